Source: an optimization exercise on an open RTL-to-GDS flow (aim: small area, a short achievable clock period and few clock cycles per item). Production flows keep margins and buffers that such runs may drop. In this exercise RTL edits were held to simulation tests only and were not proved equivalent to the original. Runs are listed by start time; runs that overlapped did not see each other's results, and the first one shown may already differ from the original design. The series may have gaps, and a smaller design here may also do less where the tests do not look. Power is estimated from default activity; no workload was simulated.

<file path="config.mk">
export PLATFORM = sky130hd
export DESIGN_NAME = mlfq_scheduler_with_aging_top
export DESIGN_NICKNAME = mlfq_scheduler_with_aging_top
export VERILOG_FILES = /design/flow/design.v
export SDC_FILE = /design/flow/constraint.sdc
export NUM_CORES = 4
export LEC_CHECK = 0
export CAP_MARGIN = 20
export CORE_MARGIN = 2
export CORE_UTILIZATION = 40
export SETUP_SLACK_MARGIN = 5
export SLEW_MARGIN = 20
</file>
<file path="constraint.sdc">
create_clock -name core_clock -period 12.0 [get_ports {clock}]
set_input_delay 2.4000 -clock core_clock [delete_from_list [all_inputs] [get_ports {clock}]]
set_output_delay 2.4000 -clock core_clock [all_outputs]
set_load 0.01 [all_outputs]
</file>
<file path="design.v">
`timescale 1ns / 1ps
module mlfq_ram #(
   parameter int DEPTH = 64,
   parameter int WIDTH = 6,
   parameter int AW    = 6
) (
   input  logic                   clock,
   input  logic                   rm_en,
   input  logic [AW-1:0]          rm_pos,
   input  logic                   ap_en,
   input  logic [AW-1:0]          tail,
   input  logic [WIDTH-1:0]       ap_data,
   output logic [DEPTH*WIDTH-1:0] q
);
   logic [DEPTH-1:0][WIDTH-1:0] mem;
   logic [DEPTH-1:0]            at_tail, at_last;
   for (genvar j = 0; j < DEPTH; j++) begin : g_ent
      logic [WIDTH-1:0] nxt;
      logic             wr;
      assign at_tail[j] = (tail == AW'(j));
      assign at_last[j] = (tail == AW'(j + 1));
      assign wr = ap_en && (rm_en ? at_last[j] : at_tail[j]);
      if (j + 1 < DEPTH) begin : g_sh
         assign nxt = (rm_en && (AW'(j) >= rm_pos)) ? mem[j+1] : mem[j];
      end else begin : g_last
         assign nxt = mem[j];
      end
      always_ff @(posedge clock) begin
         if (wr) begin
            mem[j] <= ap_data;
         end else begin
            mem[j] <= nxt;
         end
      end
      assign q[j*WIDTH +: WIDTH] = mem[j];
   end
endmodule
`timescale 1ns / 1ps
module mlfq_ctrl (
   input  logic         clock,
   input  logic         reset,
   input  logic         start,
   output logic         busy,
   input  logic [2:0]   req_op,
   input  logic [5:0]   req_proc_id,
   input  logic [19:0]  req_burst_cycles,
   input  logic         req_requeue,
   output logic         rsp_valid,
   output logic [5:0]   rsp_granted_id,
   output logic [13:0]  rsp_slice_length,
   output logic [1:0]   rsp_status,
   input  logic         csr_valid,
   output logic         csr_ready,
   input  logic [11:0]  csr_data
);
   localparam int NP = 64;
   localparam int QD = 64;
   localparam int WS = 16;     
   localparam logic [2:0] OP_ADMIT    = 3'd0;
   localparam logic [2:0] OP_READY    = 3'd1;
   localparam logic [2:0] OP_DISPATCH = 3'd2;
   localparam logic [2:0] OP_SLICE    = 3'd3;
   localparam logic [2:0] OP_EXIT     = 3'd4;
   localparam logic [1:0] ST_OK    = 2'd0;
   localparam logic [1:0] ST_EMPTY = 2'd1;
   localparam logic [1:0] ST_ERR   = 2'd2;
   localparam logic [2:0] C_IDLE = 3'd0;
   localparam logic [2:0] C_AGE  = 3'd1;
   localparam logic [2:0] C_FIX  = 3'd2;
   localparam logic [2:0] C_SYNC = 3'd3;
   localparam logic [2:0] C_ADJ  = 3'd4;
   localparam logic [1:0] R_NONE = 2'd0;
   localparam logic [1:0] R_CAND = 2'd1;
   localparam logic [1:0] R_SRCH = 2'd2;
   logic [11:0]          q_r;
   logic [3:0][11:0]     qb_r;       
   logic                 csr_pend;
   logic [11:0]          csr_val;
   logic [3:0][6:0]      cnt;
   logic [NP-1:0]        act;
   logic [NP-1:0][1:0]   lvl;
   logic [NP-1:0][15:0]  vv;
   logic                 ir_v;
   logic [2:0]           ir_op;
   logic [5:0]           ir_p;
   logic                 ir_rq;
   logic                 ir_act;
   logic [1:0]           ir_lvl;
   logic [2:0]           ir_pr;      
   logic [14:0]          ir_bx;      
   logic [2:0]           cst;
   logic [3:1][1:0]      rs;
   logic [3:1][5:0]      rf;
   logic [3:1][5:0]      rp;
   logic [3:1][1:0]      rw;
   logic [5:0]           fix_p;
   logic [1:0]           adj_l;
   logic [15:0]          adj_x;
   logic                 busy_r;
   logic                 rsp_v_r;
   logic [5:0]           rsp_g_r;
   logic [13:0]          rsp_s_r;
   logic [1:0]           rsp_st_r;
   logic [3:0][QD*6-1:0] qent;
   logic [3:0]           rm_en, ap_en;
   logic [3:0][5:0]      rm_pos;
   logic [5:0]           ap_data;
   for (genvar k = 0; k < 4; k++) begin : g_q
      mlfq_ram #(.DEPTH(QD), .WIDTH(6), .AW(6)) u_q (
         .clock   (clock),
         .rm_en   (rm_en[k]),
         .rm_pos  (rm_pos[k]),
         .ap_en   (ap_en[k]),
         .tail    (cnt[k][5:0]),
         .ap_data (ap_data),
         .q       (qent[k])
      );
   end
   logic [13:0] sl [4];        
   logic [15:0] nt [4];        
   logic [NP-1:0] old;
   always_comb begin
      sl[0] = {2'b0, q_r};
      sl[1] = {1'b0, q_r, 1'b0};
      sl[2] = {2'b0, q_r} + {1'b0, q_r, 1'b0};
      sl[3] = {q_r, 2'b0};
      for (int l = 0; l < 4; l++) nt[l] = 16'd0 - {1'b0, sl[l], 1'b0};
      for (int i = 0; i < NP; i++) old[i] = ~vv[i][15];
   end
   logic [1:0]  sel;           
   logic        sel_any;
   always_comb begin
      sel     = 2'd1;
      sel_any = 1'b0;
      for (int k = 3; k >= 1; k--) begin
         if (rs[k] != R_NONE) begin
            sel     = 2'(k);
            sel_any = 1'b1;
         end
      end
   end
   logic [3:1]              s_found, s_more;
   logic [3:1][5:0]         s_f, s_p;
   logic [3:1][1:0]         s_w;
   logic [3:1][6:0]         s_base;
   logic [3:1][WS-1:0]      s_cand;
   logic [3:1][WS-1:0][5:0] s_sid;
   for (genvar k = 1; k < 4; k++) begin : g_srch
      always_comb begin
         s_w[k]    = (cst == C_AGE && sel == 2'(k)) ? rw[k] : 2'd0;
         s_base[k] = {1'b0, s_w[k], 4'd0};
         for (int j = 0; j < WS; j++) begin
            case (s_w[k])
               2'd0: s_sid[k][j] = qent[k][(j)*6 +: 6];
               2'd1: s_sid[k][j] = qent[k][(16 + j)*6 +: 6];
               2'd2: s_sid[k][j] = qent[k][(32 + j)*6 +: 6];
               default: s_sid[k][j] = qent[k][(48 + j)*6 +: 6];
            endcase
            s_cand[k][j] = ((s_base[k] + 7'(j)) < cnt[k]) && old[s_sid[k][j]];
         end
         s_found[k] = 1'b0;
         s_f[k]     = '0;
         s_p[k]     = '0;
         for (int j = WS - 1; j >= 0; j--) begin
            if (s_cand[k][j]) begin
               s_found[k] = 1'b1;
               s_f[k]     = 6'(s_base[k]) + 6'(j);
               s_p[k]     = s_sid[k][j];
            end
         end
         s_more[k] = !s_found[k] && ((s_base[k] + 7'd16) < cnt[k]);
      end
   end
   logic        exec_go;
   logic        ir_take;
   logic        in_act;
   logic [1:0]  in_lvl;
   logic        any_ne;
   logic [1:0]  l0;
   logic [5:0]  g;
   logic [1:0]  g_lvl;
   logic [3:1][1:0] rp_lvl;
   logic [1:0]  lk_lvl;
   logic [3:0][6:0]  cnt_n;
   logic             ld_en;
   logic [5:0]       ld_p;
   logic [1:0]       ld_n;
   logic             lw_en;
   logic [5:0]       lw_p;
   logic [1:0]       lw_v;
   logic             aw_en;
   logic [5:0]       aw_p;
   logic             aw_v;
   logic [2:0]       add_mode;    
   logic [15:0]      add_x;
   logic [2:0]       cst_n;
   logic [3:1][1:0]  rs_n;
   logic [3:1][5:0]  rf_n, rp_n;
   logic [3:1][1:0]  rw_n;
   logic [5:0]       fix_p_n;
   logic [1:0]       adj_l_n;
   logic [15:0]      adj_x_n;
   logic [11:0]      q_n;
   logic [3:0][11:0] qb_n;
   logic             csr_pend_n;
   logic             fin;
   logic [5:0]       fin_g;
   logic [13:0]      fin_s;
   logic [1:0]       fin_st;
   logic [1:0]  mv_n;
   logic        mv_full;
   logic        promote;
   logic [1:0]  sl_nl;
   assign exec_go = (cst == C_IDLE) && !csr_pend && ir_v;
   always_comb begin
      in_act = ir_act;
      in_lvl = ir_lvl;
      any_ne = 1'b0;
      l0     = 2'd0;
      for (int k = 3; k >= 0; k--) begin
         if (cnt[k] != 7'd0) begin
            any_ne = 1'b1;
            l0     = 2'(k);
         end
      end
      g = qent[l0][5:0];
      g_lvl = lvl[g];
      for (int k = 1; k < 4; k++) rp_lvl[k] = lvl[rp[k]];
      lk_lvl = rp_lvl[sel];
      promote = (in_lvl != 2'd3) && ir_pr[in_lvl];
      sl_nl   = promote ? in_lvl + 2'd1 : in_lvl;
      mv_n    = (lk_lvl == 2'd0) ? 2'd0 : lk_lvl - 2'd1;
      mv_full = cnt[mv_n][6];
   end
   always_comb begin
      rm_en    = '0;
      rm_pos   = '0;
      ap_en    = '0;
      ap_data  = '0;
      cnt_n    = cnt;
      ld_en    = 1'b0;
      ld_p     = '0;
      ld_n     = '0;
      lw_en    = 1'b0;
      lw_p     = '0;
      lw_v     = '0;
      aw_en    = 1'b0;
      aw_p     = ir_p;
      aw_v     = 1'b0;
      add_mode = 3'd0;
      add_x    = {1'b0, ir_bx};
      cst_n    = cst;
      rs_n     = rs;
      rf_n     = rf;
      rp_n     = rp;
      rw_n     = rw;
      fix_p_n  = fix_p;
      adj_l_n  = adj_l;
      adj_x_n  = adj_x;
      q_n      = q_r;
      qb_n     = qb_r;
      csr_pend_n = csr_pend;
      fin      = 1'b0;
      fin_g    = '0;
      fin_s    = '0;
      fin_st   = ST_OK;
      ir_take  = 1'b0;
      if (exec_go) begin
         ir_take = 1'b1;
         fin     = 1'b1;
         case (ir_op)
            OP_ADMIT: begin
               aw_en = 1'b1;
               aw_v  = 1'b1;
               lw_en = 1'b1;
               lw_p  = ir_p;
               lw_v  = 2'd0;
               ld_en = 1'b1;
               ld_p  = ir_p;
               ld_n  = 2'd0;
            end
            OP_READY: begin
               if (!in_act || cnt[in_lvl][6]) begin
                  fin_st = ST_ERR;
               end else begin
                  ap_en[in_lvl]  = 1'b1;
                  ap_data        = ir_p;
                  cnt_n[in_lvl]  = cnt[in_lvl] + 7'd1;
                  ld_en = 1'b1;
                  ld_p  = ir_p;
                  ld_n  = in_lvl;
               end
            end
            OP_SLICE: begin
               if (!in_act) begin
                  fin_st = ST_ERR;
               end else begin
                  add_mode = 3'd1;
                  lw_en = 1'b1;
                  lw_p  = ir_p;
                  lw_v  = sl_nl;
                  if (ir_rq && !cnt[sl_nl][6]) begin
                     ap_en[sl_nl]  = 1'b1;
                     ap_data       = ir_p;
                     cnt_n[sl_nl]  = cnt[sl_nl] + 7'd1;
                     ld_en = 1'b1;
                     ld_p  = ir_p;
                     ld_n  = sl_nl;
                  end else begin
                     if (ir_rq) fin_st = ST_ERR;
                     if (promote) begin
                        cst_n   = C_FIX;
                        fix_p_n = ir_p;
                     end
                  end
               end
            end
            OP_EXIT: begin
               if (!in_act) begin
                  fin_st = ST_ERR;
               end else begin
                  aw_en = 1'b1;
                  aw_v  = 1'b0;
               end
            end
            OP_DISPATCH: begin
               if (!any_ne) begin
                  fin_st = ST_EMPTY;
               end else begin
                  fin_g = g;
                  fin_s = sl[g_lvl];
                  rm_en[l0]  = 1'b1;
                  rm_pos[l0] = 6'd0;
                  cnt_n[l0]  = cnt[l0] - 7'd1;
                  for (int k = 1; k < 4; k++) begin
                     rw_n[k] = 2'd0;
                     rf_n[k] = s_f[k];
                     rp_n[k] = s_p[k];
                     if (l0 == 2'(k)) begin
                        rs_n[k] = (cnt[k] >= 7'd2) ? R_SRCH : R_NONE;
                     end else if (s_found[k]) begin
                        rs_n[k] = R_CAND;
                     end else if (s_more[k]) begin
                        rs_n[k] = R_SRCH;
                        rw_n[k] = 2'd1;
                     end else begin
                        rs_n[k] = R_NONE;
                     end
                  end
                  if (rs_n != '0) cst_n = C_AGE;
               end
            end
            default: begin
               fin_st = ST_ERR;
            end
         endcase
      end else if (cst == C_AGE) begin
         if (rs[sel] == R_CAND) begin
            rs_n[sel] = R_NONE;
            if (!mv_full) begin
               rm_en[sel]  = 1'b1;
               rm_pos[sel] = rf[sel];
               ap_en[mv_n]  = 1'b1;
               ap_data      = rp[sel];
               if (mv_n != sel) begin
                  cnt_n[sel]  = cnt[sel] - 7'd1;
                  cnt_n[mv_n] = cnt[mv_n] + 7'd1;
               end
               lw_en = 1'b1;
               lw_p  = rp[sel];
               lw_v  = mv_n;
               ld_en = 1'b1;
               ld_p  = rp[sel];
               ld_n  = mv_n;
               for (int k = 1; k < 4; k++) begin
                  if (2'(k) > sel) begin
                     if (q_r == 12'd0) begin
                        rs_n[k] = R_SRCH;
                        rw_n[k] = 2'd0;
                     end else if (rs[k] == R_CAND && rp[k] == rp[sel]) begin
                        rs_n[k] = R_SRCH;
                        rw_n[k] = 2'd0;
                     end
                  end
               end
            end
         end else begin
            for (int k = 1; k < 4; k++) begin
               if (2'(k) >= sel) begin
                  rf_n[k] = s_f[k];
                  rp_n[k] = s_p[k];
                  rw_n[k] = 2'd0;
                  if (s_found[k]) begin
                     rs_n[k] = R_CAND;
                  end else if (s_more[k]) begin
                     rs_n[k] = R_SRCH;
                     rw_n[k] = ((2'(k) == sel) ? rw[k] : 2'd0) + 2'd1;
                  end else begin
                     rs_n[k] = R_NONE;
                  end
               end
            end
         end
         if (rs_n == '0) cst_n = C_IDLE;
      end else if (cst == C_FIX) begin
         add_mode = 3'd2;
         add_x    = 16'd0 - {3'b0, q_r, 1'b0};    
         cst_n    = C_IDLE;
      end else if (cst == C_SYNC) begin
         cst_n = C_IDLE;
         for (int l = 3; l >= 0; l--) begin
            if (qb_r[l] != q_r) begin
               cst_n   = C_ADJ;
               adj_l_n = 2'(l);
            end
         end
         if (cst_n == C_ADJ) begin
            qb_n[adj_l_n] = q_r;
            case (adj_l_n)
               2'd0: adj_x_n = {{3{1'b0}}, qb_r[0], 1'b0} - {{3{1'b0}}, q_r, 1'b0};
               2'd1: adj_x_n = {{2{1'b0}}, qb_r[1], 2'b0} - {{2{1'b0}}, q_r, 2'b0};
               2'd2: adj_x_n = ({{2{1'b0}}, qb_r[2], 2'b0} + {{3{1'b0}}, qb_r[2], 1'b0})
                             - ({{2{1'b0}}, q_r, 2'b0} + {{3{1'b0}}, q_r, 1'b0});
               default: adj_x_n = {1'b0, qb_r[3], 3'b0} - {1'b0, q_r, 3'b0};
            endcase
         end
      end else if (cst == C_ADJ) begin
         add_mode = 3'd3;
         add_x    = adj_x;
         cst_n    = C_SYNC;
      end else if (cst == C_IDLE && csr_pend && !csr_valid) begin
         q_n        = csr_val;
         csr_pend_n = 1'b0;
         cst_n      = C_SYNC;
      end
      if (csr_valid) csr_pend_n = 1'b1;
   end
   logic accept;
   logic ir_v_n;
   assign accept = start && !busy_r;
   assign ir_v_n = accept || (ir_v && !ir_take);
   logic [5:0] f_p;
   logic       f_act;
   logic [1:0] f_lvl;
   always_comb begin
      f_p   = accept ? req_proc_id : ir_p;
      f_act = accept ? act[req_proc_id] : ir_act;
      f_lvl = accept ? lvl[req_proc_id] : ir_lvl;
      if (aw_en && aw_p == f_p) f_act = aw_v;
      if (lw_en && lw_p == f_p) f_lvl = lw_v;
   end
   always_ff @(posedge clock) begin
      if (reset) begin
         ir_v     <= 1'b0;
         busy_r   <= 1'b0;
         cst      <= C_IDLE;
         rs       <= '0;
         cnt      <= '0;
         act      <= '0;
         q_r      <= 12'd8;
         qb_r     <= {4{12'd8}};
         csr_pend <= 1'b0;
         rsp_v_r  <= 1'b0;
      end else begin
         ir_v     <= ir_v_n;
         busy_r   <= (ir_v_n && (cst_n != C_IDLE)) || csr_pend_n;
         cst      <= cst_n;
         rs       <= rs_n;
         cnt      <= cnt_n;
         if (aw_en) act[aw_p] <= aw_v;
         q_r      <= q_n;
         qb_r     <= qb_n;
         csr_pend <= csr_pend_n;
         rsp_v_r  <= fin;
      end
   end
   always_ff @(posedge clock) begin
      if (accept) begin
         ir_op <= req_op;
         ir_p  <= req_proc_id;
         ir_rq <= req_requeue;
         ir_bx <= (req_burst_cycles[19:15] != 5'd0) ? 15'h7FFF : req_burst_cycles[14:0];
         for (int l = 0; l < 3; l++) ir_pr[l] <= ({6'd0, req_burst_cycles} >= {6'd0, sl[l]});
      end
      ir_act <= f_act;
      ir_lvl <= f_lvl;
      if (csr_valid) csr_val <= csr_data;
      rf    <= rf_n;
      rp    <= rp_n;
      rw    <= rw_n;
      fix_p <= fix_p_n;
      adj_l <= adj_l_n;
      adj_x <= adj_x_n;
      if (lw_en) lvl[lw_p] <= lw_v;
      if (fin) begin
         rsp_g_r  <= fin_g;
         rsp_s_r  <= fin_s;
         rsp_st_r <= fin_st;
      end
   end
   logic [NP-1:0]       v_add, v_ld, v_ovf;
   logic [NP-1:0][15:0] v_sum;
   logic [15:0]         v_lv;
   assign v_lv = nt[ld_n];
   for (genvar i = 0; i < NP; i++) begin : g_v
      always_comb begin
         case (add_mode)
            3'd1:    v_add[i] = act[i];
            3'd2:    v_add[i] = (fix_p == 6'(i));
            3'd3:    v_add[i] = (lvl[i] == adj_l);
            default: v_add[i] = 1'b0;
         endcase
         v_ld[i]  = ld_en && (ld_p == 6'(i));
         v_sum[i] = vv[i] + add_x;
         v_ovf[i] = !vv[i][15] && !add_x[15] && v_sum[i][15];
      end
      always_ff @(posedge clock) begin
         if (v_ld[i]) begin
            vv[i] <= v_lv;
         end else if (v_add[i]) begin
            vv[i] <= v_ovf[i] ? 16'h7FFF : v_sum[i];
         end
      end
   end
   assign busy             = busy_r;
   assign csr_ready        = 1'b1;
   assign rsp_valid        = rsp_v_r;
   assign rsp_granted_id   = rsp_g_r;
   assign rsp_slice_length = rsp_s_r;
   assign rsp_status       = rsp_st_r;
endmodule
`timescale 1ns / 1ps
module mlfq_scheduler_with_aging_top (
   input  logic         clock,
   input  logic         reset,
   input  logic         start,
   output logic         busy,
   input  logic [2:0]   req_op,
   input  logic [5:0]   req_proc_id,
   input  logic [19:0]  req_burst_cycles,
   input  logic         req_requeue,
   output logic         rsp_valid,
   output logic [5:0]   rsp_granted_id,
   output logic [13:0]  rsp_slice_length,
   output logic [1:0]   rsp_status,
   input  logic         csr_valid,
   output logic         csr_ready,
   input  logic [11:0]  csr_data
);
   mlfq_ctrl u_ctrl (
      .clock            (clock),
      .reset            (reset),
      .start            (start),
      .busy             (busy),
      .req_op           (req_op),
      .req_proc_id      (req_proc_id),
      .req_burst_cycles (req_burst_cycles),
      .req_requeue      (req_requeue),
      .rsp_valid        (rsp_valid),
      .rsp_granted_id   (rsp_granted_id),
      .rsp_slice_length (rsp_slice_length),
      .rsp_status       (rsp_status),
      .csr_valid        (csr_valid),
      .csr_ready        (csr_ready),
      .csr_data         (csr_data)
   );
endmodule
</file>
<file path="run.sh">
#!/bin/bash
# synth_recipe.tcl (not shown) runs the flow's synth.tcl, then flattens the netlist and writes it again
# the make line also repeats each setting of config.mk as NAME=value (left out here)
make -C /OpenROAD-flow-scripts/flow DESIGN_CONFIG=/design/flow/config.mk WORK_HOME=/design/flow/orfs CLKGATE_MAP_FILE= SYNTH_SCRIPT=/design/flow/synth_recipe.tcl finish
</file>
==> results of run 1 <==
[routing by layer]
layer | wire length (microns) | GRT usage, %
met5 | 282 | 0
met4 | 113800 | 30.31
met3 | 154400 | 13.06
met2 | 478800 | 53.92
met1 | 423500 | 46.23
[final timing paths]
path	startpoint	end	slack, ps	depth (start not counted)
setup / recovery	u_ctrl.cnt[18]$_SDFFE_PP0P_	u_ctrl.busy_r$_SDFF_PP0_	4700	17
hold / removal	u_ctrl.qb_r[0]$_SDFFE_PP0P_	u_ctrl.qb_r[0]$_SDFFE_PP0P_	450	2
setup reg to reg	u_ctrl.cnt[18]$_SDFFE_PP0P_	u_ctrl.busy_r$_SDFF_PP0_	4700	17
hold reg to reg	u_ctrl.qb_r[0]$_SDFFE_PP0P_	u_ctrl.qb_r[0]$_SDFFE_PP0P_	450	2
[logic make-up after synthesis]
kind of cell / after synthesis / share of synthesized area [%]
fa+ha+maj: 1284 / 7.129
buf+inv: 2891 / 4.941
xor+xnor: 1080 / 4.064
compound gates: 8188 / 23.67
mux: 1779 / 9.832
flops: 2983 / 37.75
other cells: 1 / 0.001611
simple gates: 6498 / 12.61
[timing repair]
| action | in CTS | in global routing |
|---|---|---|
| setup endpoints to repair | 4627 | 2973 |
| cloned | 9 | 8 |
| gates resized for setup | 303 | 232 |
| pin swaps | 59 | 47 |
| hold buffers | 0 | 0 |
| setup buffers | 97 | 80 |
| hold endpoints to repair | 0 | 0 |
[cells in the final DEF (no fill, tap or decap), types with 213 or more instances in the layout]
cell type	n
o21bai_1	425
xor2_1	343
nand2b_1	218
mux4_2	344
a31oi_1	224
a222oi_1	292
a21o_1	307
o21ai_0	1190
inv_1	868
mux2_2	594
a221oi_1	213
nor2b_1	242
a211oi_1	402
clkbuf_16	371
o211ai_1	281
a22oi_1	1108
nand2_1	2258
edfxtp_1	2812
xnor2_1	734
nor2_1	2049
buf_4	940
mux2i_1	806
a21oi_1	2082
ha_1	1197
nand3_1	357
nor3_1	309
[sequential cells by signal, summed over array words and instances (netlist names), 2 cells and up]
signal	count
u_ctrl.ir_p	6
u_ctrl.rp	18
u_ctrl.cst	3
u_ctrl.adj_x	15
u_ctrl.rw	6
u_ctrl.rf	18
u_ctrl.q_r	12
u_ctrl.lvl	128
u_ctrl.fix_p	6
u_ctrl.ir_bx	15
u_ctrl.rs	6
u_ctrl.ir_pr	3
u_ctrl.vv	1024
u_ctrl.g_q.u_q.mem	1536
u_ctrl.act	64
u_ctrl.ir_lvl	2
u_ctrl.rsp_s_r	14
u_ctrl.ir_op	3
u_ctrl.qb_r	48
u_ctrl.cnt	28
u_ctrl.rsp_st_r	2
u_ctrl.csr_val	12
u_ctrl.rsp_g_r	6
u_ctrl.adj_l	2
[power groups by stage]
stage	clock, mW	combinational [mW]	sequential, mW
final	11.1	9.25	11.7
after detailed placement	0	8.29	11.9
after floorplan	0	5.09	11.8
after CTS	11.1	8.49	11.7
after global placement	0	8.28	11.9
after global routing	11.5	9.42	11.7
[per-stage QoR]
step	hold slack, ps	power (mW)	std cells	util, %
floorplan	406.4	16.92	24700	-
global placement	440.2	20.21	31430	41.92
detailed placement	449.3	20.23	31450	41.96
CTS	459.3	31.34	32220	44.34
global route	475.7	32.64	32340	44.67
finish	454.3	32.08	32500	44.74
[worst max-delay path, delay by kind of cell, from the launching register on]
family / cells / cell delay (ps)
AOI/OAI and AO/OA: 8 / 2380
and+or+nand+nor: 5 / 1680
adders and majority gates: 1 / 770
DFF: 1 / 850
buffers and inverters: 3 / 1360
[layout make-up]
cell class | count | area [sq um]
clock inverter | 209 | 1827
tap | 7755 | 9703
timing repair inverter | 1 | 8.758
fill | 55370 | 320800
timing repair buffer | 1131 | 9743
sequential | 2983 | 87870
multi-input combinational | 18840 | 136900
antenna | 183 | 457.9
inverter | 941 | 3627
clock buffer | 457 | 9633
==> results_dict.tcl, run 1 <==
set metrics [dict create \
    start_util_pct 40.09 \
    synthArstFlopShare_pct 0 \
    crit_path_top_delay_cell "clkinv_1" \
    rsz0062_at_grt "yes" \
    synth_area_sq_um 232700 \
    cts.path.max_buffers 4 \
    die-area_sq_um 588000 \
    drt-initial-drc-count 36790 \
    area_growth_pct 11.60 \
    drive_gt1_share_pct 13.34 \
    synth_edf_count 2812 \
    worstPathRequired_ps 12920 \
    ant_nets 0 \
    crit_type "reg -> reg" \
    drc 0 \
    p_int_mw 20.57 \
    cpPeakStageDelay_ps 1000 \
    synth_ff_type "edfxtp_1" \
    grt.overflow.total 0 \
    die_y_microns 766.8 \
    worst_ir_drop_vdd_uv 127.6 \
    p_clk_share_pct 34.6 \
    synthCells 24700 \
    synth_seq_area_share_pct 37.75 \
    grt_usage_pct 37.79 \
    crit_path_max_fanout 11 \
    die_x_microns 766.8 \
    vias_per_cell 6.936 \
    synth_top_cells_by_area "edfxtp_1 36%, ha_1 6.5%, a21oi_1 4.6%" \
    so_faults "max-capacitance violations, max-slew violations" \
    placed_cell_area_sq_um 243600 \
    io-pin-count 71 \
    final_hold_viol_count 0 \
    cp_data_arrival_time_ps 8220 \
    skew_ps 109.2 \
    grt_pass1_vias 203400 \
    min_period_over_period_pct 60.81 \
    core_area_sq_um 580500 \
    dr.pass1.iters 15 \
    fin_crit_ps 7297 \
    swShare_pct 35.87 \
    syn-num-nets 26030 \
    portBuffers 69 \
    syn_area_per_cell_sq_um 9.421 \
    vias 225500 \
    grt_pass1_wl_microns 1599000 \
    wire_per_inst_microns 36.02 \
    slew_headroom_pct -0.3562 \
    max_cap_violations 1 \
    netlist.area_leader.share_pct 36.28 \
    p_leak_nw 95.35 \
    p_seq_share_pct 36.6 \
    finalSetupViolations 0 \
    layout.nets 25590 \
    pre_cts_slack_ps 2127 \
    num_rows 280 \
    antenna_found_initial 125 \
    fmax_mhz 137.0 \
    wl_microns 1171000 \
    p_sw_mw 11.51 \
    grt_max_degree 132 \
    worst_slew_pin_slew_ps 1505 \
    cellPowerDensity_nw_per_um2 123.5 \
    final_area_sq_um 259700 \
    cts_sinks 2983 \
    cts_tree "done" \
    yosys-top-cells-count "2812 x edfxtp_1, 2282 x nand2_1, 2155 x a21oi_1, 2142 x nor2_1, 1373 x clkbuf_1" \
    path_clk_slew_ps 70 \
    fin_ws_ps 4703 \
    cts-root-buf "clkbuf_16" \
    place.gp.congestion 1.094 \
    final_max_slew_viol_count 8 \
    dp_hpwl_microns 768800 \
    clock_latency_ps 1100 \
    yosysMostFrequentCell "edfxtp_1" \
    path_cells "clkinv_1, ha_1, o21bai_1, a21oi_1, nor2_1, or3b_2, a31o_2, a211o_1, a21boi_0, buf_4, nand2_1, nand4b_1, buf_12, or4b_1, a2bb2oi_2, o32ai_4, a31oi_1" \
    synth.distinct_cells 125 \
    worstSetupStartpointType "flip-flop" \
    yosys_warnings 4 \
    pwr-share-comb_pct 28.8 \
    ys_ff_latch 2983 \
    end_kind "flip-flop" \
    outcome "finished with violations" \
    h-tree-depth 5 \
    fin_tns_setup_ps 0 \
    cts_buffers 361 \
    synth_top_area_cell "edfxtp_1" \
    hp-class "reg -> reg" \
]
Testbench counts, summed over its fixed seeds: cycles 21,278, items 16,000.
==> run 2, diff against run 1 <==
--- a/design.v
+++ b/design.v
@@ -64,22 +64,26 @@
    localparam logic [1:0] ST_OK    = 2'd0;
    localparam logic [1:0] ST_EMPTY = 2'd1;
    localparam logic [1:0] ST_ERR   = 2'd2;
-   localparam logic [2:0] C_IDLE = 3'd0;
-   localparam logic [2:0] C_AGE  = 3'd1;
-   localparam logic [2:0] C_FIX  = 3'd2;
-   localparam logic [2:0] C_SYNC = 3'd3;
-   localparam logic [2:0] C_ADJ  = 3'd4;
+   localparam logic [1:0] C_IDLE = 2'd0;
+   localparam logic [1:0] C_AGE  = 2'd1;
+   localparam logic [1:0] C_ADJ  = 2'd2;    
    localparam logic [1:0] R_NONE = 2'd0;
    localparam logic [1:0] R_CAND = 2'd1;
    localparam logic [1:0] R_SRCH = 2'd2;
    logic [11:0]          q_r;
-   logic [3:0][11:0]     qb_r;       
+   logic [11:0]          qo_r;       
+   logic [6:0]           adj_i;      
+   logic [5:0]           rda;        
+   logic                 fix_r;      
+   logic [16:0]          gacc;
    logic                 csr_pend;
    logic [11:0]          csr_val;
    logic [3:0][6:0]      cnt;
    logic [NP-1:0]        act;
    logic [NP-1:0][1:0]   lvl;
-   logic [NP-1:0][15:0]  vv;
+   logic [NP-1:0][16:0]  uu;
+   logic [NP-1:0]        vo;
+   logic [NP-1:0]        old_r;
    logic                 ir_v;
    logic [2:0]           ir_op;
    logic [5:0]           ir_p;
@@ -88,15 +92,11 @@
    logic [1:0]           ir_lvl;
    logic [2:0]           ir_pr;      
    logic [14:0]          ir_bx;      
-   logic [2:0]           cst;
+   logic [1:0]           cst;
    logic [3:1][1:0]      rs;
    logic [3:1][5:0]      rf;
    logic [3:1][5:0]      rp;
    logic [3:1][1:0]      rw;
-   logic [5:0]           fix_p;
-   logic [1:0]           adj_l;
-   logic [15:0]          adj_x;
-   logic                 busy_r;
    logic                 rsp_v_r;
    logic [5:0]           rsp_g_r;
    logic [13:0]          rsp_s_r;
@@ -117,15 +117,15 @@
       );
    end
    logic [13:0] sl [4];        
-   logic [15:0] nt [4];        
+   logic [14:0] th [4];        
    logic [NP-1:0] old;
    always_comb begin
       sl[0] = {2'b0, q_r};
       sl[1] = {1'b0, q_r, 1'b0};
       sl[2] = {2'b0, q_r} + {1'b0, q_r, 1'b0};
       sl[3] = {q_r, 2'b0};
-      for (int l = 0; l < 4; l++) nt[l] = 16'd0 - {1'b0, sl[l], 1'b0};
-      for (int i = 0; i < NP; i++) old[i] = ~vv[i][15];
+      for (int l = 0; l < 4; l++) th[l] = {sl[l], 1'b0};
+      old = old_r;
    end
    logic [1:0]  sel;           
    logic        sel_any;
@@ -145,18 +145,38 @@
    logic [3:1][6:0]         s_base;
    logic [3:1][WS-1:0]      s_cand;
    logic [3:1][WS-1:0][5:0] s_sid;
+   logic                    s_mask;
+   logic [3:1][WS-1:0]      s_vld;       
+   logic [3:1]              s_beyond;    
+   assign s_mask = (cst == C_AGE) && (rs[sel] == R_CAND);
    for (genvar k = 1; k < 4; k++) begin : g_srch
       always_comb begin
-         s_w[k]    = (cst == C_AGE && sel == 2'(k)) ? rw[k] : 2'd0;
+         s_w[k]    = (cst == C_AGE && sel == 2'(k) && rs[k] == R_SRCH) ? rw[k] : 2'd0;
          s_base[k] = {1'b0, s_w[k], 4'd0};
          for (int j = 0; j < WS; j++) begin
             case (s_w[k])
+               2'd0: s_vld[k][j] = cnt[k] > 7'(j);
+               2'd1: s_vld[k][j] = cnt[k] > 7'(16 + j);
+               2'd2: s_vld[k][j] = cnt[k] > 7'(32 + j);
+               default: s_vld[k][j] = cnt[k] > 7'(48 + j);
+            endcase
+         end
+         case (s_w[k])
+            2'd0: s_beyond[k] = cnt[k] > 7'd16;
+            2'd1: s_beyond[k] = cnt[k] > 7'd32;
+            2'd2: s_beyond[k] = cnt[k] > 7'd48;
+            default: s_beyond[k] = 1'b0;
+         endcase
+         for (int j = 0; j < WS; j++) begin
+            case (s_w[k])
                2'd0: s_sid[k][j] = qent[k][(j)*6 +: 6];
                2'd1: s_sid[k][j] = qent[k][(16 + j)*6 +: 6];
                2'd2: s_sid[k][j] = qent[k][(32 + j)*6 +: 6];
                default: s_sid[k][j] = qent[k][(48 + j)*6 +: 6];
             endcase
-            s_cand[k][j] = ((s_base[k] + 7'(j)) < cnt[k]) && old[s_sid[k][j]];
+            s_cand[k][j] = s_vld[k][j] && old[s_sid[k][j]] &&
+                           !(s_mask && s_sid[k][j] == rp[sel]) &&
+                           !(j == 0 && cst == C_IDLE && l0 == 2'(k));
          end
          s_found[k] = 1'b0;
          s_f[k]     = '0;
@@ -164,11 +184,11 @@
          for (int j = WS - 1; j >= 0; j--) begin
             if (s_cand[k][j]) begin
                s_found[k] = 1'b1;
-               s_f[k]     = 6'(s_base[k]) + 6'(j);
+               s_f[k]     = {s_w[k], 4'(j)};
                s_p[k]     = s_sid[k][j];
             end
          end
-         s_more[k] = !s_found[k] && ((s_base[k] + 7'd16) < cnt[k]);
+         s_more[k] = !s_found[k] && s_beyond[k];
       end
    end
    logic        exec_go;
@@ -185,23 +205,22 @@
    logic             ld_en;
    logic [5:0]       ld_p;
    logic [1:0]       ld_n;
+   logic [1:0]       ld_k;        
+   logic             ld_act;      
+   logic             g_add;
    logic             lw_en;
    logic [5:0]       lw_p;
    logic [1:0]       lw_v;
    logic             aw_en;
    logic [5:0]       aw_p;
    logic             aw_v;
-   logic [2:0]       add_mode;    
-   logic [15:0]      add_x;
-   logic [2:0]       cst_n;
+   logic [1:0]       cst_n;
    logic [3:1][1:0]  rs_n;
    logic [3:1][5:0]  rf_n, rp_n;
    logic [3:1][1:0]  rw_n;
-   logic [5:0]       fix_p_n;
-   logic [1:0]       adj_l_n;
-   logic [15:0]      adj_x_n;
    logic [11:0]      q_n;
-   logic [3:0][11:0] qb_n;
+   logic [11:0]      qo_n;
+   logic [6:0]       adj_i_n;
    logic             csr_pend_n;
    logic             fin;
    logic [5:0]       fin_g;
@@ -211,7 +230,7 @@
    logic        mv_full;
    logic        promote;
    logic [1:0]  sl_nl;
-   assign exec_go = (cst == C_IDLE) && !csr_pend && ir_v;
+   assign exec_go = (cst == C_IDLE) && !csr_pend && ir_v && !(fix_r && ir_op == OP_DISPATCH);
    always_comb begin
       in_act = ir_act;
       in_lvl = ir_lvl;
@@ -241,24 +260,23 @@
       ld_en    = 1'b0;
       ld_p     = '0;
       ld_n     = '0;
+      ld_k     = 2'd0;
+      ld_act   = 1'b1;
+      g_add    = 1'b0;
       lw_en    = 1'b0;
       lw_p     = '0;
       lw_v     = '0;
       aw_en    = 1'b0;
       aw_p     = ir_p;
       aw_v     = 1'b0;
-      add_mode = 3'd0;
-      add_x    = {1'b0, ir_bx};
       cst_n    = cst;
       rs_n     = rs;
       rf_n     = rf;
       rp_n     = rp;
       rw_n     = rw;
-      fix_p_n  = fix_p;
-      adj_l_n  = adj_l;
-      adj_x_n  = adj_x;
       q_n      = q_r;
-      qb_n     = qb_r;
+      qo_n     = qo_r;
+      adj_i_n  = adj_i;
       csr_pend_n = csr_pend;
       fin      = 1'b0;
       fin_g    = '0;
@@ -295,7 +313,7 @@
                if (!in_act) begin
                   fin_st = ST_ERR;
                end else begin
-                  add_mode = 3'd1;
+                  g_add = 1'b1;
                   lw_en = 1'b1;
                   lw_p  = ir_p;
                   lw_v  = sl_nl;
@@ -309,8 +327,9 @@
                   end else begin
                      if (ir_rq) fin_st = ST_ERR;
                      if (promote) begin
-                        cst_n   = C_FIX;
-                        fix_p_n = ir_p;
+                        ld_en = 1'b1;
+                        ld_p  = ir_p;
+                        ld_k  = 2'd1;
                      end
                   end
                end
@@ -321,6 +340,10 @@
                end else begin
                   aw_en = 1'b1;
                   aw_v  = 1'b0;
+                  ld_en  = 1'b1;
+                  ld_p   = ir_p;
+                  ld_k   = 2'd2;
+                  ld_act = 1'b0;
                end
             end
             OP_DISPATCH: begin
@@ -337,7 +360,8 @@
                      rf_n[k] = s_f[k];
                      rp_n[k] = s_p[k];
                      if (l0 == 2'(k)) begin
-                        rs_n[k] = (cnt[k] >= 7'd2) ? R_SRCH : R_NONE;
+                        rf_n[k] = s_f[k] - 6'd1;
+                        rs_n[k] = s_found[k] ? R_CAND : s_more[k] ? R_SRCH : R_NONE;
                      end else if (s_found[k]) begin
                         rs_n[k] = R_CAND;
                      end else if (s_more[k]) begin
@@ -369,17 +393,26 @@
                lw_en = 1'b1;
                lw_p  = rp[sel];
                lw_v  = mv_n;
-               ld_en = 1'b1;
-               ld_p  = rp[sel];
-               ld_n  = mv_n;
+               ld_en  = 1'b1;
+               ld_p   = rp[sel];
+               ld_n   = mv_n;
+               ld_act = act[rp[sel]];
                for (int k = 1; k < 4; k++) begin
                   if (2'(k) > sel) begin
+                     rw_n[k] = 2'd0;
                      if (q_r == 12'd0) begin
                         rs_n[k] = R_SRCH;
-                        rw_n[k] = 2'd0;
-                     end else if (rs[k] == R_CAND && rp[k] == rp[sel]) begin
-                        rs_n[k] = R_SRCH;
-                        rw_n[k] = 2'd0;
+                     end else begin
+                        rf_n[k] = s_f[k];
+                        rp_n[k] = s_p[k];
+                        if (s_found[k]) begin
+                           rs_n[k] = R_CAND;
+                        end else if (s_more[k]) begin
+                           rs_n[k] = R_SRCH;
+                           rw_n[k] = 2'd1;
+                        end else begin
+                           rs_n[k] = R_NONE;
+                        end
                      end
                   end
                end
@@ -402,42 +435,26 @@
             end
          end
          if (rs_n == '0) cst_n = C_IDLE;
-      end else if (cst == C_FIX) begin
-         add_mode = 3'd2;
-         add_x    = 16'd0 - {3'b0, q_r, 1'b0};    
-         cst_n    = C_IDLE;
-      end else if (cst == C_SYNC) begin
-         cst_n = C_IDLE;
-         for (int l = 3; l >= 0; l--) begin
-            if (qb_r[l] != q_r) begin
-               cst_n   = C_ADJ;
-               adj_l_n = 2'(l);
-            end
-         end
-         if (cst_n == C_ADJ) begin
-            qb_n[adj_l_n] = q_r;
-            case (adj_l_n)
-               2'd0: adj_x_n = {{3{1'b0}}, qb_r[0], 1'b0} - {{3{1'b0}}, q_r, 1'b0};
-               2'd1: adj_x_n = {{2{1'b0}}, qb_r[1], 2'b0} - {{2{1'b0}}, q_r, 2'b0};
-               2'd2: adj_x_n = ({{2{1'b0}}, qb_r[2], 2'b0} + {{3{1'b0}}, qb_r[2], 1'b0})
-                             - ({{2{1'b0}}, q_r, 2'b0} + {{3{1'b0}}, q_r, 1'b0});
-               default: adj_x_n = {1'b0, qb_r[3], 3'b0} - {1'b0, q_r, 3'b0};
-            endcase
-         end
       end else if (cst == C_ADJ) begin
-         add_mode = 3'd3;
-         add_x    = adj_x;
-         cst_n    = C_SYNC;
+         ld_en   = !adj_i[6];
+         ld_p    = adj_i[5:0];
+         ld_k    = 2'd3;
+         adj_i_n = adj_i + 7'd1;
+         if (adj_i[6]) cst_n = C_IDLE;
       end else if (cst == C_IDLE && csr_pend && !csr_valid) begin
          q_n        = csr_val;
+         qo_n       = q_r;
          csr_pend_n = 1'b0;
-         cst_n      = C_SYNC;
+         adj_i_n    = 7'd0;
+         cst_n      = C_ADJ;
       end
       if (csr_valid) csr_pend_n = 1'b1;
    end
    logic accept;
    logic ir_v_n;
-   assign accept = start && !busy_r;
+   logic busy_c;
+   assign busy_c = csr_pend || (cst == C_ADJ) || (ir_v && !exec_go);
+   assign accept = start && !busy_c;
    assign ir_v_n = accept || (ir_v && !ir_take);
    logic [5:0] f_p;
    logic       f_act;
@@ -452,24 +469,22 @@
    always_ff @(posedge clock) begin
       if (reset) begin
          ir_v     <= 1'b0;
-         busy_r   <= 1'b0;
          cst      <= C_IDLE;
          rs       <= '0;
          cnt      <= '0;
          act      <= '0;
          q_r      <= 12'd8;
-         qb_r     <= {4{12'd8}};
+         qo_r     <= 12'd8;
          csr_pend <= 1'b0;
          rsp_v_r  <= 1'b0;
       end else begin
          ir_v     <= ir_v_n;
-         busy_r   <= (ir_v_n && (cst_n != C_IDLE)) || csr_pend_n;
          cst      <= cst_n;
          rs       <= rs_n;
          cnt      <= cnt_n;
          if (aw_en) act[aw_p] <= aw_v;
          q_r      <= q_n;
-         qb_r     <= qb_n;
+         qo_r     <= qo_n;
          csr_pend <= csr_pend_n;
          rsp_v_r  <= fin;
       end
@@ -488,9 +503,10 @@
       rf    <= rf_n;
       rp    <= rp_n;
       rw    <= rw_n;
-      fix_p <= fix_p_n;
-      adj_l <= adj_l_n;
-      adj_x <= adj_x_n;
+      adj_i <= adj_i_n;
+      rda   <= ((cst == C_ADJ) || (cst == C_IDLE && csr_pend && !csr_valid)) ? adj_i_n[5:0] : f_p;
+      fix_r <= ld_en && (ld_k == 2'd1);
+      gacc  <= gacc_n;
       if (lw_en) lvl[lw_p] <= lw_v;
       if (fin) begin
          rsp_g_r  <= fin_g;
@@ -498,31 +514,54 @@
          rsp_st_r <= fin_st;
       end
    end
-   logic [NP-1:0]       v_add, v_ld, v_ovf;
-   logic [NP-1:0][15:0] v_sum;
-   logic [15:0]         v_lv;
-   assign v_lv = nt[ld_n];
+   logic [16:0]         gacc_n;      
+   logic [16:0]         rd_u;        
+   logic [15:0]         adj_x;
+   logic [16:0]         ld_v;        
+   logic                ld_vo, ld_old;
+   logic [16:0]         kth [4];     
+   logic [16:0]         kg [4];      
+   logic [NP-1:0]       p_ld;
+   logic [NP-1:0][16:0] p_u;
+   always_comb begin
+      gacc_n = g_add ? gacc + {2'b0, ir_bx} : gacc;
+      rd_u   = uu[rda];
+      case (lvl[adj_i[5:0]])
+         2'd0: adj_x = {3'b0, qo_r, 1'b0} - {3'b0, q_r, 1'b0};
+         2'd1: adj_x = {2'b0, qo_r, 2'b0} - {2'b0, q_r, 2'b0};
+         2'd2: adj_x = ({2'b0, qo_r, 2'b0} + {3'b0, qo_r, 1'b0}) - ({2'b0, q_r, 2'b0} + {3'b0, q_r, 1'b0});
+         default: adj_x = {1'b0, qo_r, 3'b0} - {1'b0, q_r, 3'b0};
+      endcase
+      for (int l = 0; l < 4; l++) begin
+         kth[l] = 17'h08000 - {2'b0, th[l]};
+         kg[l]  = kth[l] - gacc_n;
+      end
+      case (ld_k)
+         2'd0: ld_v = ld_act ? kg[ld_n] : kth[ld_n];
+         2'd1: ld_v = rd_u - {4'b0, q_r, 1'b0};
+         2'd2: ld_v = rd_u + gacc;
+         default: ld_v = rd_u + {adj_x[15], adj_x};
+      endcase
+      ld_vo  = 1'b0;
+      ld_old = (q_r == 12'd0);
+   end
    for (genvar i = 0; i < NP; i++) begin : g_v
       always_comb begin
-         case (add_mode)
-            3'd1:    v_add[i] = act[i];
-            3'd2:    v_add[i] = (fix_p == 6'(i));
-            3'd3:    v_add[i] = (lvl[i] == adj_l);
-            default: v_add[i] = 1'b0;
-         endcase
-         v_ld[i]  = ld_en && (ld_p == 6'(i));
-         v_sum[i] = vv[i] + add_x;
-         v_ovf[i] = !vv[i][15] && !add_x[15] && v_sum[i][15];
+         p_ld[i] = ld_en && (ld_p == 6'(i));
+         p_u[i]  = act[i] ? uu[i] + gacc_n : uu[i];
       end
       always_ff @(posedge clock) begin
-         if (v_ld[i]) begin
-            vv[i] <= v_lv;
-         end else if (v_add[i]) begin
-            vv[i] <= v_ovf[i] ? 16'h7FFF : v_sum[i];
+         if (p_ld[i]) uu[i] <= ld_v;
+         if (p_ld[i] && ld_k == 2'd0) begin
+            vo[i]    <= ld_vo;
+            old_r[i] <= ld_old;
+         end else begin
+            vo[i]    <= vo[i] | p_u[i][16];
+            old_r[i] <= vo[i] | p_u[i][16] | p_u[i][15];
          end
       end
    end
-   assign busy             = busy_r;
+   assign busy             = busy_c;
    assign csr_ready        = 1'b1;
    assign rsp_valid        = rsp_v_r;
    assign rsp_granted_id   = rsp_g_r;
--- a/config.mk
+++ b/config.mk
@@ -7,6 +7,7 @@
 export LEC_CHECK = 0
 export CAP_MARGIN = 20
 export CORE_MARGIN = 2
-export CORE_UTILIZATION = 40
+export CORE_UTILIZATION = 35
+export PLACE_DENSITY = 0.45
 export SETUP_SLACK_MARGIN = 5
 export SLEW_MARGIN = 20
==> run 2 against run 1 <==
  * Combinational power increased to 2.6 times the previous value
  * Now clean on timing, DRC and antenna
  * Critical path type unchanged
  * Final area down 2.2%
  * Sequential cell count rose by 162
  * Highest routed layer unchanged
==> results_dict.tcl, run 2 <==
set metrics [dict create \
    outcome "timing/DRC/antenna clean" \
    rsz0062_at_grt "yes" \
    synth.distinct_cells 119 \
    synth_edf_count 2854 \
    ys_ff_latch 3145 \
    synth_top_area_cell "edfxtp_1" \
    dp_hpwl_microns 756500 \
    grt_usage_pct 32.53 \
    final_hold_viol_count 0 \
    finalSetupViolations 0 \
    crit_path_start "u_ctrl.rp[0]$_DFFE_PP_" \
    vias_per_cell 6.440 \
    synthCells 22050 \
    cp_common_cell "buf_12" \
    p_leak_nw 92.01 \
    cts_sinks 3145 \
    grt.overflow.total 0 \
    cts-root-buf "clkbuf_16" \
    yosys-top-cells-count "2854 x edfxtp_1, 2436 x nor2_1, 2278 x nand2_1, 1780 x a21oi_1, 1365 x o21ai_0" \
    clock_latency_ps 1080 \
    layout.nets 22870 \
    top_layer "met5" \
    syn_area_per_cell_sq_um 10.17 \
    top_register "u_ctrl.g_q.u_q.mem" \
    area_growth_pct 13.34 \
    reg.largest.list "u_ctrl.g_q.u_q.mem: 1536 flops, u_ctrl.uu: 1088 flops, u_ctrl.lvl: 128 flops" \
    portBuffers 69 \
    holdWs_ps 466.3 \
    grt_pass1_wl_microns 1505000 \
    grt_max_degree 124 \
    rrSetupSlack_ps 4630 \
    synth_seq_area_share_pct 40.83 \
    wl_met2_microns 481400 \
    place.gp.congestion 1.019 \
    crit_type "reg -> reg" \
    ant_nets 0 \
    worst_ir_drop_vdd_uv 420.0 \
    hp-class "reg -> reg" \
    synth_ff_type "edfxtp_1" \
    yosysMostFrequentCell "edfxtp_1" \
    syn-num-nets 23260 \
    final_util_pct 39.86 \
    dr.pass1.iters 9 \
    pre_cts_slack_ps 2449 \
    grt_pass1_vias 184300 \
    drive_gt1_share_pct 16.99 \
    die_x_microns 804.3 \
    crit_end "u_ctrl.uu[526]$_DFFE_PP_" \
    wire_per_inst_microns 36.25 \
    fin_tns_setup_ps 0 \
    rr_worst_depth 24 \
    antenna_found_initial 85 \
    cts.path.max_buffers 4 \
    crit_path_max_fanout 22 \
    worstPathRequired_ps 12770 \
    cp_data_arrival_time_ps 8140 \
    synthArstFlopShare_pct 0 \
    io-pin-count 71 \
    netlist.area_leader.share_pct 38.23 \
    layout_commonest_cell "edfxtp_1" \
    start_util_pct 35.17 \
    cts_tree "done" \
    die-area_sq_um 646900 \
    num_rows 293 \
    end_kind "flip-flop" \
    slew_headroom_pct 3.097 \
    core_area_sq_um 637500 \
    die_y_microns 804.3 \
    vias 196000 \
    nFillCells 61880 \
    skew_ps 81.03 \
    crit_path_top_delay_cell "a31oi_2" \
    drt-initial-drc-count 26460 \
    wl_microns 1103000 \
    fin_ws_ps 4630 \
    min_period_over_period_pct 61.42 \
    worstSetupStartpointType "flip-flop" \
    reg2reg_to "u_ctrl.uu[526]$_DFFE_PP_" \
    max_cap_violations 0 \
    cellPowerDensity_nw_per_um2 198.3 \
    m1WireLength_microns 428700 \
    yosys_warnings 6 \
    drc 0 \
    largest_register_ffs 1536 \
    path_cells "buf_12, buf_16, mux4_2, mux4_2, mux4_2, and3_4, or3_4, a32oi_4, buf_12, buf_8, nor2_2, o41ai_2, nand3_1, nand2b_1, a31oi_2, ha_1, a31oi_2, xnor2_1, nand3_1, a31oi_4, buf_12, buf_12, buf_12, buf_16" \
    cts_buffers 379 \
    cpPeakStageDelay_ps 750 \
    worst_slew_pin_slew_ps 1435 \
    fin_crit_ps 7370 \
    synth_top_cells_by_area "edfxtp_1 38%, mux4_2 10%, ha_1 6.5%" \
    r2r-start "u_ctrl.rp[0]$_DFFE_PP_" \
    path_clk_slew_ps 60 \
    h-tree-depth 5 \
    wl_met3_microns 108500 \
    fmax_mhz 135.7 \
    synth_area_sq_um 224200 \
    final_max_slew_viol_count 0 \
    final_cell_mix "2854 x edfxtp_1, 2260 x nor2_1, 2240 x nand2_1" \
]
run 2: changes by cell type in the layout (fill, tap and decap cells not counted), moves of 158 or more:
| cell | previous run | this run |
|---|---|---|
| a221oi_1 | 213 | 55 |
| mux2i_1 | 806 | 1046 |
| o21bai_1 | 425 | 64 |
| a22oi_1 | 1108 | 200 |
| buf_4 | 940 | 775 |
| xor2_1 | 343 | 129 |
| nor2_1 | 2049 | 2260 |
| a211oi_1 | 402 | 228 |
| mux2_2 | 594 | 272 |
| inv_1 | 868 | 469 |
| mux4_2 | 344 | 1001 |
| a222oi_1 | 292 | 6 |
| a21oi_1 | 2082 | 1744 |
| xnor2_1 | 734 | 505 |
run 2: timing repair:
action                      CTS  global route
hold buffers                  0             0
pin swaps                    54            29
cloned                       39            23
resized for setup           456           260
setup endpoints to repair  5694          2830
setup buffers               127            53
run 2: stage by stage:
stage / power (mW) / instances / instance area, sq um
2_1_floorplan: 26.98 / 22050 / 224600
3_3_place_gp: 35.07 / 29430 / 235400
3_5_place_dp: 35.13 / 29440 / 235500
4_1_cts: 49.12 / 30300 / 251900
5_1_grt: 52.16 / 30390 / 254000
6_report: 50.39 / 30430 / 254100
run 2: metal layers:
layer	vias up	track usage, %
li1	83410	-
met1	97580	41.41
met2	11720	49.91
met3	3208	8.104
met4	38	19.70
met5	-	0
run 2: cell type report:
| type | instances | area, sq um | share of cell area [%] |
|---|---|---|---|
| sequential | 3145 | 91710 | 36.09 |
| clock buffer | 462 | 10020 | 3.944 |
| antenna | 50 | 125.1 | 0.04924 |
| timing repair buffer | 1032 | 10160 | 3.998 |
| timing repair inverter | 1 | 5.005 | 0.001970 |
| clock inverter | 232 | 2565 | 1.009 |
| inverter | 519 | 2007 | 0.7898 |
| tap | 8407 | 10520 | 4.140 |
| multi-input combinational | 16580 | 127000 | 49.98 |
run 2: critical path: cells and delay by family (launching register included):
kind                     cells  cell delay (ps)
adder cells (fa/ha/maj)      1              470
buffers and inverters        8             1300
flip-flops                   1              380
XOR/XNOR                     1               80
multiplexers                 3             1710
AO/OA/AOI/OAI                5             1820
AND/OR/NAND/NOR              6             1240
run 2: report_power, final:
part,switching (mW),leakage [nW],internal [mW]
sequential,0.323,27.9,14.0
clock,5.18,6.15,6.83
combinational,15.2,58.0,8.85
total,20.7,92.0,29.7
run 2: cell families after synthesis:
| family | after synthesis | synth area share, % |
|---|---|---|
| other | 1 | 0.001673 |
| AOI/OAI and AO/OA | 6085 | 17.50 |
| adders and majority gates | 1181 | 6.604 |
| muxes | 2332 | 16.16 |
| and+or+nand+nor | 6323 | 12.16 |
| DFF | 3145 | 40.83 |
| buffers and inverters | 2338 | 4.223 |
| xor gates and xnor gates | 643 | 2.518 |
run 2: how the worst min path moves through the flow:
| stage | start | end | slack [ps] | depth (start not counted) |
|---|---|---|---|---|
| after floorplan | u_ctrl.vo[46]$_SDFF_PP0_ | u_ctrl.vo[46]$_SDFF_PP0_ | 430 | 2 |
| after global placement | u_ctrl.vo[46]$_SDFF_PP0_ | u_ctrl.vo[46]$_SDFF_PP0_ | 440 | 2 |
| after detailed placement | u_ctrl.csr_val[3]$_DFFE_PP_ | u_ctrl.q_r[3]$_SDFFE_PP1P_ | 460 | 2 |
| after CTS | u_ctrl.csr_val[3]$_DFFE_PP_ | u_ctrl.q_r[3]$_SDFFE_PP1P_ | 470 | 2 |
| after global routing | u_ctrl.vo[46]$_SDFF_PP0_ | u_ctrl.vo[46]$_SDFF_PP0_ | 500 | 2 |
| final | u_ctrl.csr_val[3]$_DFFE_PP_ | u_ctrl.q_r[3]$_SDFFE_PP1P_ | 470 | 2 |
Testbench counts for the RTL of run 2, summed over its fixed seeds: cycles 19,727, items 16,000.
==> run 3, diff against run 2 <==
--- a/design.v
+++ b/design.v
@@ -477,6 +477,7 @@
          qo_r     <= 12'd8;
          csr_pend <= 1'b0;
          rsp_v_r  <= 1'b0;
+         gacc     <= '0;
       end else begin
          ir_v     <= ir_v_n;
          cst      <= cst_n;
@@ -487,6 +488,7 @@
          qo_r     <= qo_n;
          csr_pend <= csr_pend_n;
          rsp_v_r  <= fin;
+         gacc     <= gacc_n;
       end
    end
    always_ff @(posedge clock) begin
@@ -506,7 +508,6 @@
       adj_i <= adj_i_n;
       rda   <= ((cst == C_ADJ) || (cst == C_IDLE && csr_pend && !csr_valid)) ? adj_i_n[5:0] : f_p;
       fix_r <= ld_en && (ld_k == 2'd1);
-      gacc  <= gacc_n;
       if (lw_en) lvl[lw_p] <= lw_v;
       if (fin) begin
          rsp_g_r  <= fin_g;
--- a/config.mk
+++ b/config.mk
@@ -8,6 +8,7 @@
 export CAP_MARGIN = 20
 export CORE_MARGIN = 2
 export CORE_UTILIZATION = 35
+export CTS_BUF_LIST = sky130_fd_sc_hd__clkbuf_8
 export PLACE_DENSITY = 0.45
 export SETUP_SLACK_MARGIN = 5
 export SLEW_MARGIN = 20
==> run 3 against run 2 <==
  * Wire length up 3.7%
  * Hold slack lost 11 ps
  * Combinational power fell by 28%
  * Clock power is 12% lower
  * Final area is 1.2% higher
  * Synthesized cell count is 2.1% higher
  * Synthesized area is 0.72% higher
==> results_dict.tcl, run 3 <==
set metrics [dict create \
    ant_nets 0 \
    placed_cell_area_sq_um 237200 \
    final_area_sq_um 257100 \
    layout_commonest_cell "edfxtp_1" \
    final_hold_viol_count 0 \
    crit_type "reg -> reg" \
    grt_pass1_wl_microns 1543000 \
    rrSetupSlack_ps 4520 \
    wire_per_inst_microns 36.14 \
    reg.largest.list "u_ctrl.g_q.u_q.mem: 1536 flops, u_ctrl.uu: 1088 flops, u_ctrl.lvl: 128 flops" \
    final_max_slew_viol_count 0 \
    die_x_microns 807.2 \
    die_y_microns 807.2 \
    path_clk_slew_ps 60 \
    synthArstFlopShare_pct 0 \
    dr.pass1.iters 9 \
    drive_gt1_share_pct 17.90 \
    syn-num-nets 23740 \
    dp_hpwl_microns 782800 \
    io-pin-count 71 \
    m1WireLength_microns 457600 \
    cts-root-buf "clkbuf_8" \
    place.gp.congestion 0.9900 \
    cellPowerDensity_nw_per_um2 160.6 \
    cts_tree "done" \
    fin_crit_ps 7483 \
    grt.overflow.total 0 \
    layout.nets 23720 \
    end_kind "flip-flop" \
    clock_latency_ps 1350 \
    top_layer "met5" \
    antenna_found_initial 107 \
    min_period_over_period_pct 62.36 \
    crit_path_max_fanout 8 \
    final_util_pct 39.92 \
    netlist.area_leader.share_pct 37.96 \
    crit_end "u_ctrl.uu[424]$_DFFE_PP_" \
    wl_met2_microns 491100 \
    synthCells 22520 \
    cp_data_arrival_time_ps 8470 \
    pwr-share-comb_pct 42.1 \
    cts_buffers 598 \
    synth_area_sq_um 225800 \
    synth_top_area_cell "edfxtp_1" \
    p_clk_share_pct 25.4 \
    top_register "u_ctrl.g_q.u_q.mem" \
    synth.distinct_cells 136 \
    worst_ir_drop_vdd_uv 186.6 \
    regArea_sq_um 91730 \
    synth_seq_area_share_pct 40.54 \
    yosys_warnings 6 \
    start_util_pct 35.06 \
    yosys-top-cells-count "2854 x edfxtp_1, 2575 x nor2_1, 2254 x nand2_1, 1962 x a21oi_1, 1453 x o21ai_0" \
    largest_register_ffs 1536 \
    crit_path_top_delay_cell "mux4_2" \
    cpPeakStageDelay_ps 670 \
    hp-class "reg -> reg" \
    slew_headroom_pct 10.79 \
    worstPathRequired_ps 12980 \
    p_seq_share_pct 32.5 \
    reg2reg_to "u_ctrl.uu[424]$_DFFE_PP_" \
    h-tree-depth 6 \
    vias_per_cell 6.321 \
    drt-initial-drc-count 26450 \
    skew_ps 110.2 \
    rsz0062_at_grt "yes" \
    placedCellCount 30130 \
    rr_worst_depth 34 \
    multi_input_area_sq_um 128400 \
    cts.path.max_buffers 4 \
    finalSetupViolations 0 \
    area_growth_pct 13.88 \
    synth_ff_type "edfxtp_1" \
    swShare_pct 40.48 \
    postCtsHoldBufs 0 \
    worst_slew_pin_slew_ps 1327 \
    crit_path_start "u_ctrl.rp[6]$_DFFE_PP_" \
    yosysMostFrequentCell "edfxtp_1" \
    num_rows 295 \
    wl_microns 1144000 \
    ys_ff_latch 3145 \
    nFillCells 63330 \
    p_sw_mw 16.72 \
    outcome "timing/DRC/antenna clean" \
    worstSetupStartpointType "flip-flop" \
    die-area_sq_um 651600 \
    cts_sinks 3145 \
    portBuffers 69 \
    r2r-start "u_ctrl.rp[6]$_DFFE_PP_" \
    max_cap_violations 0 \
    wl_met3_microns 108900 \
    fin_cells 31660 \
    grt_pass1_vias 186800 \
    final_cell_mix "2854 x edfxtp_1, 2402 x nor2_1, 2201 x nand2_1" \
    fin_tns_setup_ps 0 \
    syn_area_per_cell_sq_um 10.03 \
    drc 0 \
    synth_top_cells_by_area "edfxtp_1 38%, mux4_2 8.9%, ha_1 6.4%" \
    grt_usage_pct 33.35 \
    fin_ws_ps 4517 \
    p_leak_nw 95.97 \
    p_int_mw 24.58 \
    pre_cts_slack_ps 2477 \
    core_area_sq_um 644100 \
    synth_edf_count 2854 \
    grt_max_degree 144 \
    fmax_mhz 133.6 \
    vias 200100 \
]
run 3: cell count changes after synthesis, sizes merged, moves of 69 or more:
cell	before	now
mux2i	1051	1338
a21oi	1783	1965
nor2	2445	2579
nand3	375	487
xnor2	511	404
mux4	1001	896
nor3	315	217
a21o	273	195
a211oi	239	170
o21ai	1407	1476
run 3: final cells by class:
| type | instances | area share (%) |
|---|---|---|
| clock inverter | 444 | 1.017 |
| inverter | 550 | 0.8228 |
| tap | 8613 | 4.191 |
| clock buffer | 628 | 3.361 |
| sequential | 3145 | 35.67 |
| antenna | 75 | 0.07299 |
| timing repair buffer | 1244 | 4.913 |
| multi-input combinational | 16960 | 49.95 |
run 3: layer usage:
layer | vias up | global-route usage (%)
met4 | 56 | 21.12
met5 | - | 0.09499
li1 | 85500 | -
met2 | 12090 | 49.47
met3 | 3171 | 8.123
met1 | 99290 | 43.60
run 3: stage by stage:
step	power [mW]	hold slack [ps]
3_5_place_dp	28.73	450.0
3_3_place_gp	28.75	444.2
4_1_cts	40.36	457.4
6_report	41.30	455.4
2_1_floorplan	22.65	435.4
5_1_grt	42.57	483.8
run 3: repair_timing:
item | CTS | global route
pin swaps | 104 | 75
setup buffers | 203 | 100
endpoints found under the setup margin | 4951 | 2560
gates resized for setup | 545 | 403
cloned | 36 | 38
run 3: power groups by stage:
stage	Clock [mW]	Combinational, mW	Sequential (mW)
after CTS	10.7	16.2	13.4
after global routing	11.1	18.0	13.4
final	10.5	17.4	13.4
after global placement	0	15.1	13.7
after floorplan	0	9.15	13.5
after detailed placement	0	15.0	13.7
run 3: kinds of logic after synthesis:
family / count (synthesis) / share of synthesized area, %
flip-flops: 3145 / 40.54
AND/OR/NAND/NOR: 6520 / 12.51
AO/OA/AOI/OAI: 6175 / 17.38
multiplexers: 2484 / 16.12
buffers and inverters: 2432 / 4.629
XOR/XNOR: 589 / 2.291
adder cells (fa/ha/maj): 1175 / 6.532
other: 1 / 0.001661
run 3: worst min-delay path by stage:
stage | from | endpoint | slack, ps | depth (start not counted)
2_1_floorplan | u_ctrl.vo[17]$_SDFF_PP0_ | u_ctrl.vo[17]$_SDFF_PP0_ | 440 | 2
3_3_place_gp | u_ctrl.vo[37]$_SDFF_PP0_ | u_ctrl.vo[37]$_SDFF_PP0_ | 440 | 2
3_5_place_dp | u_ctrl.vo[39]$_SDFF_PP0_ | u_ctrl.vo[39]$_SDFF_PP0_ | 450 | 2
4_1_cts | u_ctrl.vo[39]$_SDFF_PP0_ | u_ctrl.vo[39]$_SDFF_PP0_ | 460 | 2
5_1_grt | u_ctrl.vo[11]$_SDFF_PP0_ | u_ctrl.vo[11]$_SDFF_PP0_ | 480 | 2
6_report | u_ctrl.vo[39]$_SDFF_PP0_ | u_ctrl.vo[39]$_SDFF_PP0_ | 460 | 2
run 3: worst max-delay path: cells and delay by family (launching register included):
kind	cells	cell delay (ps)
AO/OA/AOI/OAI	15	2700
multiplexers	4	1960
buffers and inverters	7	1080
AND/OR/NAND/NOR	5	400
flip-flops	1	390
adder cells (fa/ha/maj)	1	270
XOR/XNOR	2	220
Testbench counts for the RTL of run 3, summed over its fixed seeds: cycles 19,727, items 16,000.
==> run 4, diff against run 3 <==
--- a/design.v
+++ b/design.v
@@ -478,6 +478,8 @@
          csr_pend <= 1'b0;
          rsp_v_r  <= 1'b0;
          gacc     <= '0;
+         kth_r    <= {17'h08000 - 17'd64, 17'h08000 - 17'd48, 17'h08000 - 17'd32, 17'h08000 - 17'd16};
+         kg_r     <= {17'h08000 - 17'd64, 17'h08000 - 17'd48, 17'h08000 - 17'd32, 17'h08000 - 17'd16};
       end else begin
          ir_v     <= ir_v_n;
          cst      <= cst_n;
@@ -489,6 +491,8 @@
          csr_pend <= csr_pend_n;
          rsp_v_r  <= fin;
          gacc     <= gacc_n;
+         kth_r    <= kth_n;
+         kg_r     <= kg_n;
       end
    end
    always_ff @(posedge clock) begin
@@ -520,8 +524,10 @@
    logic [15:0]         adj_x;
    logic [16:0]         ld_v;        
    logic                ld_vo, ld_old;
-   logic [16:0]         kth [4];     
-   logic [16:0]         kg [4];      
+   logic [3:0][16:0]    kth_r;       
+   logic [3:0][16:0]    kg_r;        
+   logic [3:0][16:0]    kth_n, kg_n;
+   logic [16:0]         lv_slice, lv_other;
    logic [NP-1:0]       p_ld;
    logic [NP-1:0][16:0] p_u;
    always_comb begin
@@ -533,12 +539,15 @@
          2'd2: adj_x = ({2'b0, qo_r, 2'b0} + {3'b0, qo_r, 1'b0}) - ({2'b0, q_r, 2'b0} + {3'b0, q_r, 1'b0});
          default: adj_x = {1'b0, qo_r, 3'b0} - {1'b0, q_r, 3'b0};
       endcase
-      for (int l = 0; l < 4; l++) begin
-         kth[l] = 17'h08000 - {2'b0, th[l]};
-         kg[l]  = kth[l] - gacc_n;
-      end
+      kth_n[0] = 17'h08000 - {4'b0, q_n, 1'b0};
+      kth_n[1] = 17'h08000 - {3'b0, q_n, 2'b0};
+      kth_n[2] = 17'h08000 - ({3'b0, q_n, 2'b0} + {4'b0, q_n, 1'b0});
+      kth_n[3] = 17'h08000 - {2'b0, q_n, 3'b0};
+      for (int l = 0; l < 4; l++) kg_n[l] = kth_n[l] - gacc_n;
+      lv_slice = kg_r[sl_nl] - {2'b0, ir_bx};
+      lv_other = ld_act ? kg_r[ld_n] : kth_r[ld_n];
       case (ld_k)
-         2'd0: ld_v = ld_act ? kg[ld_n] : kth[ld_n];
+         2'd0: ld_v = g_add ? lv_slice : lv_other;
          2'd1: ld_v = rd_u - {4'b0, q_r, 1'b0};
          2'd2: ld_v = rd_u + gacc;
          default: ld_v = rd_u + {adj_x[15], adj_x};
==> flow/run.sh (new file) <==
#!/bin/bash
# The standard layout (standard.sh: ORFS synth to finish, unchanged scripts),
# run in two calls so that repair_timing aims further below the clock period in
# the stages that can buffer and clone (CTS, global route) than the sizing-only
# pass after floorplan.
set -euo pipefail
cd "$(dirname "$0")/.."
bash standard.sh SETUP_SLACK_MARGIN=3 synth floorplan > flow_to_floorplan.log 2>&1
bash standard.sh SETUP_SLACK_MARGIN=6 finish > flow_to_finish.log 2>&1
==> standard.sh (new file) <==
#!/bin/bash
# synth_recipe.tcl (not shown) runs the flow's synth.tcl, then flattens the netlist and writes it again
# the make line also repeats each setting of config.mk as NAME=value (left out here)
make -C /OpenROAD-flow-scripts/flow DESIGN_CONFIG=/design/flow/config.mk WORK_HOME=/design/flow/orfs CLKGATE_MAP_FILE= SYNTH_SCRIPT=/design/flow/synth_recipe.tcl "${@:-finish}"
--- a/config.mk
+++ b/config.mk
@@ -8,7 +8,5 @@
 export CAP_MARGIN = 20
 export CORE_MARGIN = 2
 export CORE_UTILIZATION = 35
-export CTS_BUF_LIST = sky130_fd_sc_hd__clkbuf_8
 export PLACE_DENSITY = 0.45
-export SETUP_SLACK_MARGIN = 5
 export SLEW_MARGIN = 20
removed: run.sh
==> run 4 against run 3 <==
  * Synthesized area grew 2.6%
  * Critical endpoint is now u_ctrl.uu[823]$_DFFE_PP_
  * Final cell count rose by 2.4%
  * First-iteration DRC count rose by 23%
  * Final area increased by 7.7%
==> results_dict.tcl, run 4 <==
set metrics [dict create \
    outcome "timing/DRC/antenna clean" \
    drc 0 \
    cpPeakStageDelay_ps 620 \
    max_cap_violations 0 \
    start_util_pct 35.16 \
    drive_gt1_share_pct 22.18 \
    grt_pass1_vias 196300 \
    grt_max_degree 141 \
    synthCells 22940 \
    ant_nets 0 \
    reg.largest.list "u_ctrl.g_q.u_q.mem: 1536 flops, u_ctrl.uu: 1088 flops, u_ctrl.lvl: 128 flops" \
    synth_top_cells_by_area "edfxtp_1 37%, mux4_2 9.5%, ha_1 6.7%" \
    place.gp.congestion 1.026 \
    worstSetupStartpointType "flip-flop" \
    end_kind "flip-flop" \
    synth.distinct_cells 123 \
    path_clk_slew_ps 60 \
    rr_worst_depth 26 \
    die-area_sq_um 668400 \
    fin_tns_setup_ps 0 \
    grt.overflow.total 0 \
    dr.pass1.iters 13 \
    cts.path.max_buffers 4 \
    netlist.area_leader.share_pct 37.00 \
    yosys_warnings 4 \
    placed_cell_area_sq_um 242800 \
    cellPowerDensity_nw_per_um2 200.2 \
    portBuffers 69 \
    postCtsHoldBufs 0 \
    cts_tree "done" \
    hp-class "reg -> reg" \
    syn-num-nets 24230 \
    yosys-top-cells-count "2854 x edfxtp_1, 2342 x nand2_1, 2321 x nor2_1, 1692 x a21oi_1, 1458 x o21ai_0" \
    final_max_slew_viol_count 0 \
    cp_data_arrival_time_ps 7160 \
    finalSetupViolations 0 \
    largest_register_ffs 1536 \
    synth_edf_count 2854 \
    final_area_sq_um 276800 \
    layout_commonest_cell "edfxtp_1" \
    layout.nets 24490 \
    h-tree-depth 5 \
    slew_headroom_pct 10.84 \
    fin_cells 32410 \
    cts_sinks 3236 \
    crit_path_max_fanout 64 \
    vias_per_cell 6.611 \
    synth_top_area_cell "edfxtp_1" \
    final_util_pct 42.01 \
    top_register "u_ctrl.g_q.u_q.mem" \
    cts-root-buf "clkbuf_16" \
    final_cell_mix "2854 x edfxtp_1, 2225 x nand2_1, 2071 x nor2_1" \
    synth_ff_type "edfxtp_1" \
    vias 214300 \
    die_x_microns 817.5 \
    wire_per_inst_microns 38.47 \
    ys_ff_latch 3236 \
    drt-initial-drc-count 32440 \
    area_growth_pct 19.49 \
    die_y_microns 817.5 \
    min_period_over_period_pct 54.32 \
    synth_area_sq_um 231600 \
    final_hold_viol_count 0 \
    worst_slew_pin_slew_ps 1337 \
    crit_path_top_delay_cell "mux4_2" \
    syn_area_per_cell_sq_um 10.10 \
    worst_ir_drop_vdd_uv 397.2 \
    rsz0062_at_grt "yes" \
    synthArstFlopShare_pct 0 \
    fmax_mhz 153.4 \
    antenna_found_initial 141 \
    worstPathRequired_ps 12640 \
    io-pin-count 71 \
    fin_crit_ps 6518 \
    cp_common_cell "buf_4" \
    synth_seq_area_share_pct 40.30 \
    core_area_sq_um 658800 \
    grt_usage_pct 34.97 \
    p_leak_nw 101.9 \
    skew_ps 123.7 \
    yosysMostFrequentCell "edfxtp_1" \
    holdPathStages 2 \
    cts_buffers 399 \
    wl_microns 1247000 \
    placedCellCount 30610 \
    clock_latency_ps 1130 \
    dp_hpwl_microns 821500 \
    grt_pass1_wl_microns 1653000 \
    num_rows 298 \
    crit_type "reg -> reg" \
]
[run 4: cell count changes after synthesis, sizes merged, moves of 70 or more]
cell     change
mux2i      -354
a21oi      -271
nor2       -245
o2111ai    +182
inv        +117
o21a       -116
a21o        +97
dfxtp       +91
nand2       +87
xnor2       +86
nor3        +85
mux4        +81
ha          +73
o21ai       +70
[run 4: cells by family (layout without fill, tap and decap cells)]
logic type / after synthesis / after routing / share of synthesized area [%]
AO/OA/AOI/OAI: 6450 / 6465 / 18.31
flip-flops: 3236 / 3236 / 40.30
adder cells (fa/ha/maj): 1251 / 1251 / 6.783
buffers and inverters: 2582 / 3162 / 4.706
multiplexers: 2216 / 2217 / 14.99
other: 1 / 172 / 0.001619
AND/OR/NAND/NOR: 6526 / 6531 / 12.34
XOR/XNOR: 678 / 678 / 2.563
[run 4: worst max-delay path, delay by kind of cell, from the launching register on]
family	cells	cell delay, ps
AO/OA/AOI/OAI	7	1570
XOR/XNOR	1	60
adder cells (fa/ha/maj)	1	350
buffers and inverters	14	1640
flip-flops	1	380
multiplexers	3	1820
[run 4: layout make-up]
type	count	area, sq um
well taps	8700	10890
diodes	171	427.9
repair buffers	1745	19570
inverters	673	2666
flip-flops and latches	3236	93500
fillers	63050	382000
multi-input cells	17140	136300
clock buffers	498	10790
clock inverters	246	2693
[run 4: per-stage QoR]
step / total power, mW / worst slack, ps / hold WS (ps)
after floorplan: 26.32 / 3383 / 426.0
after global placement: 34.88 / 2681 / 433.6
after detailed placement: 34.89 / 2856 / 441.0
after CTS: 51.90 / 5744 / 423.6
after global routing: 56.42 / 5387 / 448.2
final: 55.42 / 5482 / 434.8
[run 4: worst paths after layout]
path	from	end	slack [ps]
setup / recovery	u_ctrl.rda[0]$_DFF_P_	u_ctrl.uu[823]$_DFFE_PP_	5480
hold / removal	u_ctrl.g_q[0].u_q.mem[253]$_DFFE_PP_	u_ctrl.g_q[0].u_q.mem[247]$_DFFE_PP_	430
setup reg to reg	u_ctrl.rda[0]$_DFF_P_	u_ctrl.uu[823]$_DFFE_PP_	5480
hold reg to reg	u_ctrl.g_q[0].u_q.mem[253]$_DFFE_PP_	u_ctrl.g_q[0].u_q.mem[247]$_DFFE_PP_	430
[run 4: what timing repair did]
action | in CTS | in global routing
gates cloned | 81 | 69
endpoints found under the setup margin | 5781 | 2993
pin swaps | 203 | 259
gates resized for setup | 1537 | 738
setup buffers | 434 | 306
[run 4: routing by layer]
metal,global-route usage (%),vias up,wire [microns]
met2,51.82,14800,528000
li1,-,88600,-
met5,0.4558,-,479
met4,24.20,38,108600
met3,9.369,4043,135800
met1,44.38,106800,474000
[run 4: where the power goes]
group | total [mW] | internal [mW] | switching [mW]
Sequential | 14.1 | 13.8 | 0.363
Combinational | 28.5 | 10.9 | 17.5
Clock | 12.8 | 7.36 | 5.44
Total | 55.4 | 32.1 | 23.3
Testbench counts for the RTL of run 4, summed over its fixed seeds: cycles 19,727, items 16,000.
==> run 5, diff against run 4 <==
--- a/design.v
+++ b/design.v
@@ -72,8 +72,10 @@
    localparam logic [1:0] R_SRCH = 2'd2;
    logic [11:0]          q_r;
    logic [11:0]          qo_r;       
-   logic [6:0]           adj_i;      
-   logic [5:0]           rda;        
+   logic [8:0]           adj_i;      
+   logic [16:0]          adj_v;      
+   logic [16:0]          ir_u;       
+   logic                 ir_uv;      
    logic                 fix_r;      
    logic [16:0]          gacc;
    logic                 csr_pend;
@@ -220,7 +222,7 @@
    logic [3:1][1:0]  rw_n;
    logic [11:0]      q_n;
    logic [11:0]      qo_n;
-   logic [6:0]       adj_i_n;
+   logic [8:0]       adj_i_n;
    logic             csr_pend_n;
    logic             fin;
    logic [5:0]       fin_g;
@@ -230,7 +232,9 @@
    logic        mv_full;
    logic        promote;
    logic [1:0]  sl_nl;
-   assign exec_go = (cst == C_IDLE) && !csr_pend && ir_v && !(fix_r && ir_op == OP_DISPATCH);
+   logic        sl_fix;       
+   assign exec_go = (cst == C_IDLE) && !csr_pend && ir_v && !(fix_r && ir_op == OP_DISPATCH) &&
+                    !(!ir_uv && in_act && (ir_op == OP_EXIT || (ir_op == OP_SLICE && sl_fix)));
    always_comb begin
       in_act = ir_act;
       in_lvl = ir_lvl;
@@ -248,6 +252,7 @@
       lk_lvl = rp_lvl[sel];
       promote = (in_lvl != 2'd3) && ir_pr[in_lvl];
       sl_nl   = promote ? in_lvl + 2'd1 : in_lvl;
+      sl_fix  = promote && !(ir_rq && !cnt[sl_nl][6]);
       mv_n    = (lk_lvl == 2'd0) ? 2'd0 : lk_lvl - 2'd1;
       mv_full = cnt[mv_n][6];
    end
@@ -436,16 +441,16 @@
          end
          if (rs_n == '0) cst_n = C_IDLE;
       end else if (cst == C_ADJ) begin
-         ld_en   = !adj_i[6];
-         ld_p    = adj_i[5:0];
+         ld_en   = !adj_i[8] && (adj_i[1:0] == 2'd2);
+         ld_p    = adj_i[7:2];
          ld_k    = 2'd3;
-         adj_i_n = adj_i + 7'd1;
-         if (adj_i[6]) cst_n = C_IDLE;
+         adj_i_n = adj_i + 9'd1;
+         if (adj_i[8]) cst_n = C_IDLE;
       end else if (cst == C_IDLE && csr_pend && !csr_valid) begin
          q_n        = csr_val;
          qo_n       = q_r;
          csr_pend_n = 1'b0;
-         adj_i_n    = 7'd0;
+         adj_i_n    = 9'd0;
          cst_n      = C_ADJ;
       end
       if (csr_valid) csr_pend_n = 1'b1;
@@ -510,7 +515,9 @@
       rp    <= rp_n;
       rw    <= rw_n;
       adj_i <= adj_i_n;
-      rda   <= ((cst == C_ADJ) || (cst == C_IDLE && csr_pend && !csr_valid)) ? adj_i_n[5:0] : f_p;
+      ir_u  <= uu[rd_addr];
+      ir_uv <= !(ld_en && ld_p == rd_addr);
+      adj_v <= ir_u + {adj_x[15], adj_x};
       fix_r <= ld_en && (ld_k == 2'd1);
       if (lw_en) lvl[lw_p] <= lw_v;
       if (fin) begin
@@ -520,7 +527,7 @@
       end
    end
    logic [16:0]         gacc_n;      
-   logic [16:0]         rd_u;        
+   logic [5:0]          rd_addr;     
    logic [15:0]         adj_x;
    logic [16:0]         ld_v;        
    logic                ld_vo, ld_old;
@@ -532,8 +539,8 @@
    logic [NP-1:0][16:0] p_u;
    always_comb begin
       gacc_n = g_add ? gacc + {2'b0, ir_bx} : gacc;
-      rd_u   = uu[rda];
-      case (lvl[adj_i[5:0]])
+      rd_addr = (cst == C_ADJ) ? adj_i[7:2] : f_p;
+      case (lvl[adj_i[7:2]])
          2'd0: adj_x = {3'b0, qo_r, 1'b0} - {3'b0, q_r, 1'b0};
          2'd1: adj_x = {2'b0, qo_r, 2'b0} - {2'b0, q_r, 2'b0};
          2'd2: adj_x = ({2'b0, qo_r, 2'b0} + {3'b0, qo_r, 1'b0}) - ({2'b0, q_r, 2'b0} + {3'b0, q_r, 1'b0});
@@ -548,9 +555,9 @@
       lv_other = ld_act ? kg_r[ld_n] : kth_r[ld_n];
       case (ld_k)
          2'd0: ld_v = g_add ? lv_slice : lv_other;
-         2'd1: ld_v = rd_u - {4'b0, q_r, 1'b0};
-         2'd2: ld_v = rd_u + gacc;
-         default: ld_v = rd_u + {adj_x[15], adj_x};
+         2'd1: ld_v = ir_u - {4'b0, q_r, 1'b0};
+         2'd2: ld_v = ir_u + gacc;
+         default: ld_v = adj_v;
       endcase
       ld_vo  = 1'b0;
       ld_old = (q_r == 12'd0);
==> run 5 against run 4 <==
  * Now fails the layout checks on antenna violations
  * Sequential cell count is 31 higher
  * Sequential power decreased by 4%
  * Non-clock buffer count fell by 31
  * Final area up 1.3%
  * Global-route usage increased by 1.1 points
  * Combinational power is 37% lower
  * Clock power is essentially flat
==> results_dict.tcl, run 5 <==
set metrics [dict create \
    reg.largest.list "u_ctrl.g_q.u_q.mem: 1536 flops, u_ctrl.uu: 1088 flops, u_ctrl.lvl: 128 flops" \
    m1WireLength_microns 497200 \
    wl_met2_microns 543800 \
    postCtsHoldBufs 0 \
    fin_ws_ps 5592 \
    synth.distinct_cells 130 \
    worst_ir_drop_vdd_uv 160.8 \
    power_mw 44.09 \
    area_growth_pct 18.85 \
    p_seq_share_pct 30.9 \
    fin_crit_ps 6408 \
    final_hold_viol_count 0 \
    end_kind "flip-flop" \
    skew_ps 89.87 \
    grt.overflow.total 0 \
    p_clk_share_pct 28.4 \
    path_clk_slew_ps 60 \
    final_util_pct 41.74 \
    min_period_over_period_pct 53.40 \
    io-pin-count 71 \
    cts_buffers 400 \
    yosys.area_share.adder_pct 6.771 \
    yosys_warnings 4 \
    p_sw_mw 17.76 \
    final_cell_mix "2918 x nand2_1, 2862 x edfxtp_1, 2215 x nor2_1" \
    die-area_sq_um 680400 \
    vias 228900 \
    wl_met3_microns 144000 \
    grt_usage_pct 36.09 \
    path_cells "buf_6, or2_4, nor2_4, ha_4, and4b_4, buf_12, buf_4, nand2_1, a211oi_1, a21boi_0, o311ai_0, nor3b_1, buf_4, nor2_1, a21o_2, nand2_1, ha_1, nand3_1, or4_1, o21ai_0" \
    final_max_slew_viol_count 0 \
    rsz0062_at_grt "yes" \
    cts_sinks 3267 \
    die_y_microns 824.8 \
    outcome "finished with violations" \
    cts_tree "done" \
    p_int_mw 26.33 \
    synth_compound_area_share_pct 22.00 \
    cpLargestDelayFamily "compound AO/OA/AOI/OAI gates" \
    num_rows 301 \
    syn_area_per_cell_sq_um 9.426 \
    placed_cell_area_sq_um 247500 \
    largest_register_ffs 1536 \
    so_faults "antenna violations" \
    cts.path.max_buffers 4 \
    antenna_found_initial 124 \
    ant_nets 2 \
    grt_pass1_vias 208600 \
    core_area_sq_um 671500 \
    top_register "u_ctrl.g_q.u_q.mem" \
    final_area_sq_um 280300 \
    synthCells 25020 \
    worst_slew_pin_slew_ps 1375 \
    netlist.area_leader.share_pct 36.44 \
    synth_mux_area_share_pct 9.667 \
    synth_top_cells_by_area "edfxtp_1 36%, ha_1 6.6%, nand2_1 4.8%" \
    top_layer "met5" \
    yosysMostFrequentCell "nand2_1" \
    dp_hpwl_microns 864500 \
    dr.pass1.iters 8 \
    grt_pass1_wl_microns 1745000 \
    worstPathRequired_ps 12880 \
    synth_seq_area_share_pct 39.88 \
    pwr-share-comb_pct 40.8 \
    wl_microns 1309000 \
    drt-initial-drc-count 33750 \
    crit_buf_inv 4 \
    synth_area_sq_um 235800 \
    drive_gt1_share_pct 18.17 \
    syn-num-nets 26330 \
    start_util_pct 35.12 \
    cts-root-buf "clkbuf_16" \
    slew_headroom_pct 8.313 \
    cellPowerDensity_nw_per_um2 157.3 \
    synth_top_area_cell "edfxtp_1" \
    pre_cts_slack_ps 2978 \
    synth_simple_gate_area_share_pct 14.62 \
    crit_type "reg -> reg" \
    place.gp.congestion 1.049 \
    layout_commonest_cell "nand2_1" \
    worstSetupStartpointType "flip-flop" \
    swShare_pct 40.28 \
    wire_per_inst_microns 38.00 \
    cpPeakStageDelay_ps 860 \
    h-tree-depth 5 \
    synth_xor_area_share_pct 2.374 \
    portBuffers 69 \
    p_leak_nw 103.6 \
    finalSetupViolations 0 \
    ys_ff_latch 3267 \
    synth_ff_type "edfxtp_1" \
    crit_path_top_delay_cell "a21boi_0" \
    grt_max_degree 118 \
    fmax_mhz 156.1 \
    crit_path_max_fanout 17 \
    max_cap_violations 0 \
    synth_comb_area_leader "compound AO/OA/AOI/OAI gates" \
    layout.nets 26350 \
    fin_tns_setup_ps 0 \
    cp_data_arrival_time_ps 7290 \
    clock_latency_ps 1090 \
    drc 0 \
    die_x_microns 824.8 \
    yosys-top-cells-count "3006 x nand2_1, 2862 x edfxtp_1, 2460 x nor2_1, 1978 x a21oi_1, 1437 x clkbuf_1" \
    hp-class "reg -> reg" \
    vias_per_cell 6.644 \
    synthArstFlopShare_pct 0 \
    synth_edf_count 2862 \
]
-- run 5: cell types whose count changed in the layout (fill, tap and decap cells not counted), sizes merged, moves of 119 or more --
| cell | before | now |
|---|---|---|
| and2 | 77 | 372 |
| a21oi | 1694 | 1978 |
| o211ai | 185 | 304 |
| nand2 | 2345 | 3010 |
| inv | 650 | 519 |
| mux4 | 978 | 406 |
| a211oi | 206 | 633 |
| a311oi | 42 | 332 |
| o21ai | 1546 | 1345 |
| nor2 | 2335 | 2464 |
-- run 5: logic make-up (layout without fill, tap and decap cells) --
group,after synthesis,after routing
other cells,1,139
compound gates,7653,7675
mux,1737,1738
simple gates,7782,7789
buf+inv,2672,3001
xor+xnor,635,635
flops,3267,3267
fa+ha+maj,1271,1271
-- run 5: layout make-up --
| cell class | instances | area [sq um] |
|---|---|---|
| fillers | 65470 | 391200 |
| multi-input cells | 19110 | 140700 |
| flip-flops and latches | 3267 | 94180 |
| repair buffers | 1714 | 18590 |
| well taps | 8938 | 11180 |
| clock buffers | 532 | 10850 |
| clock inverters | 206 | 2228 |
| inverters | 546 | 2177 |
| diodes | 138 | 345.3 |
| repair inverters | 3 | 13.76 |
-- run 5: timing repair --
item,4_1_cts,5_1_grt
gates resized for setup,1556,754
pin swaps,190,217
setup buffers,365,250
cloned,74,79
setup endpoints to repair,5798,4004
-- run 5: worst reg2reg max path, delay by kind of cell (launching register included) --
family	cells	cell delay (ps)
AOI/OAI and AO/OA	5	2400
and+or+nand+nor	9	2330
buffers and inverters	4	740
adders and majority gates	2	390
DFF	1	350
-- run 5: stage by stage --
stage	std cells	hold WS, ps
final	34450	483.9
after global routing	34330	491.3
after CTS	33980	489.7
after detailed placement	32810	474.3
after global placement	32790	463.4
after floorplan	25020	354.4
-- run 5: power by group through the flow --
stage               sequential, mW  combinational (mW)  clock (mW)
floorplan                     13.6                8.39           0
global placement              13.8                14.4           0
detailed placement            13.8                14.4           0
CTS                           13.6                16.2        12.7
global route                  13.6                18.5        13.0
finish                        13.6                18.0        12.5
-- run 5: path summary, 6_finish.rpt --
path,start,end,slack [ps],depth (start not counted)
max,u_ctrl.rs[0]$_SDFFE_PP0P_,u_ctrl.rf[16]$_DFFE_PP_,5590,20
min,u_ctrl.ir_u[0]$_DFF_P_,u_ctrl.adj_v[0]$_DFF_P_,480,0
max reg2reg,u_ctrl.rs[0]$_SDFFE_PP0P_,u_ctrl.rf[16]$_DFFE_PP_,5590,20
min reg2reg,u_ctrl.ir_u[0]$_DFF_P_,u_ctrl.adj_v[0]$_DFF_P_,480,0
-- run 5: routing by layer --
layer / vias to the layer above / track usage (%)
met5: - / 0.06356
met4: 62 / 26.53
met3: 4831 / 10.76
met2: 15790 / 52.45
met1: 112500 / 45.32
li1: 95690 / -
Testbench counts for the RTL of run 5, summed over its fixed seeds: cycles 19,784, items 16,000.
==> run 6, diff against run 5 <==
--- a/design.v
+++ b/design.v
@@ -446,7 +446,7 @@
          ld_k    = 2'd3;
          adj_i_n = adj_i + 9'd1;
          if (adj_i[8]) cst_n = C_IDLE;
-      end else if (cst == C_IDLE && csr_pend && !csr_valid) begin
+      end else if (cst == C_IDLE && csr_pend) begin
          q_n        = csr_val;
          qo_n       = q_r;
          csr_pend_n = 1'b0;
==> run 6 against run 5 <==
  * Now clean on timing, DRC and antenna
  * Clock power decreased by 3%
  * Clock skew increased by 82 ps
  * Sequential cell count unchanged
  * Critical endpoint is now u_ctrl.kg_r[49]$_SDFF_PP0_
==> results_dict.tcl, run 6 <==
set metrics [dict create \
    outcome "timing/DRC/antenna clean" \
    wire_per_inst_microns 38.71 \
    die_x_microns 823.2 \
    wl_microns 1287000 \
    place.gp.congestion 1.040 \
    swShare_pct 37.33 \
    synth_top_area_cell "edfxtp_1" \
    skew_ps 172.0 \
    cp_common_cell "inv_2" \
    netlist.area_leader.share_pct 36.59 \
    portBuffers 69 \
    p_sw_mw 15.37 \
    die-area_sq_um 677600 \
    drc 0 \
    cellPowerDensity_nw_per_um2 146.2 \
    p_seq_share_pct 33.6 \
    end_kind "flip-flop" \
    worstSetupStartpointType "flip-flop" \
    reg.largest.list "u_ctrl.g_q.u_q.mem: 1536 flops, u_ctrl.uu: 1088 flops, u_ctrl.lvl: 128 flops" \
    grt_usage_pct 35.74 \
    synth_edf_count 2862 \
    vias 220000 \
    grt_pass1_vias 202100 \
    final_max_slew_viol_count 0 \
    final_hold_viol_count 0 \
    worstPathRequired_ps 12930 \
    fin_tns_setup_ps 0 \
    top_register "u_ctrl.g_q.u_q.mem" \
    worst_ir_drop_vdd_uv 176.8 \
    nFillCells 64330 \
    max_cap_violations 0 \
    cpLargestDelayFamily "compound AO/OA/AOI/OAI gates" \
    crit_path_top_delay_cell "or4_4" \
    layout.nets 25170 \
    min_period_over_period_pct 55.79 \
    synth_area_sq_um 234900 \
    start_util_pct 35.15 \
    synthCells 23330 \
    crit_buf_inv 9 \
    layout_commonest_cell "edfxtp_1" \
    cts_buffers 399 \
    area_growth_pct 19.96 \
    fin_crit_ps 6694 \
    die_y_microns 823.2 \
    postCtsHoldBufs 0 \
    p_int_mw 25.81 \
    dr.pass1.iters 9 \
    final_cell_mix "2862 x edfxtp_1, 2152 x nor2_1, 1961 x nand2_1" \
    p_leak_nw 103.4 \
    rsz0062_at_grt "yes" \
    cts_sinks 3267 \
    yosys_warnings 4 \
    synth_seq_area_share_pct 40.04 \
    grt_pass1_wl_microns 1712000 \
    antenna_found_initial 148 \
    syn-num-nets 24640 \
    crit_path_max_fanout 6 \
    placed_cell_area_sq_um 247500 \
    largest_register_ffs 1536 \
    synth.distinct_cells 127 \
    grt_max_degree 88 \
    ant_nets 0 \
    ys_ff_latch 3267 \
    drive_gt1_share_pct 23.13 \
    syn_area_per_cell_sq_um 10.07 \
    yosys-top-cells-count "2862 x edfxtp_1, 2305 x nor2_1, 2046 x nand2_1, 2030 x a21oi_1, 1378 x o21ai_0" \
    final_area_sq_um 281800 \
    yosysMostFrequentCell "edfxtp_1" \
    cts.path.max_buffers 4 \
    dp_hpwl_microns 868600 \
    cts-root-buf "clkbuf_16" \
    slew_headroom_pct 6.526 \
    grt.overflow.total 0 \
    vias_per_cell 6.616 \
    crit_type "reg -> reg" \
    cpPeakStageDelay_ps 550 \
    synth_ff_type "edfxtp_1" \
    p_clk_share_pct 29.5 \
    synth_top_cells_by_area "edfxtp_1 37%, mux4_2 8.3%, ha_1 6.7%" \
    synthArstFlopShare_pct 0 \
    pwr-share-comb_pct 37.0 \
    fmax_mhz 149.4 \
    worst_slew_pin_slew_ps 1399 \
    num_rows 300 \
    cts_tree "done" \
    drt-initial-drc-count 32620 \
    clock_latency_ps 1160 \
    hp-class "reg -> reg" \
    core_area_sq_um 668100 \
    finalSetupViolations 0 \
    cp_data_arrival_time_ps 7630 \
    h-tree-depth 5 \
    path_clk_slew_ps 70 \
    io-pin-count 71 \
]
==> run 6: cell count changes in the layout (fill, tap and decap cells not counted), moves of 247 or more <==
| cell | previous run | this run |
|---|---|---|
| and2_1 | 359 | 112 |
| buf_4 | 1157 | 1456 |
| a211oi_1 | 578 | 260 |
| a311oi_1 | 311 | 39 |
| nand2_1 | 2918 | 1961 |
| mux4_2 | 405 | 866 |
==> run 6: path summary, 6_finish.rpt <==
path	cells past startpoint	end	start	slack (ps)
hold reg to reg	2	u_ctrl.old_r[11]$_DFF_P_	u_ctrl.vo[11]$_SDFF_PP0_	420
setup reg to reg	34	u_ctrl.kg_r[49]$_SDFF_PP0_	u_ctrl.ir_lvl[0]$_DFFE_PP_	5310
setup / recovery	34	u_ctrl.kg_r[49]$_SDFF_PP0_	u_ctrl.ir_lvl[0]$_DFFE_PP_	5310
hold / removal	2	u_ctrl.old_r[11]$_DFF_P_	u_ctrl.vo[11]$_SDFF_PP0_	420
==> run 6: logic make-up after synthesis <==
group	after synthesis	share of synthesized area [%]
DFF	3267	40.04
xor gates and xnor gates	624	2.333
muxes	2381	14.97
adders and majority gates	1276	6.820
and+or+nand+nor	6562	12.60
other	1	0.001597
buffers and inverters	2461	4.409
AOI/OAI and AO/OA	6759	18.82
==> run 6: worst reg2reg max path: cells and delay by family, from the launching register on <==
family	cells	cell delay, ps
adders and majority gates	3	700
AOI/OAI and AO/OA	10	1840
muxes	1	320
xor gates and xnor gates	3	410
buffers and inverters	9	1240
and+or+nand+nor	8	1670
DFF	1	410
==> run 6: repair_timing <==
item	CTS	global route
endpoints found under the setup margin	5871	3935
gates resized for setup	1468	1057
gates cloned	77	44
pin swaps	199	315
setup buffers	428	468
==> run 6: area by class of cell <==
class / instances / area, sq um / area share [%]
Antenna cell: 144 / 360.3 / 0.1279
Sequential cell: 3267 / 94190 / 33.43
Timing Repair inverter: 10 / 97.59 / 0.03464
Inverter: 553 / 2396 / 0.8504
Multi-Input combinational cell: 17650 / 140900 / 50.00
Clock inverter: 199 / 1802 / 0.6395
Timing Repair Buffer: 1984 / 19970 / 7.087
Tap cell: 8909 / 11150 / 3.956
Clock buffer: 541 / 10910 / 3.873
==> run 6: layer usage <==
| layer | track usage [%] | vias up | part of all wire [%] |
|---|---|---|---|
| li1 | - | 91100 | - |
| met1 | 44.84 | 109100 | 38 |
| met2 | 53.05 | 15310 | 42 |
| met3 | 10.14 | 4493 | 10 |
| met4 | 24.93 | 46 | 9.0 |
| met5 | 0.1836 | - | 0.063 |
==> run 6: through the flow <==
stage | cells | setup WS, ps | utilization [%] | hold slack (ps) | power, mW
after floorplan | 23330 | 3621 | - | 354.7 | 21.56
after detailed placement | 31350 | 2904 | 37.04 | 438.8 | 26.68
after global placement | 31340 | 2929 | 37.00 | 431.6 | 26.66
final | 33260 | 5306 | 42.17 | 421.2 | 41.18
after CTS | 32590 | 5307 | 40.69 | 429.9 | 40.30
after global routing | 33130 | 4993 | 42.12 | 460.1 | 42.44
==> run 6: power by group through the flow <==
stage / combinational, mW / clock [mW] / sequential (mW)
global placement: 12.6 / 0 / 14.1
detailed placement: 12.6 / 0 / 14.1
finish: 15.2 / 12.1 / 13.8
global route: 15.9 / 12.7 / 13.8
CTS: 14.2 / 12.3 / 13.8
floorplan: 7.71 / 0 / 13.8
Testbench counts for the RTL of run 6, summed over its fixed seeds: cycles 19,784, items 16,000.

[what the ideal ports hide]
Ports are ideal in the flow. The routed layouts listed here were re-timed in OpenROAD. Step 1 (the two cells are an assumption about what drives the block):
set clk [get_ports {clock}]
set_driving_cell -lib_cell sky130_fd_sc_hd__clkbuf_16 $clk
set_driving_cell -lib_cell sky130_fd_sc_hd__buf_2 [delete_from_list [all_inputs] $clk]
Step 2 also shifts input and output timing later by t, the mid clock arrival at the registers, as if the neighbouring blocks saw the same clock. Slacks: ideal / step 1 / step 2; pairs: ideal / step 1.
run | shift t [ns] | setup WS [ns] | worst setup path at the end
run 1 | 1.185 | 4.703 / 4.703 / 4.703 | register to register
run 2 | 1.191 | 4.630 / 4.630 / 4.630 | register to register
run 3 | 1.440 | 4.517 / 4.517 / 4.517 | register to register
run 4 | 1.201 | 5.482 / 5.482 / 5.028 | input to register
run 5 | 1.196 | 5.592 / 5.592 / 4.816 | input to register
run 6 | 1.230 | 5.306 / 5.306 / 5.306 | register to register
The setup slack of run 5, which loses most, moves by 0.000 ns with the drivers and by -0.776 ns with both steps.
